From an optimization exercise on the open Yosys and OpenROAD flow, aimed at small area and a short achievable clock period; shortcuts taken in it are not production practice. The RTL was checked by simulation tests, not by an equivalence proof against the original design. Runs are listed by start time; runs that overlapped did not see each other's results, and the first one shown may already differ from the original design. Not every run is shown, and edits may drop behaviour that the tests do not exercise. Power is estimated from default activity; no workload was simulated.

<file path="flow/design.v">
`timescale 1ns/1ps
package rcu_cfg_pkg;
    localparam int arch_regs  = 32;
    localparam int phys_regs  = 32;
    localparam int preg_width = 5;
    localparam int rob_depth = 8;
    localparam int rob_width = 3;
    localparam int data_width = 64;
    localparam int pc_width   = 32;
    typedef logic [preg_width-1:0] preg_t;
    typedef logic [$clog2(arch_regs)-1:0] areg_t;
    typedef logic [rob_width-1:0] rob_line_t;
endpackage
`timescale 1ns/1ps
package rcu_op_pkg;
    typedef enum logic [1:0] {
        op_alu   = 2'd0,
        op_load  = 2'd1,
        op_store = 2'd2
    } op_kind_t;
endpackage
`timescale 1ns/1ps
import rcu_cfg_pkg::*;
module free_list (
    input  logic  clk,
    input  logic  reset,
    input  logic  trap,
    input  logic  alloc,
    input  logic  free_en,
    input  rcu_cfg_pkg::preg_t free_preg,
    input  logic  commit_alloc,
    output rcu_cfg_pkg::preg_t alloc_preg,
    output logic  empty
);
    rcu_cfg_pkg::preg_t               slots [phys_regs];
    logic [preg_width:0] rd_ptr;
    logic [preg_width:0] cm_rd_ptr;
    logic [preg_width:0] wr_ptr;
    logic [preg_width:0] count;
    logic                full;
    assign count      = wr_ptr - rd_ptr;
    assign empty      = (rd_ptr == wr_ptr);
    assign full       = (count == (preg_width + 1)'(phys_regs - 1));
    assign alloc_preg = slots[rd_ptr[preg_width-1:0]];
    always_ff @(posedge clk) begin
        if (reset) begin
            for (int i = 0; i < phys_regs - 1; i++) begin
                slots[i] <= rcu_cfg_pkg::preg_t'(i + 1);
            end
            rd_ptr    <= '0;
            cm_rd_ptr <= '0;
            wr_ptr    <= (preg_width + 1)'(phys_regs - 1);
        end else begin
            if (free_en) begin
                slots[wr_ptr[preg_width-1:0]] <= free_preg;
                wr_ptr <= wr_ptr + 1'b1;
            end
            if (commit_alloc) begin
                cm_rd_ptr <= cm_rd_ptr + 1'b1;
            end
            if (trap) begin
                rd_ptr <= commit_alloc ? cm_rd_ptr + 1'b1 : cm_rd_ptr;
            end else if (alloc) begin
                rd_ptr <= rd_ptr + 1'b1;
            end
        end
    end
endmodule
`timescale 1ns/1ps
import rcu_cfg_pkg::*;
module rename_table (
    input  logic  clk,
    input  logic  reset,
    input  logic  trap,
    input  logic  rename_en,
    input  rcu_cfg_pkg::areg_t rs1,
    input  rcu_cfg_pkg::areg_t rs2,
    input  rcu_cfg_pkg::areg_t rd,
    input  rcu_cfg_pkg::preg_t new_preg,
    input  logic  commit_en,
    input  rcu_cfg_pkg::areg_t commit_rd,
    input  rcu_cfg_pkg::preg_t commit_preg,
    output rcu_cfg_pkg::preg_t src1_preg,
    output rcu_cfg_pkg::preg_t src2_preg,
    output rcu_cfg_pkg::preg_t old_preg
);
    rcu_cfg_pkg::preg_t spec_map [arch_regs];
    rcu_cfg_pkg::preg_t cm_map   [arch_regs];
    assign src1_preg = spec_map[rs1];
    assign src2_preg = spec_map[rs2];
    assign old_preg  = spec_map[rd];
    always_ff @(posedge clk) begin
        if (reset) begin
            for (int i = 0; i < arch_regs; i++) begin
                spec_map[i] <= '0;
                cm_map[i]   <= '0;
            end
        end else begin
            if (commit_en) begin
                cm_map[commit_rd] <= commit_preg;
            end
            if (trap) begin
                for (int i = 0; i < arch_regs; i++) begin
                    spec_map[i] <= (commit_en && commit_rd == rcu_cfg_pkg::areg_t'(i)) ? commit_preg
                                                                          : cm_map[i];
                end
            end else if (rename_en) begin
                spec_map[rd] <= new_preg;
            end
        end
    end
endmodule
`timescale 1ns/1ps
import rcu_cfg_pkg::*;
module phys_regfile (
    input  logic                  clk,
    input  logic                  reset,
    input  rcu_cfg_pkg::preg_t                 rs1_preg,
    input  rcu_cfg_pkg::preg_t                 rs2_preg,
    input  logic                  wb_en,
    input  rcu_cfg_pkg::preg_t                 wb_preg,
    input  logic [data_width-1:0] wb_data,
    input  logic                  alloc_en,
    input  rcu_cfg_pkg::preg_t                 alloc_preg,
    output logic [data_width-1:0] rs1_data,
    output logic [data_width-1:0] rs2_data,
    output logic                  rs1_ready,
    output logic                  rs2_ready
);
    logic [data_width-1:0] data_q  [phys_regs];
    logic                  ready_q [phys_regs];
    logic                  wb_write;
    assign wb_write = wb_en && (wb_preg != '0);
    assign rs1_data  = (rs1_preg == '0) ? '0 : data_q[rs1_preg];
    assign rs2_data  = (rs2_preg == '0) ? '0 : data_q[rs2_preg];
    assign rs1_ready = (rs1_preg == '0) || ready_q[rs1_preg];
    assign rs2_ready = (rs2_preg == '0) || ready_q[rs2_preg];
    always_ff @(posedge clk) begin
        if (reset) begin
            for (int i = 0; i < phys_regs; i++) begin
                ready_q[i] <= 1'b1;
            end
        end else begin
            if (alloc_en) begin
                ready_q[alloc_preg] <= 1'b0;
            end
            if (wb_write) begin
                ready_q[wb_preg] <= 1'b1;
            end
        end
    end
    always_ff @(posedge clk) begin
        if (wb_write) begin
            data_q[wb_preg] <= wb_data;
        end
    end
endmodule
`timescale 1ns/1ps
import rcu_cfg_pkg::*;
import rcu_op_pkg::*;
module reorder_buffer (
    input  logic                clk,
    input  logic                reset,
    input  logic                trap,
    input  logic                dispatch_valid,
    input  rcu_op_pkg::op_kind_t            dispatch_kind,
    input  logic [pc_width-1:0] dispatch_pc,
    input  rcu_cfg_pkg::areg_t               dispatch_rd,
    input  logic                dispatch_uses_rd,
    input  rcu_cfg_pkg::preg_t               src1_preg,
    input  rcu_cfg_pkg::preg_t               src2_preg,
    input  rcu_cfg_pkg::preg_t               old_preg,
    input  rcu_cfg_pkg::preg_t               alloc_preg,
    input  logic                free_empty,
    input  logic                src_ready1,
    input  logic                src_ready2,
    input  logic                fu_ready,
    input  logic                wb_valid,
    input  rcu_cfg_pkg::rob_line_t           wb_rob_line,
    output logic                dispatch_ready,
    output logic                alloc,
    output logic                commit_alloc,
    output logic                free_en,
    output rcu_cfg_pkg::preg_t               free_preg,
    output rcu_cfg_pkg::preg_t               wb_preg,
    output rcu_cfg_pkg::preg_t               issue_prs1,
    output rcu_cfg_pkg::preg_t               issue_prs2,
    output logic                issue_valid,
    output rcu_op_pkg::op_kind_t            issue_kind,
    output rcu_cfg_pkg::rob_line_t           issue_rob_line,
    output rcu_cfg_pkg::preg_t               issue_prd,
    output logic                commit_valid,
    output logic [pc_width-1:0] commit_pc,
    output rcu_cfg_pkg::areg_t               commit_rd,
    output rcu_cfg_pkg::preg_t               commit_prd
);
    rcu_op_pkg::op_kind_t            kind_q  [rob_depth];
    logic [pc_width-1:0] pc_q    [rob_depth];
    rcu_cfg_pkg::areg_t               rd_q    [rob_depth];
    rcu_cfg_pkg::preg_t               prs1_q  [rob_depth];
    rcu_cfg_pkg::preg_t               prs2_q  [rob_depth];
    rcu_cfg_pkg::preg_t               prd_q   [rob_depth];
    rcu_cfg_pkg::preg_t               old_q   [rob_depth];
    logic [rob_depth-1:0] used_q;
    logic [rob_depth-1:0] issued_q;
    logic [rob_depth-1:0] finished_q;
    rcu_cfg_pkg::rob_line_t            tail_ptr;
    rcu_cfg_pkg::rob_line_t            iss_ptr;
    rcu_cfg_pkg::rob_line_t            cm_ptr;
    logic dispatch_fire;
    logic needs_preg;
    logic issue_fire;
    logic iss_store;
    assign dispatch_ready = !used_q[tail_ptr] && !free_empty;
    assign dispatch_fire  = dispatch_valid && dispatch_ready && !trap;
    assign needs_preg     = dispatch_uses_rd && (dispatch_rd != '0);
    assign alloc          = dispatch_fire && needs_preg;
    assign issue_prs1     = prs1_q[iss_ptr];
    assign issue_prs2     = prs2_q[iss_ptr];
    assign issue_kind     = kind_q[iss_ptr];
    assign issue_prd      = prd_q[iss_ptr];
    assign issue_rob_line = iss_ptr;
    assign iss_store      = (kind_q[iss_ptr] == op_store);
    assign issue_valid    = used_q[iss_ptr] && !issued_q[iss_ptr] && src_ready1 && src_ready2
                            && (!iss_store || iss_ptr == cm_ptr) && !trap;
    assign issue_fire     = issue_valid && fu_ready;
    assign wb_preg = prd_q[wb_rob_line];
    assign commit_valid = used_q[cm_ptr] && finished_q[cm_ptr];
    assign commit_pc    = pc_q[cm_ptr];
    assign commit_rd    = rd_q[cm_ptr];
    assign commit_prd   = prd_q[cm_ptr];
    assign free_preg    = old_q[cm_ptr];
    assign free_en      = commit_valid && (old_q[cm_ptr] != '0);
    assign commit_alloc = commit_valid && (prd_q[cm_ptr] != '0);
    always_ff @(posedge clk) begin
        if (dispatch_fire) begin
            kind_q[tail_ptr] <= dispatch_kind;
            pc_q[tail_ptr]   <= dispatch_pc;
            rd_q[tail_ptr]   <= needs_preg ? dispatch_rd : '0;
            prs1_q[tail_ptr] <= src1_preg;
            prs2_q[tail_ptr] <= src2_preg;
            prd_q[tail_ptr]  <= needs_preg ? alloc_preg : '0;
            old_q[tail_ptr]  <= needs_preg ? old_preg : '0;
        end
    end
    always_ff @(posedge clk) begin
        if (reset) begin
            used_q     <= '0;
            issued_q   <= '0;
            finished_q <= '0;
            tail_ptr   <= '0;
            iss_ptr    <= '0;
            cm_ptr     <= '0;
        end else if (trap) begin
            used_q     <= '0;
            issued_q   <= '0;
            finished_q <= '0;
            iss_ptr    <= tail_ptr;
            cm_ptr     <= tail_ptr;
        end else begin
            if (dispatch_fire) begin
                used_q[tail_ptr] <= 1'b1;
                tail_ptr         <= tail_ptr + 1'b1;
            end
            if (issue_fire) begin
                issued_q[iss_ptr] <= 1'b1;
                iss_ptr           <= iss_ptr + 1'b1;
            end
            if (wb_valid) begin
                finished_q[wb_rob_line] <= 1'b1;
            end
            if (commit_valid) begin
                used_q[cm_ptr]     <= 1'b0;
                issued_q[cm_ptr]   <= 1'b0;
                finished_q[cm_ptr] <= 1'b0;
                cm_ptr             <= cm_ptr + 1'b1;
            end
        end
    end
endmodule
`timescale 1ns/1ps
import rcu_cfg_pkg::*;
import rcu_op_pkg::*;
module rcu (
    input  logic                  clk,
    input  logic                  reset,
    input  logic                  trap,
    input  logic                  dispatch_valid,
    input  rcu_op_pkg::op_kind_t              dispatch_kind,
    input  logic [pc_width-1:0]   dispatch_pc,
    input  rcu_cfg_pkg::areg_t                 dispatch_rs1,
    input  rcu_cfg_pkg::areg_t                 dispatch_rs2,
    input  rcu_cfg_pkg::areg_t                 dispatch_rd,
    input  logic                  dispatch_uses_rd,
    output logic                  dispatch_ready,
    output logic                  issue_valid,
    output rcu_op_pkg::op_kind_t              issue_kind,
    output rcu_cfg_pkg::rob_line_t             issue_rob_line,
    output rcu_cfg_pkg::preg_t                 issue_prd,
    output logic [data_width-1:0] issue_rs1_data,
    output logic [data_width-1:0] issue_rs2_data,
    input  logic                  fu_ready,
    input  logic                  wb_valid,
    input  rcu_cfg_pkg::rob_line_t             wb_rob_line,
    input  logic [data_width-1:0] wb_data,
    output logic                  commit_valid,
    output logic [pc_width-1:0]   commit_pc,
    output rcu_cfg_pkg::areg_t                 commit_rd,
    output rcu_cfg_pkg::preg_t                 commit_prd
);
    logic  alloc;
    logic  free_empty;
    logic  free_en;
    logic  commit_alloc;
    logic  src_ready1;
    logic  src_ready2;
    rcu_cfg_pkg::preg_t alloc_preg;
    rcu_cfg_pkg::preg_t free_preg;
    rcu_cfg_pkg::preg_t src1_preg;
    rcu_cfg_pkg::preg_t src2_preg;
    rcu_cfg_pkg::preg_t old_preg;
    rcu_cfg_pkg::preg_t wb_preg;
    rcu_cfg_pkg::preg_t issue_prs1;
    rcu_cfg_pkg::preg_t issue_prs2;
    free_list u_free_list (
        .clk(clk), .reset(reset), .trap(trap),
        .alloc(alloc), .free_en(free_en), .free_preg(free_preg),
        .commit_alloc(commit_alloc), .alloc_preg(alloc_preg), .empty(free_empty)
    );
    rename_table u_rename_table (
        .clk(clk), .reset(reset), .trap(trap), .rename_en(alloc),
        .rs1(dispatch_rs1), .rs2(dispatch_rs2), .rd(dispatch_rd), .new_preg(alloc_preg),
        .commit_en(commit_valid), .commit_rd(commit_rd), .commit_preg(commit_prd),
        .src1_preg(src1_preg), .src2_preg(src2_preg), .old_preg(old_preg)
    );
    reorder_buffer u_reorder_buffer (
        .clk(clk), .reset(reset), .trap(trap),
        .dispatch_valid(dispatch_valid), .dispatch_kind(dispatch_kind),
        .dispatch_pc(dispatch_pc), .dispatch_rd(dispatch_rd),
        .dispatch_uses_rd(dispatch_uses_rd), .src1_preg(src1_preg), .src2_preg(src2_preg),
        .old_preg(old_preg), .alloc_preg(alloc_preg), .free_empty(free_empty),
        .src_ready1(src_ready1), .src_ready2(src_ready2), .fu_ready(fu_ready),
        .wb_valid(wb_valid), .wb_rob_line(wb_rob_line), .dispatch_ready(dispatch_ready),
        .alloc(alloc), .commit_alloc(commit_alloc), .free_en(free_en),
        .free_preg(free_preg), .wb_preg(wb_preg), .issue_prs1(issue_prs1),
        .issue_prs2(issue_prs2), .issue_valid(issue_valid), .issue_kind(issue_kind),
        .issue_rob_line(issue_rob_line), .issue_prd(issue_prd),
        .commit_valid(commit_valid), .commit_pc(commit_pc), .commit_rd(commit_rd),
        .commit_prd(commit_prd)
    );
    phys_regfile u_phys_regfile (
        .clk(clk), .reset(reset), .rs1_preg(issue_prs1), .rs2_preg(issue_prs2),
        .wb_en(wb_valid), .wb_preg(wb_preg), .wb_data(wb_data),
        .alloc_en(alloc), .alloc_preg(alloc_preg),
        .rs1_data(issue_rs1_data), .rs2_data(issue_rs2_data),
        .rs1_ready(src_ready1), .rs2_ready(src_ready2)
    );
endmodule
</file>
<file path="flow/run.sh">
#!/bin/bash
# synth_recipe.tcl (not shown) runs the flow's synth.tcl, then flattens the netlist and writes it again
# the make line also repeats each setting of config.mk as NAME=value (left out here)
make -C /OpenROAD-flow-scripts/flow DESIGN_CONFIG=/design/flow/config.mk WORK_HOME=/design/flow/orfs CLKGATE_MAP_FILE= SYNTH_SCRIPT=/design/flow/synth_recipe.tcl finish
</file>
<file path="flow/config.mk">
export PLATFORM = sky130hd
export DESIGN_NAME = rcu
export DESIGN_NICKNAME = rcu
export VERILOG_FILES = /design/flow/design.v
export SDC_FILE = /design/flow/constraint.sdc
export NUM_CORES = 4
export LEC_CHECK = 0
export CAP_MARGIN = 20
export CORE_MARGIN = 2
export CORE_UTILIZATION = 30
export SLEW_MARGIN = 20
</file>
<file path="flow/constraint.sdc">
create_clock -name core_clock -period 6.5 [get_ports {clk}]
set_input_delay 1.3000 -clock core_clock [delete_from_list [all_inputs] [get_ports {clk}]]
set_output_delay 1.3000 -clock core_clock [all_outputs]
set_load 0.01 [all_outputs]
</file>
==> flow_metrics.py, run 1 <==
metrics = {
    "sta": {
        "period_needed_ns": 6.404,
        "fmaxAchievable_mhz": 156.2,
        "rsz0062_at_grt": "false",
        "relSlewSlack_pct": 22.95,
        "worst_pin_slew_ns": 1.156,
        "clock-skew-final_ns": 0.1286,
        "fin_hold_ws_ns": 0.4604,
        "setup_violations": 0,
        "fin_crit_sh_pct": 98.52,
        "worst_slack_ns": 0.09605,
        "finalMaxSlewViolations": 0,
        "final-hold-violation-count": 0,
    },
    "synth": {
        "ys_warn_count": 4,
        "synth-seq-cells": 3094,
        "synth.area.top_cells": "edfxtp_1 (61%), nand2_1 (11%), mux4_2 (5.2%)",
        "ys_seq_area_share_pct": 61.97,
        "yosys.area_share.simple_pct": 19.66,
        "synth_area_mm2": 0.1484,
        "synth_compound_area_share_pct": 7.574,
        "yosysTopAreaCell": "edfxtp_1",
        "synth_comb_area_leader": "simple AND/OR/NAND/NOR gates",
        "ys_types": 71,
        "postSynthCellCount": 13390,
        "synthArstFlopShare_pct": 0,
        "synth-edff-count": 3000,
        "syn-mean-instance-area_um2": 11.08,
        "synthAdderAreaFrac_pct": 0.1939,
        "yosys.area_share.xor_xnor_pct": 0.1712,
        "synth_top_area_share_pct": 60.70,
        "synth.area.mux_share_pct": 7.231,
        "synth_ff_type": "edfxtp_1",
    },
    "die": {
        "fp-row-count": 258,
        "die_area_mm2": 0.5003,
        "core_area_mm2": 0.4933,
        "die_w_um": 707.3,
        "start_util_pct": 30.09,
        "pin_count": 306,
        "dieHeight_um": 707.3,
    },
    "worst_hold_path": {
        "hp-class": "reg2reg",
    },
    "place": {
        "port-buffer-count": 305,
        "pre_cts_ws_ns": 0.4864,
        "dpl.hpwl_um": 303600,
        "dp.cells": 19640,
        "place.gp.congestion": 0.8721,
    },
    "route": {
        "wire_per_inst_um": 26.22,
        "wirelength_um": 532100,
        "first_pass_iters": 10,
        "drt_iter0_drc": 17630,
        "drtAntennaViolNets": 0,
        "drc": 0,
        "routed-via-count": 115300,
        "vias_per_cell": 5.681,
    },
    "setup_path": {
        "worstPathMaxFanout": 29,
        "path_cells": "buf_12 > mux2_4 > mux4_4 > buf_12 > buf_12 > buf_4 > and3_1 > a311oi_1 > a311oi_1 > o41ai_2 > buf_4 > clkdlybuf4s50_1",
        "critPathCaptureType": "primary output",
        "crit_arrival_ns": 5.10,
        "criticalPathCategory": "reg2out",
        "max_stage_delay_ns": 0.66,
        "slowest_stage": "o41ai_2",
        "cp_num_buf_inv": 6,
        "required_ns": 5.20,
        "cp_top_family": "buffers and inverters",
        "critPathMostFrequentCell": "buf_12",
        "start_kind": "flop",
    },
    "run_status": {
        "status": "timing/DRC/antenna clean",
    },
    "clock_network": {
        "clock-sinks": 3094,
        "clk_pin_slew_ns": 0.06,
        "h-tree-depth": 5,
        "ctsRootBufferMaster": "clkbuf_16",
        "hold_buffers": 0,
        "clockBufferDepth": 4,
        "cts_tree": "built",
        "cts_made_buffers": 341,
        "insertion_delay_ns": 1.04,
    },
    "layout": {
        "stdcell_count": 20290,
        "ff_latch_area_mm2": 0.09199,
        "fill_cells": 48010,
        "nets": 13650,
        "drive_above_1_share_pct": 11.51,
        "multi_input_area_mm2": 0.05276,
        "area_growth_pct": 16.64,
    },
    "power_and_ir_drop": {
        "p_per_area_mw_per_mm2": 291.3,
        "leakage_nw": 60.47,
        "vdd_ir_drop_max_uv": 304.8,
        "power_mw": 50.43,
    },
    "grt": {
        "grt-ovfl-total": 0,
        "grt_use_total_pct": 20.34,
        "grt_max_degree": 112,
        "grt_pass1_wl_um": 761000,
        "grt_pass1_vias": 109200,
        "antenna_found_initial": 53,
    },
    "flow_run": {
        "maxCapViolCount": 0,
    },
}
-- synthesized netlist by cell type, drive strengths merged (5+ instances only) --
master  count
nand2b     10
nor3b       9
inv        35
nand4      16
or2         5
ha         23
o211ai      5
a221oi      5
and3b       5
o41ai      44
clkbuf    803
nand2    4539
o22ai     119
and3      391
a211oi      6
buf       326
nor2b      11
xor2       15
xnor2      14
o21ai      60
edfxtp   3000
a22o       83
o31ai      75
mux2       82
mux4      341
mux2i     210
and2       17
nor3       21
nor2      406
a31oi     219
a21oi     244
a311oi    640
nand3    1481
dfxtp      94
-- cells by family after synthesis --
logic type,Yosys count
DFF,3094
AOI/OAI and AO/OA,1520
other,1
and+or+nand+nor,6925
muxes,633
xor gates and xnor gates,29
buffers and inverters,1164
adders and majority gates,23
-- layer usage --
layer	share of wire (%)	global-route usage, %	vias up
met5	0.026	0	-
met1	38	26.85	57080
met3	12	4.921	1352
met2	45	31.56	7332
li1	-	-	49500
met4	5.0	9.376	22
-- final timing paths --
| path | start | end | slack (ns) | cells after the start |
|---|---|---|---|---|
| max reg2reg | u_reorder_buffer.tail_ptr[0] | u_rename_table.spec_map[28][3] | 1.87 | 8 |
| min | u_reorder_buffer.issued_q[6] | u_reorder_buffer.issued_q[6] | 0.46 | 2 |
| min reg2reg | u_reorder_buffer.issued_q[6] | u_reorder_buffer.issued_q[6] | 0.46 | 2 |
| max | flop | issue_rs2_data[15] | 0.1 | 12 |
-- worst min-delay path, cell delays in order (launching register included) --
cell	delay (ns)
dfxtp_1	0.29
inv_1	0.06
a21oi_1	0.06
-- per-stage QoR --
stage	utilization, %	setup TNS, ns	cell area [µm²]
floorplan	-	-9.112	148700
detailed placement	32.83	0	161900
CTS	35.08	0	173000
global placement	32.82	0	161900
finish	35.09	0	173100
global route	35.09	0	173100
-- report_power, final --
group / internal (mW) / switching (mW)
Combinational: 2.94 / 5.98
Clock: 10.7 / 8.32
Sequential: 22.3 / 0.213
Total: 35.9 / 14.5
-- layout by cell type (no fill, tap or decap), drive strengths merged, types with 6 or more instances in the layout --
cell type | netlist | final
ha | 23 | 23
a22o | 83 | 83
clkdlybuf4s50 | 0 | 256
clkinvlp | 0 | 6
a21oi | 244 | 244
edfxtp | 3000 | 3000
nor3b | 9 | 9
nand2b | 10 | 10
clkbuf | 803 | 422
nor3 | 21 | 21
nor2b | 11 | 11
mux2i | 210 | 210
o22ai | 119 | 119
inv | 35 | 51
nand2 | 4539 | 4539
a311oi | 640 | 640
o21ai | 60 | 60
a211oi | 6 | 6
buf | 326 | 579
a31oi | 219 | 219
nor2 | 406 | 406
nand4 | 16 | 16
mux4 | 341 | 343
o41ai | 44 | 44
diode | 0 | 18
mux2 | 82 | 82
clkinv | 0 | 147
and3 | 391 | 393
and2 | 17 | 17
conb | 1 | 64
xnor2 | 14 | 14
o31ai | 75 | 75
nand3 | 1481 | 1481
xor2 | 15 | 15
bufinv | 0 | 22
dfxtp | 94 | 94
-- layout make-up --
class / count / area share [%]
clock buffers: 422 / 5.184
multi-input cells: 9198 / 30.48
repair buffers: 835 / 5.355
well taps: 6500 / 4.698
flip-flops and latches: 3094 / 53.14
clock inverters: 191 / 1.040
inverters: 35 / 0.07590
diodes: 18 / 0.02602
-- repair_timing --
action / in CTS / in global routing
setup buffers: 10 / 5
pin swaps: 3 / 1
resized for setup: 26 / 1
endpoints found under the setup margin: 73 / 44
endpoints found under the hold margin: 0 / 0
gates cloned: 4 / 0
-- state kept, by name, summed over array words and instances, names as in the netlist, 8 cells and up, named ones only --
name,cells
u_phys_regfile.data_q,2048
u_reorder_buffer.pc_q,256
u_free_list.slots,160
u_rename_table.cm_map,160
u_rename_table.spec_map,160
u_reorder_buffer.old_q,40
u_reorder_buffer.prd_q,40
u_reorder_buffer.prs1_q,40
u_reorder_buffer.prs2_q,40
u_reorder_buffer.rd_q,40
u_phys_regfile.ready_q,32
u_reorder_buffer.kind_q,16
u_reorder_buffer.finished_q,8
u_reorder_buffer.issued_q,8
u_reorder_buffer.used_q,8
==> inputs of run 2 (changes only) <==
==> flow/design.v (replaced) <==
`timescale 1ns/1ps
package rcu_cfg_pkg;
    localparam int arch_regs  = 32;
    localparam int phys_regs  = 32;
    localparam int preg_width = 5;
    localparam int rob_depth = 8;
    localparam int rob_width = 3;
    localparam int data_width = 64;
    localparam int pc_width   = 32;
    typedef logic [preg_width-1:0] preg_t;
    typedef logic [$clog2(arch_regs)-1:0] areg_t;
    typedef logic [rob_width-1:0] rob_line_t;
endpackage
`timescale 1ns/1ps
package rcu_op_pkg;
    typedef enum logic [1:0] {
        op_alu   = 2'd0,
        op_load  = 2'd1,
        op_store = 2'd2
    } op_kind_t;
endpackage
`timescale 1ns/1ps
import rcu_cfg_pkg::*;
import rcu_op_pkg::*;
module rcu (
    input  logic                  clk,
    input  logic                  reset,
    input  logic                  trap,
    input  logic                  dispatch_valid,
    input  rcu_op_pkg::op_kind_t              dispatch_kind,
    input  logic [pc_width-1:0]   dispatch_pc,
    input  rcu_cfg_pkg::areg_t                 dispatch_rs1,
    input  rcu_cfg_pkg::areg_t                 dispatch_rs2,
    input  rcu_cfg_pkg::areg_t                 dispatch_rd,
    input  logic                  dispatch_uses_rd,
    output logic                  dispatch_ready,
    output logic                  issue_valid,
    output rcu_op_pkg::op_kind_t              issue_kind,
    output rcu_cfg_pkg::rob_line_t             issue_rob_line,
    output rcu_cfg_pkg::preg_t                 issue_prd,
    output logic [data_width-1:0] issue_rs1_data,
    output logic [data_width-1:0] issue_rs2_data,
    input  logic                  fu_ready,
    input  logic                  wb_valid,
    input  rcu_cfg_pkg::rob_line_t             wb_rob_line,
    input  logic [data_width-1:0] wb_data,
    output logic                  commit_valid,
    output logic [pc_width-1:0]   commit_pc,
    output rcu_cfg_pkg::areg_t                 commit_rd,
    output rcu_cfg_pkg::preg_t                 commit_prd
);
    logic [31:1][63:0] rf;
    logic [31:1]       rdy;
    logic [31:1][4:0]  smap;
    logic [31:1][4:0]  cmap;
    logic [31:0][4:0]  fl;
    logic [5:0]        fl_rd;
    logic [5:0]        fl_cm;
    logic [5:0]        fl_wr;
    logic [7:0][1:0]   r_kind;
    logic [7:0][31:0]  r_pc;
    logic [7:0][4:0]   r_rd;
    logic [7:0][4:0]   r_prd;
    logic [7:0][4:0]   r_ps1;
    logic [7:0][4:0]   r_ps2;
    logic [7:0]        used;
    logic [7:0]        fin;
    logic [2:0]        tail;
    logic [2:0]        iss;
    logic [2:0]        cm;
    logic              dr_q;
    logic              h_v;
    logic              go_q;
    logic [1:0]        h_kind;
    logic [4:0]        h_prd;
    logic [31:0]       h_sel1;
    logic [31:0]       h_sel2;
    logic              c_v;
    logic [31:0]       c_pc;
    logic [4:0]        c_rd;
    logic [4:0]        c_prd;
    assign dispatch_ready = dr_q;
    assign issue_valid    = go_q & ~trap;
    assign issue_kind     = rcu_op_pkg::op_kind_t'(h_kind);
    assign issue_rob_line = iss;
    assign issue_prd      = h_prd;
    assign commit_valid   = c_v;
    assign commit_pc      = c_pc;
    assign commit_rd      = c_rd;
    assign commit_prd     = c_prd;
    always_comb begin
        issue_rs1_data = '0;
        issue_rs2_data = '0;
        for (int p = 1; p < 32; p++) begin
            issue_rs1_data = issue_rs1_data | ({64{h_sel1[p]}} & rf[p]);
            issue_rs2_data = issue_rs2_data | ({64{h_sel2[p]}} & rf[p]);
        end
    end
    logic [31:0][4:0] smap_x;
    logic [31:0][4:0] cmap_x;
    assign smap_x = {smap, 5'd0};
    assign cmap_x = {cmap, 5'd0};
    logic       fire;
    logic       needs;
    logic       alloc;
    logic [4:0] alloc_preg;
    logic [4:0] ren1;
    logic [4:0] ren2;
    logic       iss_fire;
    logic       commit;
    logic [4:0] old_preg;
    logic       free_en;
    logic       cm_alloc;
    logic [4:0] wb_prd;
    logic [31:1] wb_oh;
    logic [31:1] alloc_oh;
    assign fire       = dispatch_valid & dr_q & ~trap;
    assign needs      = dispatch_uses_rd & (dispatch_rd != 5'd0);
    assign alloc      = fire & needs;
    assign alloc_preg = fl[fl_rd[4:0]];
    assign ren1       = smap_x[dispatch_rs1];
    assign ren2       = smap_x[dispatch_rs2];
    assign iss_fire   = go_q & ~trap & fu_ready;
    assign commit     = c_v;
    assign old_preg   = cmap_x[c_rd];
    assign free_en    = commit & (old_preg != 5'd0);
    assign cm_alloc   = commit & (c_prd != 5'd0);
    assign wb_prd     = r_prd[wb_rob_line];
    always_comb begin
        for (int p = 1; p < 32; p++) begin
            wb_oh[p]    = wb_valid & (wb_prd == 5'(p));
            alloc_oh[p] = alloc & (alloc_preg == 5'(p));
        end
    end
    logic [2:0]  iss1;
    logic [2:0]  tail_n;
    logic [2:0]  iss_n;
    logic [2:0]  cm_n;
    logic [7:0]  used_n;
    logic [7:0]  fin_n;
    logic [5:0]  fl_rd_n;
    logic [5:0]  fl_cm_n;
    logic [5:0]  fl_wr_n;
    logic [31:0] rdy_n;
    assign iss1    = iss + 3'd1;
    assign tail_n  = tail + {2'd0, fire};
    assign iss_n   = trap ? tail : iss + {2'd0, iss_fire};
    assign cm_n    = trap ? tail : cm + {2'd0, commit};
    assign fl_cm_n = fl_cm + {5'd0, cm_alloc};
    assign fl_wr_n = fl_wr + {5'd0, free_en};
    assign fl_rd_n = trap ? fl_cm_n : fl_rd + {5'd0, alloc};
    always_comb begin
        used_n = used;
        fin_n  = fin;
        if (fire) used_n[tail] = 1'b1;
        if (wb_valid) fin_n[wb_rob_line] = 1'b1;
        if (commit) begin
            used_n[cm] = 1'b0;
            fin_n[cm]  = 1'b0;
        end
        if (trap) begin
            used_n = '0;
            fin_n  = '0;
        end
    end
    assign rdy_n = {(rdy & ~alloc_oh) | wb_oh, 1'b1};
    logic        nxt_rob;
    logic        ld;
    logic        ld_rob;
    logic        h_v_n;
    logic [1:0]  h_kind_n;
    logic [4:0]  h_prd_n;
    logic [31:0] h_sel1_n;
    logic [31:0] h_sel2_n;
    logic        go_n;
    logic [4:0]  ps1_new;
    logic [4:0]  ps2_new;
    assign nxt_rob = (iss1 != tail);
    assign ld      = iss_fire | (~h_v & fire);
    assign ld_rob  = iss_fire & nxt_rob;
    assign h_v_n   = ~trap & (iss_fire ? (nxt_rob | fire) : (h_v | fire));
    assign ps1_new = ld_rob ? r_ps1[iss1] : ren1;
    assign ps2_new = ld_rob ? r_ps2[iss1] : ren2;
    always_comb begin
        if (ld) begin
            h_kind_n = ld_rob ? r_kind[iss1] : dispatch_kind;
            h_prd_n  = ld_rob ? r_prd[iss1] : (needs ? alloc_preg : 5'd0);
            for (int p = 0; p < 32; p++) begin
                h_sel1_n[p] = (ps1_new == 5'(p));
                h_sel2_n[p] = (ps2_new == 5'(p));
            end
        end else begin
            h_kind_n = h_kind;
            h_prd_n  = h_prd;
            h_sel1_n = h_sel1;
            h_sel2_n = h_sel2;
        end
    end
    assign go_n = h_v_n & (|(h_sel1_n & rdy_n)) & (|(h_sel2_n & rdy_n))
                  & ((h_kind_n != 2'd2) | (iss_n == cm_n));
    always_ff @(posedge clk) begin
        if (reset) begin
            used  <= '0;
            fin   <= '0;
            tail  <= '0;
            iss   <= '0;
            cm    <= '0;
            h_v   <= 1'b0;
            go_q  <= 1'b0;
            c_v   <= 1'b0;
            dr_q  <= 1'b1;
            fl_rd <= '0;
            fl_cm <= '0;
            fl_wr <= 6'd31;
            rdy   <= '1;
        end else begin
            used  <= used_n;
            fin   <= fin_n;
            tail  <= tail_n;
            iss   <= iss_n;
            cm    <= cm_n;
            h_v   <= h_v_n;
            go_q  <= go_n;
            c_v   <= used_n[cm_n] & fin_n[cm_n];
            dr_q  <= ~used_n[tail_n] & (fl_rd_n != fl_wr_n);
            fl_rd <= fl_rd_n;
            fl_cm <= fl_cm_n;
            fl_wr <= fl_wr_n;
            rdy   <= rdy_n[31:1];
        end
    end
    always_ff @(posedge clk) begin
        h_kind <= h_kind_n;
        h_prd  <= h_prd_n;
        h_sel1 <= h_sel1_n;
        h_sel2 <= h_sel2_n;
        c_pc   <= r_pc[cm_n];
        c_rd   <= r_rd[cm_n];
        c_prd  <= r_prd[cm_n];
    end
    always_ff @(posedge clk) begin
        if (fire) begin
            r_kind[tail] <= dispatch_kind;
            r_pc[tail]   <= dispatch_pc;
            r_rd[tail]   <= needs ? dispatch_rd : 5'd0;
            r_prd[tail]  <= needs ? alloc_preg : 5'd0;
            r_ps1[tail]  <= ren1;
            r_ps2[tail]  <= ren2;
        end
    end
    always_ff @(posedge clk) begin
        if (reset) begin
            for (int i = 0; i < 31; i++) fl[i] <= 5'(i + 1);
        end else if (free_en) begin
            fl[fl_wr[4:0]] <= old_preg;
        end
    end
    always_ff @(posedge clk) begin
        if (reset) begin
            smap <= '0;
            cmap <= '0;
        end else begin
            for (int i = 1; i < 32; i++) begin
                if (commit && c_rd == 5'(i)) cmap[i] <= c_prd;
                if (trap) begin
                    smap[i] <= (commit && c_rd == 5'(i)) ? c_prd : cmap[i];
                end else if (alloc && dispatch_rd == 5'(i)) begin
                    smap[i] <= alloc_preg;
                end
            end
        end
    end
    always_ff @(posedge clk) begin
        for (int p = 1; p < 32; p++) begin
            if (wb_oh[p]) rf[p] <= wb_data;
        end
    end
endmodule
==> flow_metrics.py, run 2 <==
metrics = {
    "sta": {
        "finalMaxSlewViolations": 0,
        "worst_pin_slew_ns": 1.351,
        "final-hold-violation-count": 0,
        "rsz0062_at_grt": "false",
        "relSlewSlack_pct": 9.931,
        "period_needed_ns": 5.612,
        "fin_crit_sh_pct": 86.34,
        "tns_ns": 0,
        "fin_hold_ws_ns": 0.4587,
        "setup_violations": 0,
        "fmaxAchievable_mhz": 178.2,
        "clock-skew-final_ns": 0.1140,
    },
    "route": {
        "wire_per_inst_um": 36.81,
        "drc": 0,
        "drt_iter0_drc": 24000,
        "vias_per_cell": 6.586,
        "routed-via-count": 106200,
        "first_pass_iters": 13,
        "drtAntennaViolNets": 0,
        "wirelength_um": 593600,
    },
    "place": {
        "port-buffer-count": 305,
        "place.gp.congestion": 0.9347,
        "dpl.hpwl_um": 317500,
        "dp.cells": 15490,
    },
    "layout": {
        "largest_reg_flops": 1984,
        "stdcell_count": 16120,
        "layout_common_cells": "edfxtp_1 (2426), a22oi_1 (1369), dfxtp_1 (584), nor2_1 (497), nand2_1 (484)",
        "final_common_cell": "edfxtp_1",
        "nets": 10070,
        "reg_top3": "rf (1984), r_pc (256), fl (160)",
        "drive_above_1_share_pct": 12.73,
        "max_flop_register": "rf",
        "fill_cells": 42620,
        "area_growth_pct": 16.35,
    },
    "grt": {
        "grt_pass1_wl_um": 808200,
        "grt-ovfl-total": 0,
        "grt_pass1_vias": 99830,
        "antenna_found_initial": 60,
        "grt_max_degree": 178,
        "grt_use_total_pct": 25.10,
    },
    "synth": {
        "yosys.area_share.simple_pct": 7.697,
        "synth.area.mux_share_pct": 7.086,
        "ys_seq_area_share_pct": 64.44,
        "synthArstFlopShare_pct": 0,
        "yosys.area_share.xor_xnor_pct": 0.2600,
        "synthAdderAreaFrac_pct": 0.3004,
        "ys_top_cells_by_count": "edfxtp_1 (2426), a22oi_1 (1369), dfxtp_1 (651)",
        "synth_comb_area_leader": "compound AO/OA/AOI/OAI gates",
        "synth_area_mm2": 0.1333,
        "synth_most_common_cell": "edfxtp_1",
        "yosysTopAreaCell": "edfxtp_1",
        "postSynthCellCount": 9853,
        "ys_types": 76,
        "synth_compound_area_share_pct": 17.66,
        "syn-mean-instance-area_um2": 13.53,
        "synth-seq-cells": 3077,
        "synth_top_area_share_pct": 54.66,
        "synth-edff-count": 2426,
        "ys_warn_count": 1,
        "synth_ff_type": "edfxtp_1",
        "synth.area.top_cells": "edfxtp_1 (55%), dfxtp_1 (9.8%), a22oi_1 (7.7%)",
    },
    "die": {
        "fp-row-count": 244,
        "dieHeight_um": 670.5,
        "core_area_mm2": 0.4421,
        "start_util_pct": 30.15,
        "die_w_um": 670.5,
        "die_area_mm2": 0.4496,
        "pin_count": 306,
    },
    "clock_network": {
        "post_cts.repair.setup_buffers": 0,
        "ctsRootBufferMaster": "clkbuf_16",
        "hold_buffers": 0,
        "clockBufferDepth": 4,
        "clk_pin_slew_ns": 0.07,
        "clock-sinks": 3077,
        "h-tree-depth": 5,
        "cts_made_buffers": 322,
        "insertion_delay_ns": 0.99,
        "cts_tree": "built",
        "ctsResizeCount": 0,
    },
    "setup_path": {
        "rr_worst_depth": 13,
        "slowest_stage": "or4_1",
        "start_kind": "flop",
        "r2r-end": "dr_q",
        "crit_start": "h_sel1[25]",
        "criticalPathCategory": "reg2out",
        "worstPathMaxFanout": 35,
        "endpoint": "issue_rs1_data[0]",
        "path_cells": "buf_4 > a22o_1 > a221oi_1 > nand3_1 > or4_1 > clkdlybuf4s50_1",
        "r2r-start": "c_rd[0]",
        "rrSetupSlack_ns": 1.35,
        "crit_arrival_ns": 4.31,
        "critPathCaptureType": "primary output",
        "required_ns": 5.20,
        "max_stage_delay_ns": 0.81,
    },
    "power_and_ir_drop": {
        "p_per_area_mw_per_mm2": 310.8,
        "vdd_ir_drop_max_uv": 208.6,
        "leakage_nw": 50.28,
    },
    "run_status": {
        "status": "timing/DRC/antenna clean",
    },
    "worst_hold_path": {
        "hp-class": "reg2reg",
        "hp-start": "fl[121]",
    },
    "flow_run": {
        "maxCapViolCount": 0,
    },
}
==> run 2: cell count changes after synthesis, moves of 260 or more <==
cell,before,now
nand2_1,4539,495
a22o_1,83,435
a311oi_1,639,2
and3_1,391,30
a221oi_1,5,265
edfxtp_1,3000,2426
nand3_1,1481,437
a22oi_1,1,1369
dfxtp_1,94,651
==> run 2: stage by stage <==
step           setup WS [ns]  util [%]  power [mW]  cell area [µm²]
6_report              0.8876     35.08       48.20           155100
5_1_grt                1.017     35.07       49.08           155000
4_1_cts                1.084     35.04       47.98           154900
3_5_place_dp          0.7462     32.60       29.02           144100
3_3_place_gp          0.5310     32.59       29.01           144100
2_1_floorplan         -3.956         -       25.18           133500
==> run 2: worst max-delay path: cells and delay by family, from the launching register on <==
family	cells	cell delay (ns)
buf+inv	2	1.11
simple gates	2	0.95
flops	1	0.61
compound gates	2	0.55
==> run 2: logic make-up (layout without fill, tap and decap cells) <==
group           Yosys count  after routing
fa+ha+maj                32             32
compound gates         3109           3109
flops                  3077           3077
other cells               0             46
simple gates           2097           2097
mux                     630            630
xor+xnor                 38             38
buf+inv                 870           1191
==> run 2: area by class of cell <==
cell class                      count  area [µm²]  area share, %
Tap cell                         5904        7387          4.764
Inverter                           28       108.9        0.07020
Antenna cell                       46       115.1        0.07423
Sequential cell                  3077       86120          55.54
Clock inverter                    189        2137          1.378
Multi-Input combinational cell   5906       44600          28.76
Timing Repair Buffer              580        5941          3.831
Clock buffer                      394        8661          5.585
==> run 2: report_power, final <==
part / switching (mW) / internal [mW]
Combinational: 4.10 / 2.27
Clock: 8.24 / 11.1
Sequential: 0.841 / 21.7
Total: 13.2 / 35.0
==> run 2: layer usage <==
layer | global-route usage [%] | vias to the layer above | routed length, µm
met5 | 0.1594 | - | 247
met4 | 15.32 | 21 | 44980
met3 | 8.656 | 2643 | 93290
met2 | 37.09 | 10530 | 250200
met1 | 31.54 | 52460 | 204900
li1 | - | 40530 | -
==> run 2: how the worst min path moves through the flow <==
| stage | to | depth (start not counted) |
|---|---|---|
| final | fl[121] | 2 |
| after detailed placement | fl[124] | 1 |
| after global placement | h_sel1[0] | 2 |
| after global routing | h_sel1[0] | 2 |
| after floorplan | h_sel1[0] | 2 |
| after CTS | fl[101] | 2 |
==> inputs of run 3 (changes only) <==
--- a/flow/design.v
+++ b/flow/design.v
@@ -20,6 +20,14 @@
     } op_kind_t;
 endpackage
 `timescale 1ns/1ps
+module rd_or31 (
+    input  logic [31:1] s,
+    input  logic [31:1] d,
+    output logic        o
+);
+    assign o = |(s & d);
+endmodule
+`timescale 1ns/1ps
 import rcu_cfg_pkg::*;
 import rcu_op_pkg::*;
 module rcu (
@@ -51,7 +59,6 @@
 );
     logic [31:1][63:0] rf;
     logic [31:1]       rdy;
-    logic [31:1][4:0]  smap;
     logic [31:1][4:0]  cmap;
     logic [31:0][4:0]  fl;
     logic [5:0]        fl_rd;
@@ -65,20 +72,30 @@
     logic [7:0][4:0]   r_ps2;
     logic [7:0]        used;
     logic [7:0]        fin;
+    logic [7:0]        lat;
     logic [2:0]        tail;
     logic [2:0]        iss;
+    logic [7:0]        nx_oh;     
     logic [2:0]        cm;
     logic              dr_q;
+    logic [7:0]        cm_oh;     
+    logic [5:0]        fcnt;      
+    logic [5:0]        fccnt;     
     logic              h_v;
     logic              go_q;
     logic [1:0]        h_kind;
     logic [4:0]        h_prd;
     logic [31:0]       h_sel1;
     logic [31:0]       h_sel2;
+    logic [31:0]       h_sel1n;   
+    logic [31:0]       h_sel2n;
+    logic              h_r1;
+    logic              h_r2;
     logic              c_v;
     logic [31:0]       c_pc;
     logic [4:0]        c_rd;
     logic [4:0]        c_prd;
+    logic [4:0]        c_old;
     assign dispatch_ready = dr_q;
     assign issue_valid    = go_q & ~trap;
     assign issue_kind     = rcu_op_pkg::op_kind_t'(h_kind);
@@ -88,17 +105,20 @@
     assign commit_pc      = c_pc;
     assign commit_rd      = c_rd;
     assign commit_prd     = c_prd;
-    always_comb begin
-        issue_rs1_data = '0;
-        issue_rs2_data = '0;
-        for (int p = 1; p < 32; p++) begin
-            issue_rs1_data = issue_rs1_data | ({64{h_sel1[p]}} & rf[p]);
-            issue_rs2_data = issue_rs2_data | ({64{h_sel2[p]}} & rf[p]);
+    for (genvar b = 0; b < 64; b++) begin : g_rd
+        logic [31:1] col;
+        for (genvar p = 1; p < 32; p++) begin : g_col
+            assign col[p] = rf[p][b];
+        end
+        if (b < 32) begin : g_lo
+            rd_or31 u_rd1 (.s(h_sel1[31:1]), .d(col), .o(issue_rs1_data[b]));
+            rd_or31 u_rd2 (.s(h_sel2[31:1]), .d(col), .o(issue_rs2_data[b]));
+        end else begin : g_hi
+            rd_or31 u_rd1 (.s(~h_sel1n[31:1]), .d(col), .o(issue_rs1_data[b]));
+            rd_or31 u_rd2 (.s(~h_sel2n[31:1]), .d(col), .o(issue_rs2_data[b]));
         end
     end
-    logic [31:0][4:0] smap_x;
     logic [31:0][4:0] cmap_x;
-    assign smap_x = {smap, 5'd0};
     assign cmap_x = {cmap, 5'd0};
     logic       fire;
     logic       needs;
@@ -118,14 +138,37 @@
     assign needs      = dispatch_uses_rd & (dispatch_rd != 5'd0);
     assign alloc      = fire & needs;
     assign alloc_preg = fl[fl_rd[4:0]];
-    assign ren1       = smap_x[dispatch_rs1];
-    assign ren2       = smap_x[dispatch_rs2];
+    logic [7:0] m1;
+    logic [7:0] m2;
+    logic [7:0] mrd;
+    logic [4:0] spec1;
+    logic [4:0] spec2;
+    always_comb begin
+        spec1 = '0;
+        spec2 = '0;
+        for (int e = 0; e < 8; e++) begin
+            m1[e]  = used[e] & lat[e] & (r_rd[e] == dispatch_rs1);
+            m2[e]  = used[e] & lat[e] & (r_rd[e] == dispatch_rs2);
+            mrd[e] = r_rd[e] == dispatch_rd;
+            spec1  = spec1 | ({5{m1[e]}} & r_prd[e]);
+            spec2  = spec2 | ({5{m2[e]}} & r_prd[e]);
+        end
+    end
+    assign ren1       = (|m1) ? spec1 : cmap_x[dispatch_rs1];
+    assign ren2       = (|m2) ? spec2 : cmap_x[dispatch_rs2];
     assign iss_fire   = go_q & ~trap & fu_ready;
     assign commit     = c_v;
-    assign old_preg   = cmap_x[c_rd];
+    assign old_preg   = c_old;
     assign free_en    = commit & (old_preg != 5'd0);
     assign cm_alloc   = commit & (c_prd != 5'd0);
-    assign wb_prd     = r_prd[wb_rob_line];
+    logic [7:0] wbl_oh;
+    always_comb begin
+        wb_prd = '0;
+        for (int e = 0; e < 8; e++) begin
+            wbl_oh[e] = wb_valid & (wb_rob_line == 3'(e));
+            wb_prd    = wb_prd | ({5{wb_rob_line == 3'(e)}} & r_prd[e]);
+        end
+    end
     always_comb begin
         for (int p = 1; p < 32; p++) begin
             wb_oh[p]    = wb_valid & (wb_prd == 5'(p));
@@ -149,6 +192,13 @@
     assign fl_cm_n = fl_cm + {5'd0, cm_alloc};
     assign fl_wr_n = fl_wr + {5'd0, free_en};
     assign fl_rd_n = trap ? fl_cm_n : fl_rd + {5'd0, alloc};
+    logic [5:0] fcnt_n;
+    logic [5:0] fccnt_n;
+    logic       empty_n;
+    assign fccnt_n = fccnt + {5'd0, free_en} - {5'd0, cm_alloc};
+    assign fcnt_n  = trap ? fccnt_n : fcnt + {5'd0, free_en} - {5'd0, alloc};
+    assign empty_n = trap ? (fccnt_n == 6'd0)
+                          : (~free_en & ((fcnt == 6'd0) | ((fcnt == 6'd1) & alloc)));
     always_comb begin
         used_n = used;
         fin_n  = fin;
@@ -163,7 +213,28 @@
             fin_n  = '0;
         end
     end
+    logic [2:0] cm_l;
+    logic [4:0] c_rd_n;
+    logic [4:0] c_old_n;
+    logic [7:0]  cml_oh;
+    logic [31:0] c_pc_n;
+    logic [4:0]  c_prd_n;
+    assign cm_l    = cm + {2'd0, commit};
+    assign cml_oh  = commit ? {cm_oh[6:0], cm_oh[7]} : cm_oh;
+    always_comb begin
+        c_pc_n  = '0;
+        c_rd_n  = '0;
+        c_prd_n = '0;
+        for (int e = 0; e < 8; e++) begin
+            c_pc_n  = c_pc_n  | ({32{cml_oh[e]}} & r_pc[e]);
+            c_rd_n  = c_rd_n  | ({5{cml_oh[e]}} & r_rd[e]);
+            c_prd_n = c_prd_n | ({5{cml_oh[e]}} & r_prd[e]);
+        end
+    end
+    assign c_old_n = (commit && c_rd == c_rd_n) ? c_prd : cmap_x[c_rd_n];
     assign rdy_n = {(rdy & ~alloc_oh) | wb_oh, 1'b1};
+    logic [31:0] rdy_w;
+    assign rdy_w = {rdy | wb_oh, 1'b1};
     logic        nxt_rob;
     logic        ld;
     logic        ld_rob;
@@ -172,43 +243,82 @@
     logic [4:0]  h_prd_n;
     logic [31:0] h_sel1_n;
     logic [31:0] h_sel2_n;
+    logic        r1_n;
+    logic        r2_n;
     logic        go_n;
+    logic [1:0]  nx_kind;
+    logic [4:0]  nx_prd;
+    logic [4:0]  nx_ps1;
+    logic [4:0]  nx_ps2;
     logic [4:0]  ps1_new;
     logic [4:0]  ps2_new;
+    logic [31:0] dec1;
+    logic [31:0] dec2;
+    logic        rr1;
+    logic        rr2;
+    logic        rd1;
+    logic        rd2;
+    always_comb begin
+        nx_kind = '0;
+        nx_prd  = '0;
+        nx_ps1  = '0;
+        nx_ps2  = '0;
+        for (int e = 0; e < 8; e++) begin
+            nx_kind = nx_kind | ({2{nx_oh[e]}} & r_kind[e]);
+            nx_prd  = nx_prd  | ({5{nx_oh[e]}} & r_prd[e]);
+            nx_ps1  = nx_ps1  | ({5{nx_oh[e]}} & r_ps1[e]);
+            nx_ps2  = nx_ps2  | ({5{nx_oh[e]}} & r_ps2[e]);
+        end
+    end
     assign nxt_rob = (iss1 != tail);
     assign ld      = iss_fire | (~h_v & fire);
     assign ld_rob  = iss_fire & nxt_rob;
     assign h_v_n   = ~trap & (iss_fire ? (nxt_rob | fire) : (h_v | fire));
-    assign ps1_new = ld_rob ? r_ps1[iss1] : ren1;
-    assign ps2_new = ld_rob ? r_ps2[iss1] : ren2;
+    assign ps1_new = ld_rob ? nx_ps1 : ren1;
+    assign ps2_new = ld_rob ? nx_ps2 : ren2;
+    always_comb begin
+        for (int p = 0; p < 32; p++) begin
+            dec1[p] = (ps1_new == 5'(p));
+            dec2[p] = (ps2_new == 5'(p));
+        end
+    end
+    assign rr1 = |(dec1 & rdy_w);
+    assign rr2 = |(dec2 & rdy_w);
+    assign rd1 = ~(|m1) | (|(m1 & (fin | wbl_oh)));
+    assign rd2 = ~(|m2) | (|(m2 & (fin | wbl_oh)));
     always_comb begin
         if (ld) begin
-            h_kind_n = ld_rob ? r_kind[iss1] : dispatch_kind;
-            h_prd_n  = ld_rob ? r_prd[iss1] : (needs ? alloc_preg : 5'd0);
-            for (int p = 0; p < 32; p++) begin
-                h_sel1_n[p] = (ps1_new == 5'(p));
-                h_sel2_n[p] = (ps2_new == 5'(p));
-            end
+            h_kind_n = ld_rob ? nx_kind : dispatch_kind;
+            h_prd_n  = ld_rob ? nx_prd : (needs ? alloc_preg : 5'd0);
+            h_sel1_n = dec1;
+            h_sel2_n = dec2;
+            r1_n     = ld_rob ? rr1 : rd1;
+            r2_n     = ld_rob ? rr2 : rd2;
         end else begin
             h_kind_n = h_kind;
             h_prd_n  = h_prd;
             h_sel1_n = h_sel1;
             h_sel2_n = h_sel2;
+            r1_n     = h_r1 | (|(h_sel1[31:1] & wb_oh));
+            r2_n     = h_r2 | (|(h_sel2[31:1] & wb_oh));
         end
     end
-    assign go_n = h_v_n & (|(h_sel1_n & rdy_n)) & (|(h_sel2_n & rdy_n))
-                  & ((h_kind_n != 2'd2) | (iss_n == cm_n));
+    assign go_n = h_v_n & r1_n & r2_n & ((h_kind_n != 2'd2) | (iss_n == cm_n));
     always_ff @(posedge clk) begin
         if (reset) begin
             used  <= '0;
             fin   <= '0;
             tail  <= '0;
             iss   <= '0;
+            nx_oh <= 8'b0000_0010;
             cm    <= '0;
             h_v   <= 1'b0;
             go_q  <= 1'b0;
             c_v   <= 1'b0;
             dr_q  <= 1'b1;
+            cm_oh <= 8'b0000_0001;
+            fcnt  <= 6'd31;
+            fccnt <= 6'd31;
             fl_rd <= '0;
             fl_cm <= '0;
             fl_wr <= 6'd31;
@@ -218,11 +328,17 @@
             fin   <= fin_n;
             tail  <= tail_n;
             iss   <= iss_n;
+            if (trap)          nx_oh <= 8'b1 << (tail + 3'd1);
+            else if (iss_fire) nx_oh <= {nx_oh[6:0], nx_oh[7]};
             cm    <= cm_n;
             h_v   <= h_v_n;
             go_q  <= go_n;
             c_v   <= used_n[cm_n] & fin_n[cm_n];
-            dr_q  <= ~used_n[tail_n] & (fl_rd_n != fl_wr_n);
+            dr_q  <= ~used_n[tail_n] & ~empty_n;
+            if (trap)        cm_oh <= 8'b1 << tail;
+            else if (commit) cm_oh <= {cm_oh[6:0], cm_oh[7]};
+            fcnt  <= fcnt_n;
+            fccnt <= fccnt_n;
             fl_rd <= fl_rd_n;
             fl_cm <= fl_cm_n;
             fl_wr <= fl_wr_n;
@@ -234,9 +350,14 @@
         h_prd  <= h_prd_n;
         h_sel1 <= h_sel1_n;
         h_sel2 <= h_sel2_n;
-        c_pc   <= r_pc[cm_n];
-        c_rd   <= r_rd[cm_n];
-        c_prd  <= r_prd[cm_n];
+        h_sel1n <= ~h_sel1_n;
+        h_sel2n <= ~h_sel2_n;
+        h_r1   <= r1_n;
+        h_r2   <= r2_n;
+        c_pc   <= c_pc_n;
+        c_rd   <= c_rd_n;
+        c_prd  <= c_prd_n;
+        c_old  <= c_old_n;
     end
     always_ff @(posedge clk) begin
         if (fire) begin
@@ -249,6 +370,14 @@
         end
     end
     always_ff @(posedge clk) begin
+        if (alloc) begin
+            for (int e = 0; e < 8; e++) begin
+                if (mrd[e]) lat[e] <= 1'b0;
+            end
+        end
+        if (fire) lat[tail] <= needs;
+    end
+    always_ff @(posedge clk) begin
         if (reset) begin
             for (int i = 0; i < 31; i++) fl[i] <= 5'(i + 1);
         end else if (free_en) begin
@@ -257,16 +386,10 @@
     end
     always_ff @(posedge clk) begin
         if (reset) begin
-            smap <= '0;
             cmap <= '0;
         end else begin
             for (int i = 1; i < 32; i++) begin
                 if (commit && c_rd == 5'(i)) cmap[i] <= c_prd;
-                if (trap) begin
-                    smap[i] <= (commit && c_rd == 5'(i)) ? c_prd : cmap[i];
-                end else if (alloc && dispatch_rd == 5'(i)) begin
-                    smap[i] <= alloc_preg;
-                end
             end
         end
     end
--- a/flow/config.mk
+++ b/flow/config.mk
@@ -7,5 +7,10 @@
 export LEC_CHECK = 0
 export CAP_MARGIN = 20
 export CORE_MARGIN = 2
-export CORE_UTILIZATION = 30
+export CORE_UTILIZATION = 60
+export CTS_CLUSTER_DIAMETER = 100
+export CTS_CLUSTER_SIZE = 30
+export PLACE_DENSITY = 0.7
+export SETUP_SLACK_MARGIN = 2.4
 export SLEW_MARGIN = 20
+export SYNTH_HIERARCHICAL = 1
==> flow_metrics.py, run 3 <==
metrics = {
    "grt": {
        "grt_pass1_wl_um": 716400,
        "antenna_found_initial": 34,
        "grt_pass1_vias": 99950,
        "grt_use_total_pct": 44.63,
        "grt_max_degree": 160,
        "grt-ovfl-total": 0,
    },
    "setup_path": {
        "critPathCaptureType": "primary output",
        "path_cells": "clkinvlp_4 > buf_12 > buf_12 > buf_16 > a222oi_1 > nand3_1 > or4_1 > buf_2",
        "cp_top_family": "buffers and inverters",
        "max_stage_delay_ns": 0.55,
        "slowest_stage": "or4_1",
        "required_ns": 5.20,
        "criticalPathCategory": "reg2out",
        "critPathMostFrequentCell": "buf_12",
        "cp_num_buf_inv": 5,
        "worstPathMaxFanout": 8,
        "crit_arrival_ns": 3.09,
        "start_kind": "flop",
    },
    "place": {
        "place_area_mm2": 0.1396,
        "dp.cells": 12800,
        "dpl.hpwl_um": 291600,
        "pre_cts_ws_ns": 0.5072,
        "place.gp.congestion": 0.9820,
        "port-buffer-count": 305,
    },
    "layout": {
        "drive_above_1_share_pct": 14.21,
        "nets": 10420,
        "stdcell_count": 13190,
        "final_area_mm2": 0.1474,
        "final_common_cell": "edfxtp_1",
        "layout_common_cells": "edfxtp_1 (2426), a22oi_1 (1805), nand2_1 (567), dfxtp_1 (525), a22o_1 (481)",
        "max_flop_register": "rf",
        "reg_top3": "rf (1984), r_pc (256), fl (160)",
        "final_core_utilization_pct": 67.73,
        "largest_reg_flops": 1984,
        "area_growth_pct": 11.91,
    },
    "route": {
        "drc": 0,
        "drt_iter0_drc": 18970,
        "routed-via-count": 104600,
        "wire_per_inst_um": 39.03,
        "drtAntennaViolNets": 0,
        "first_pass_iters": 11,
        "vias_per_cell": 7.927,
        "wirelength_um": 515000,
    },
    "clock_network": {
        "hold_buffers": 0,
        "clockBufferDepth": 3,
        "cts_tree": "built",
        "clk_pin_slew_ns": 0.11,
        "ctsRootBufferMaster": "clkbuf_16",
        "h-tree-depth": 3,
        "cts_made_buffers": 118,
        "insertion_delay_ns": 0.87,
        "clock-sinks": 3022,
    },
    "sta": {
        "final-hold-violation-count": 0,
        "finalMaxSlewViolations": 0,
        "fin_hold_ws_ns": 0.4733,
        "period_needed_ns": 4.391,
        "worst_pin_slew_ns": 1.230,
        "relSlewSlack_pct": 18.00,
        "rsz0062_at_grt": "true",
        "fin_crit_sh_pct": 67.55,
        "setup_violations": 0,
        "fmaxAchievable_mhz": 227.8,
        "tns_ns": 0,
        "clock-skew-final_ns": 0.08725,
        "worst_slack_ns": 2.109,
    },
    "power_and_ir_drop": {
        "seqPwrFrac_pct": 58.0,
        "vdd_ir_drop_max_uv": 280.1,
        "p_sw_mw": 10.27,
        "p_sw_share_pct": 27.30,
        "p_int_mw": 27.34,
        "leakage_nw": 48.80,
        "pwr-share-comb_pct": 16.3,
        "p_per_area_mw_per_mm2": 255.2,
        "clkPwrFrac_pct": 25.8,
        "power_mw": 37.61,
    },
    "synth": {
        "ys_top_cells_by_count": "edfxtp_1 (2426), a22oi_1 (1813), dfxtp_1 (596)",
        "ys_warn_count": 7,
        "synth_area_mm2": 0.1317,
        "yosysTopAreaCell": "edfxtp_1",
        "syn-mean-instance-area_um2": 13.44,
        "postSynthCellCount": 9798,
        "ys_seq_area_share_pct": 64.38,
        "ys_types": 94,
        "synth_top_area_share_pct": 55.32,
        "synth-edff-count": 2426,
        "synthArstFlopShare_pct": 0,
        "synth_most_common_cell": "edfxtp_1",
        "synth-seq-cells": 3022,
        "synth.area.top_cells": "edfxtp_1 (55%), a22oi_1 (10%), dfxtp_1 (9.1%)",
        "synth_ff_type": "edfxtp_1",
    },
    "die": {
        "fp-row-count": 171,
        "die_area_mm2": 0.2232,
        "dieHeight_um": 472.5,
        "die_w_um": 472.5,
        "start_util_pct": 60.52,
        "pin_count": 306,
        "core_area_mm2": 0.2176,
    },
    "run_status": {
        "status": "timing/DRC/antenna clean",
    },
    "worst_hold_path": {
        "hp-class": "reg2reg",
    },
    "flow_run": {
        "maxCapViolCount": 0,
    },
}
-- run 3: cell types whose count changed in the layout (fill, tap and decap cells not counted), sizes merged, moves of 143 or more --
cell	before	now
a22oi	1369	1813
buf	281	639
clkbuf	395	177
nand4	145	306
clkdlybuf4s50	298	144
mux4	243	93
inv	40	188
a211oi	159	16
-- run 3: power groups by stage --
stage	clock network (mW)	logic [mW]	registers (mW)
floorplan	0	2.68	22.1
global placement	0	5.30	22.2
detailed placement	0	5.38	22.2
CTS	9.63	5.68	21.8
global route	10.2	6.27	21.8
finish	9.70	6.12	21.8
-- run 3: layout make-up --
type,instances,area [µm²]
antenna,22,55.05
sequential,3022,84950
timing repair buffer,801,8586
clock buffer,166,3176
fill,15260,70230
tap,2854,3571
clock inverter,30,446.7
multi-input combinational,6107,45770
inverter,191,815.8
-- run 3: final timing paths --
path,start,end,slack (ns),cells past startpoint
worst max-delay path,h_sel1n[14],issue_rs1_data[48],2.11,8
worst min-delay path,rdy[21],rdy[21],0.47,1
worst max register to register,c_v,c_old[0],2.43,15
worst min register to register,rdy[21],rdy[21],0.47,1
-- run 3: kinds of logic after synthesis --
logic type | Yosys count | share of synthesized area (%)
AOI/OAI and AO/OA | 3295 | 19.92
DFF | 3022 | 64.38
and+or+nand+nor | 2266 | 8.645
buffers and inverters | 669 | 2.006
muxes | 335 | 3.463
xor gates and xnor gates | 157 | 1.060
adders and majority gates | 54 | 0.5245
-- run 3: modules after synthesis, one instance, submodules excluded --
module / cells inside / times used / flip-flops and latches / cell area [µm²]
rcu: 7238 / 1 / 3022 / 112000
rd_or31: 20 / 128 / 0 / 153.9
-- run 3: metal layers --
layer | wire, µm | GRT usage [%] | vias up
met3 | 79570 | 14.32 | 2222
li1 | - | - | 41410
met5 | 294 | 0.7787 | -
met1 | 169600 | 55.77 | 51190
met2 | 227200 | 67.81 | 9737
met4 | 38360 | 27.36 | 26
-- run 3: timing repair --
item                                    in CTS  in global routing
setup buffers                              109                 35
gates cloned                                20                  7
resized for setup                          985                201
pin swaps                                  287                233
endpoints found under the setup margin    1650                416
-- run 3: worst reg2reg max path, stage by stage, from the launching register on --
cell and delay (ns):
dfxtp_1 0.37, buf_6 0.26, mux2_4 0.35, buf_12 0.31
a22oi_1 0.12, nand2_1 0.14, nor2_4 0.08, inv_4 0.27
buf_6 0.33, nand2_1 0.10, and3_1 0.16, a311oi_1 0.59
a31oi_1 0.09, a211oi_1 0.39, a21oi_1 0.15, o21ai_0 0.25
==> inputs of run 4 (changes only) <==
--- a/flow/design.v
+++ b/flow/design.v
@@ -92,7 +92,6 @@
     logic              h_r1;
     logic              h_r2;
     logic              c_v;
-    logic [31:0]       c_pc;
     logic [4:0]        c_rd;
     logic [4:0]        c_prd;
     logic [4:0]        c_old;
@@ -102,7 +101,12 @@
     assign issue_rob_line = iss;
     assign issue_prd      = h_prd;
     assign commit_valid   = c_v;
-    assign commit_pc      = c_pc;
+    always_comb begin
+        commit_pc = '0;
+        for (int e = 0; e < 8; e++) begin
+            commit_pc = commit_pc | ({32{cm_oh[e]}} & r_pc[e]);
+        end
+    end
     assign commit_rd      = c_rd;
     assign commit_prd     = c_prd;
     for (genvar b = 0; b < 64; b++) begin : g_rd
@@ -217,16 +221,13 @@
     logic [4:0] c_rd_n;
     logic [4:0] c_old_n;
     logic [7:0]  cml_oh;
-    logic [31:0] c_pc_n;
     logic [4:0]  c_prd_n;
     assign cm_l    = cm + {2'd0, commit};
     assign cml_oh  = commit ? {cm_oh[6:0], cm_oh[7]} : cm_oh;
     always_comb begin
-        c_pc_n  = '0;
         c_rd_n  = '0;
         c_prd_n = '0;
         for (int e = 0; e < 8; e++) begin
-            c_pc_n  = c_pc_n  | ({32{cml_oh[e]}} & r_pc[e]);
             c_rd_n  = c_rd_n  | ({5{cml_oh[e]}} & r_rd[e]);
             c_prd_n = c_prd_n | ({5{cml_oh[e]}} & r_prd[e]);
         end
@@ -354,7 +355,6 @@
         h_sel2n <= ~h_sel2_n;
         h_r1   <= r1_n;
         h_r2   <= r2_n;
-        c_pc   <= c_pc_n;
         c_rd   <= c_rd_n;
         c_prd  <= c_prd_n;
         c_old  <= c_old_n;
--- a/flow/config.mk
+++ b/flow/config.mk
@@ -8,9 +8,9 @@
 export CAP_MARGIN = 20
 export CORE_MARGIN = 2
 export CORE_UTILIZATION = 60
-export CTS_CLUSTER_DIAMETER = 100
-export CTS_CLUSTER_SIZE = 30
+export CTS_CLUSTER_DIAMETER = 90
+export CTS_CLUSTER_SIZE = 25
 export PLACE_DENSITY = 0.7
-export SETUP_SLACK_MARGIN = 2.4
+export SETUP_SLACK_MARGIN = 2.3
 export SLEW_MARGIN = 20
 export SYNTH_HIERARCHICAL = 1
==> flow_metrics.py, run 4 <==
metrics = {
    "run_status": {
        "status": "timing/DRC/antenna clean",
    },
    "synth": {
        "postSynthCellCount": 9843,
        "ys_top_cells_by_count": "edfxtp_1 (2426), a22oi_1 (1843), nand2_1 (640)",
        "synth-edff-count": 2426,
        "ys_warn_count": 7,
        "synth_area_mm2": 0.1313,
        "yosysTopAreaCell": "edfxtp_1",
        "synth_ff_type": "edfxtp_1",
        "synth_top_area_share_pct": 55.48,
        "ys_types": 109,
        "synth_most_common_cell": "edfxtp_1",
        "synth.area.top_cells": "edfxtp_1 (55%), a22oi_1 (11%), dfxtp_1 (8.6%)",
        "synth-seq-cells": 2990,
        "synthArstFlopShare_pct": 0,
        "syn-mean-instance-area_um2": 13.34,
        "ys_seq_area_share_pct": 64.08,
    },
    "power_and_ir_drop": {
        "p_sw_mw": 10.38,
        "seqPwrFrac_pct": 57.0,
        "p_per_area_mw_per_mm2": 259.1,
        "leakage_nw": 48.21,
        "clkPwrFrac_pct": 27.3,
        "vdd_ir_drop_max_uv": 294.8,
        "p_int_mw": 27.48,
        "power_mw": 37.86,
        "pwr-share-comb_pct": 15.7,
        "p_sw_share_pct": 27.41,
    },
    "setup_path": {
        "start_kind": "flop",
        "r2r-end": "c_old[4]",
        "criticalPathCategory": "reg2out",
        "endpoint": "issue_rs1_data[43]",
        "rr_worst_depth": 11,
        "worstPathMaxFanout": 8,
        "required_ns": 5.20,
        "r2r-start": "cm_oh[0]",
        "critPathCaptureType": "primary output",
        "rrSetupSlack_ns": 2.39,
        "crit_start": "h_sel1n[5]",
        "crit_arrival_ns": 3.13,
    },
    "grt": {
        "grt_max_degree": 201,
        "grt.met3_usage_pct": 13.56,
        "antenna_found_initial": 28,
        "grt-ovfl-total": 0,
        "grt_use_total_pct": 43.26,
        "grt_busiest_layer": "met2",
        "grt_use_met1_pct": 55.76,
        "grt_pass1_vias": 98510,
        "grt_pass1_wl_um": 696700,
        "grt_use_met2_pct": 65.58,
    },
    "worst_hold_path": {
        "hp-class": "reg2reg",
    },
    "layout": {
        "max_flop_register": "rf",
        "stdcell_count": 13220,
        "area_growth_pct": 11.29,
        "nets": 10460,
        "reg_top3": "rf (1984), r_pc (256), fl (160)",
        "layout_common_cells": "edfxtp_1 (2426), a22oi_1 (1841), nand2_1 (634), dfxtp_1 (495), nor2_1 (408)",
        "largest_reg_flops": 1984,
        "drive_above_1_share_pct": 13.61,
        "final_common_cell": "edfxtp_1",
    },
    "clock_network": {
        "hold_buffers": 0,
        "insertion_delay_ns": 0.87,
        "h-tree-depth": 4,
        "ctsRootBufferMaster": "clkbuf_16",
        "clockBufferDepth": 3,
        "cts_made_buffers": 142,
        "clk_pin_slew_ns": 0.10,
        "cts_tree": "built",
        "clock-sinks": 2990,
    },
    "route": {
        "vias_per_cell": 7.825,
        "routed-via-count": 103400,
        "drtAntennaViolNets": 0,
        "wire_per_inst_um": 37.69,
        "first_pass_iters": 14,
        "drc": 0,
        "drt_iter0_drc": 18430,
        "wirelength_um": 498100,
    },
    "place": {
        "port-buffer-count": 305,
        "pre_cts_ws_ns": 0.6914,
        "dpl.hpwl_um": 285300,
        "place.gp.congestion": 0.9609,
        "dp.cells": 12870,
    },
    "flow_run": {
        "maxCapViolCount": 0,
    },
    "die": {
        "start_util_pct": 60.40,
        "fp-row-count": 171,
        "die_w_um": 471.8,
        "die_area_mm2": 0.2226,
        "dieHeight_um": 471.8,
        "core_area_mm2": 0.2174,
        "pin_count": 306,
    },
    "sta": {
        "tns_ns": 0,
        "fmaxAchievable_mhz": 225.7,
        "rsz0062_at_grt": "true",
        "relSlewSlack_pct": 19.94,
        "worst_pin_slew_ns": 1.201,
        "finalMaxSlewViolations": 0,
        "fin_hold_ws_ns": 0.4687,
        "worst_slack_ns": 2.069,
        "final-hold-violation-count": 0,
        "period_needed_ns": 4.431,
        "fin_crit_sh_pct": 68.18,
        "setup_violations": 0,
        "clock-skew-final_ns": 0.04683,
    },
}
[run 4: changes by cell type after synthesis, moves of 21 or more]
| cell | change |
|---|---|
| a22o_1 | -143 |
| o21ai_0 | +114 |
| nand2_1 | +72 |
| nand3_1 | -58 |
| a211oi_1 | +48 |
| nor2_1 | +42 |
| nand2b_1 | +37 |
| dfxtp_1 | -32 |
| a22oi_1 | +30 |
| buf_1 | -24 |
| mux2i_1 | -24 |
| a221oi_1 | -21 |
[run 4: logic make-up (layout without fill, tap and decap cells)]
kind of cell,count (synthesis),after routing,synth area share [%]
buffers and inverters,645,1143,2.060
other,0,21,0
XOR/XNOR,159,159,1.072
multiplexers,319,319,3.416
AND/OR/NAND/NOR,2344,2344,9.018
adder cells (fa/ha/maj),54,54,0.5260
flip-flops,2990,2990,64.08
AO/OA/AOI/OAI,3332,3332,19.83
[run 4: modules after synthesis (local to each module, per instance)]
module	cell area [µm²]	flip-flops and latches	cells inside
rd_or31	153.9	0	20
rcu	111600	2990	7283
[run 4: cell type report]
type	instances	area, µm²
Inverter	191	784.5
Fill cell	15540	71250
Antenna cell	21	52.55
Clock inverter	17	232.7
Clock buffer	183	3876
Sequential cell	2990	84300
Multi-Input combinational cell	6208	45730
Timing Repair Buffer	752	7584
Tap cell	2854	3571
[run 4: through the flow]
stage	area, µm²	utilization [%]
3_3_place_gp	138900	63.91
6_report	146100	67.22
5_1_grt	146100	67.21
4_1_cts	145100	66.75
3_5_place_dp	138900	63.91
2_1_floorplan	131700	-
[run 4: worst min path at each step]
stage | from | to | slack, ns | cells after the start
after global placement | fl[40] | fl[40] | 0.44 | 1
after CTS | fl[40] | fl[40] | 0.47 | 1
final | fl[40] | fl[40] | 0.47 | 1
after global routing | fl[84] | fl[84] | 0.50 | 1
after floorplan | rdy[10] | rdy[10] | 0.43 | 1
after detailed placement | fl[0] | fl[0] | 0.44 | 1
[run 4: timing repair]
action	CTS	global route
pin swaps	170	187
setup buffers	70	39
endpoints found under the setup margin	1162	558
cloned	8	11
gates resized for setup	653	245
[run 4: power groups by stage]
stage                     logic, mW  clock network [mW]  registers (mW)
final                          5.94                10.3            21.6
after global routing           6.13                11.0            21.6
after CTS                      5.59                10.3            21.6
after detailed placement       5.46                   0            22.0
after global placement         5.36                   0            22.0
after floorplan                2.77                   0            21.9
[run 4: routing by layer]
| layer | up-vias | part of all wire (%) |
|---|---|---|
| met2 | 9247 | 44 |
| met4 | 26 | 6.6 |
| met3 | 1988 | 15 |
| met5 | - | 0.073 |
| met1 | 50740 | 34 |
| li1 | 41420 | - |
[run 4: critical path, cell delays in order (launching register included)]
cell and delay (ns):
dfxtp_2 0.38, inv_4 0.08, buf_12 0.17, a22o_1 0.27
a221oi_4 0.24, nand3_2 0.20, or4_4 0.59, dlygate4sd2_1 0.31

## afterwards: timing with drivers on the ports
The results above use ideal ports. As a check the final layouts listed here were re-extracted and re-timed, cells and wires unchanged. Step 1 assumes that a clkbuf_16 drives the clock port and a buf_2 every other input. Step 2 also shifts input and output timing later by t, the mid clock arrival at the registers, as if the neighbouring blocks saw the same clock. Slacks: no drivers / after step 1 / after step 2; pairs: no drivers / after step 1.
run	t, ns	setup WS [ns]	worst register clock-pin slew, ns	worst data-port slew with drivers (ns)	cell pins on the clock port's net
run 1	1.084	0.096 / -0.029 / 0.737	0.07 / 0.07	0.28	1
run 2	1.029	0.888 / 0.785 / 0.568	0.08 / 0.08	0.29	1
run 3	0.923	2.109 / 2.014 / 1.362	0.12 / 0.12	0.35	1
run 4	0.947	2.069 / 1.969 / 1.456	0.11 / 0.11	0.22	1
After both steps every run listed still meets setup and hold. For run 3, which loses most, drivers alone change the setup slack by -0.095 ns; drivers and shift together by -0.747 ns.
